This design comes from an exercise in tuning for a short achievable clock period and few clock cycles per item on the open sky130 flow, not from production work.
The RTL was checked by simulation tests, not by an equivalence proof against the original design.
The runs stand in the order in which they began. Some may have run side by side, so a run need not build on the results above it, and the first need not be the original design.
Some runs may be left out. An edit can pass the tests and still lose a function that they never use.
In runs 3 to 5 the design's own scripts or RTL, not TritonCTS, make the clock network.
No driver is modelled on the clock port, so clock power and skew are understated where the tree is cut down; a real chip needs a root buffer or a tree.
No activity file was given, so power comes from the tool's default toggle rates.

## flow/design.v

```verilog
package mr_ctl_pkg;
    typedef struct packed {
        logic [3-1:0]      chnl;
        logic [5-1:0] local_tag;
    } mr_tag_fields_t;
    typedef union packed {
        logic [8-1:0] flat;
        mr_tag_fields_t         f;
    } mr_tag_u;
    localparam int CHNL_SQ      = 0;
    localparam int CHNL_RQ      = 1;
    localparam int CHNL_TX_REQ  = 2;
    localparam int CHNL_RX_REQ  = 3;
    localparam int CHNL_RX_RESP = 4;
endpackage
`timescale 1ns/100ps
module mr_req_sched (
    input  logic                                                clk,
    input  logic                                                rst,
    input  logic [5-1:0]                             req_valid,
    input  logic [5-1:0][8-1:0]            req_qpn,
    input  logic [5-1:0][4-1:0]            req_key,
    input  logic [5-1:0][32-1:0]       req_offset,
    output logic [5-1:0]                             req_ready,
    output logic                                                issue_valid,
    output mr_ctl_pkg::mr_tag_u                                 issue_tag,
    output logic [4-1:0]                              issue_key,
    output logic [32-1:0]                         issue_offset,
    input  logic                                                issue_ready,
    output logic                                                tbl_wr_en,
    output logic [8-1:0]                              tbl_wr_tag,
    output logic [8-1:0]                              tbl_wr_qpn,
    input  logic                                                release_valid,
    input  logic [3-1:0]                             release_chnl
);
    localparam int NCH = 5;
    localparam int CL  = 3;
    localparam int LTL = 5;
    logic [CL-1:0]            rr_ptr;
    logic [NCH-1:0][LTL-1:0]  tag_cnt;
    logic [NCH-1:0][LTL:0]    out_cnt;
    logic                     issue_free;
    logic                     grant_found;
    logic [CL-1:0]            grant_chnl;
    logic [NCH-1:0]           dec_vec;
    mr_ctl_pkg::mr_tag_u      new_tag;
    assign issue_free = !issue_valid || issue_ready;
    always_comb begin
        int idx;
        grant_found = 1'b0;
        grant_chnl  = '0;
        for (int i = 0; i < NCH; i++) begin
            idx = (int'(rr_ptr) + i) % NCH;
            if (issue_free && !grant_found && req_valid[idx] &&
                int'(out_cnt[idx]) < (1 << LTL)) begin
                grant_found = 1'b1;
                grant_chnl  = CL'(idx);
            end
        end
    end
    assign req_ready = grant_found ? (NCH'(1) << grant_chnl) : '0;
    assign dec_vec   = release_valid ? (NCH'(1) << release_chnl) : '0;
    always_comb begin
        new_tag.f.chnl      = grant_chnl;
        new_tag.f.local_tag = tag_cnt[grant_chnl];
    end
    assign tbl_wr_en  = grant_found;
    assign tbl_wr_tag = new_tag.flat;
    assign tbl_wr_qpn = req_qpn[grant_chnl];
    always_ff @(posedge clk or posedge rst) begin
        if (rst) begin
            rr_ptr      <= '0;
            tag_cnt     <= '0;
            out_cnt     <= '0;
            issue_valid <= 1'b0;
        end else begin
            if (grant_found) begin
                rr_ptr              <= (grant_chnl == CL'(NCH - 1)) ? '0 : grant_chnl + 1'b1;
                tag_cnt[grant_chnl] <= tag_cnt[grant_chnl] + 1'b1;
                issue_valid         <= 1'b1;
            end else if (issue_ready) begin
                issue_valid <= 1'b0;
            end
            for (int c = 0; c < NCH; c++) begin
                if (req_ready[c] && !dec_vec[c]) begin
                    out_cnt[c] <= out_cnt[c] + 1'b1;
                end else if (dec_vec[c] && !req_ready[c]) begin
                    out_cnt[c] <= out_cnt[c] - 1'b1;
                end
            end
        end
    end
    always_ff @(posedge clk) begin
        if (grant_found) begin
            issue_tag    <= new_tag;
            issue_key    <= req_key[grant_chnl];
            issue_offset <= req_offset[grant_chnl];
        end
    end
endmodule
`timescale 1ns/100ps
module tag_qpn_table (
    input  logic                     clk,
    input  logic                     rst,
    input  logic                     wr_en,
    input  logic [8-1:0]   wr_tag,
    input  logic [8-1:0]   wr_qpn,
    input  logic [8-1:0]   rd_tag,
    input  logic                     rd_done,
    output logic [8-1:0]   rd_qpn
);
    localparam int DEPTH = 1 << 8;
    logic [DEPTH-1:0][8-1:0] qpn_mem;
    logic [DEPTH-1:0]                  busy;
    always_ff @(posedge clk or posedge rst) begin
        if (rst) begin
            qpn_mem <= '0;
            busy    <= '0;
        end else begin
            if (rd_done) begin
                busy[rd_tag] <= 1'b0;
            end
            if (wr_en) begin
                qpn_mem[wr_tag] <= wr_qpn;
                busy[wr_tag]    <= 1'b1;
            end
        end
    end
    assign rd_qpn = qpn_mem[rd_tag];
endmodule
`timescale 1ns/100ps
module mr_translate (
    input  logic                              clk,
    input  logic                              rst,
    input  logic                              cfg_wr_en,
    input  logic [4-1:0]            cfg_key,
    input  logic                              cfg_key_valid,
    input  logic [48-1:0]         cfg_base,
    input  logic [32-1:0]       cfg_len,
    input  logic                              issue_valid,
    input  logic [8-1:0]            issue_tag,
    input  logic [4-1:0]            issue_key,
    input  logic [32-1:0]       issue_offset,
    output logic                              issue_ready,
    output logic                              mr_rsp_valid,
    output logic [8-1:0]            mr_rsp_tag,
    output logic [49-1:0]    mr_rsp_data,
    input  logic                              mr_rsp_ready
);
    localparam int KN = 1 << 4;
    logic [KN-1:0]                 tbl_valid;
    logic [48-1:0]     tbl_base [KN];
    logic [32-1:0]   tbl_len  [KN];
    logic                          stall;
    logic                          s1_valid;
    logic [8-1:0]        s1_tag;
    logic [32-1:0]   s1_offset;
    logic                          s1_ent_valid;
    logic [48-1:0]     s1_base;
    logic [32-1:0]   s1_len;
    logic                          s2_err;
    logic [48-1:0]     s2_addr;
    always_ff @(posedge clk or posedge rst) begin
        if (rst) begin
            tbl_valid <= '0;
        end else if (cfg_wr_en) begin
            tbl_valid[cfg_key] <= cfg_key_valid;
        end
    end
    always_ff @(posedge clk) begin
        if (cfg_wr_en) begin
            tbl_base[cfg_key] <= cfg_base;
            tbl_len[cfg_key]  <= cfg_len;
        end
    end
    assign stall       = mr_rsp_valid && !mr_rsp_ready;
    assign issue_ready = !stall;
    always_ff @(posedge clk or posedge rst) begin
        if (rst) begin
            s1_valid     <= 1'b0;
            mr_rsp_valid <= 1'b0;
        end else if (!stall) begin
            s1_valid     <= issue_valid;
            mr_rsp_valid <= s1_valid;
        end
    end
    always_ff @(posedge clk) begin
        if (!stall && issue_valid) begin
            s1_tag       <= issue_tag;
            s1_offset    <= issue_offset;
            s1_ent_valid <= tbl_valid[issue_key];
            s1_base      <= tbl_base[issue_key];
            s1_len       <= tbl_len[issue_key];
        end
    end
    assign s2_err  = !s1_ent_valid || (s1_offset >= s1_len);
    assign s2_addr = s1_base + {{(48 - 32){1'b0}}, s1_offset};
    always_ff @(posedge clk) begin
        if (!stall && s1_valid) begin
            mr_rsp_tag  <= s1_tag;
            mr_rsp_data <= s2_err ? {1'b1, {48{1'b0}}} : {1'b0, s2_addr};
        end
    end
endmodule
`timescale 1ns/100ps
module mr_rsp_dispatch (
    input  logic                                                 clk,
    input  logic                                                 rst,
    input  logic                                                 mr_rsp_valid,
    input  mr_ctl_pkg::mr_tag_u                                  mr_rsp_tag,
    input  logic [49-1:0]                       mr_rsp_data,
    output logic                                                 mr_rsp_ready,
    output logic [8-1:0]                               tbl_rd_tag,
    output logic                                                 tbl_rd_done,
    input  logic [8-1:0]                               tbl_rd_qpn,
    output logic [5-1:0]                              rsp_valid,
    output logic [5-1:0][16-1:0]     rsp_head,
    output logic [5-1:0][49-1:0]     rsp_data,
    input  logic [5-1:0]                              rsp_ready,
    output logic                                                 release_valid,
    output logic [3-1:0]                              release_chnl
);
    localparam int NCH = 5;
    localparam int CL  = 3;
    localparam logic [CL-1:0] ST_IDLE = CL'(NCH);
    logic [CL-1:0]                     state;
    logic [CL-1:0]                     state_nxt;
    logic                              rsp_fire;
    mr_ctl_pkg::mr_tag_u               lat_tag;
    logic [49-1:0]    lat_data;
    always_ff @(posedge clk or posedge rst) begin
        if (rst) begin
            state <= ST_IDLE;
        end else begin
            state <= state_nxt;
        end
    end
    always_comb begin
        state_nxt = state;
        if (state == ST_IDLE) begin
            if (mr_rsp_valid) begin
                case (mr_rsp_tag.f.chnl)
                    CL'(mr_ctl_pkg::CHNL_SQ),
                    CL'(mr_ctl_pkg::CHNL_RQ),
                    CL'(mr_ctl_pkg::CHNL_TX_REQ),
                    CL'(mr_ctl_pkg::CHNL_RX_REQ),
                    CL'(mr_ctl_pkg::CHNL_RX_RESP): state_nxt = mr_rsp_tag.f.chnl;
                    default:                  state_nxt = ST_IDLE;
                endcase
            end
        end else if (rsp_fire) begin
            state_nxt = ST_IDLE;
        end
    end
    always_ff @(posedge clk) begin
        if (state == ST_IDLE && mr_rsp_valid) begin
            lat_tag  <= mr_rsp_tag;
            lat_data <= mr_rsp_data;
        end
    end
    assign mr_rsp_ready = (state == ST_IDLE);
    assign rsp_fire     = |(rsp_valid & rsp_ready);
    assign tbl_rd_tag    = lat_tag.flat;
    assign tbl_rd_done   = rsp_fire;
    assign release_valid = rsp_fire;
    assign release_chnl  = lat_tag.f.chnl;
    for (genvar c = 0; c < NCH; c++) begin : g_chnl
        assign rsp_valid[c] = (state == CL'(c));
        assign rsp_head[c]  = rsp_valid[c] ?
            {tbl_rd_qpn, {(8 - 5){1'b0}}, lat_tag.f.local_tag} : '0;
        assign rsp_data[c]  = rsp_valid[c] ? lat_data : '0;
    end
endmodule
`timescale 1ns/100ps
module mr_ctl_top (
    input  logic                                                 clk,
    input  logic                                                 rst,
    input  logic                                                 cfg_wr_en,
    input  logic [4-1:0]                               cfg_key,
    input  logic                                                 cfg_key_valid,
    input  logic [48-1:0]                            cfg_base,
    input  logic [32-1:0]                          cfg_len,
    input  logic [5-1:0]                              req_valid,
    input  logic [5-1:0][8-1:0]             req_qpn,
    input  logic [5-1:0][4-1:0]             req_key,
    input  logic [5-1:0][32-1:0]        req_offset,
    output logic [5-1:0]                              req_ready,
    output logic [5-1:0]                              rsp_valid,
    output logic [5-1:0][16-1:0]     rsp_head,
    output logic [5-1:0][49-1:0]     rsp_data,
    input  logic [5-1:0]                              rsp_ready
);
    logic                              issue_valid;
    mr_ctl_pkg::mr_tag_u               issue_tag;
    logic [4-1:0]            issue_key;
    logic [32-1:0]       issue_offset;
    logic                              issue_ready;
    logic                              tbl_wr_en;
    logic [8-1:0]            tbl_wr_tag;
    logic [8-1:0]            tbl_wr_qpn;
    logic [8-1:0]            tbl_rd_tag;
    logic                              tbl_rd_done;
    logic [8-1:0]            tbl_rd_qpn;
    logic                              mr_rsp_valid;
    mr_ctl_pkg::mr_tag_u               mr_rsp_tag;
    logic [49-1:0]    mr_rsp_data;
    logic                              mr_rsp_ready;
    logic                              release_valid;
    logic [3-1:0]           release_chnl;
    mr_req_sched i_sched (
        .clk           (clk),
        .rst           (rst),
        .req_valid     (req_valid),
        .req_qpn       (req_qpn),
        .req_key       (req_key),
        .req_offset    (req_offset),
        .req_ready     (req_ready),
        .issue_valid   (issue_valid),
        .issue_tag     (issue_tag),
        .issue_key     (issue_key),
        .issue_offset  (issue_offset),
        .issue_ready   (issue_ready),
        .tbl_wr_en     (tbl_wr_en),
        .tbl_wr_tag    (tbl_wr_tag),
        .tbl_wr_qpn    (tbl_wr_qpn),
        .release_valid (release_valid),
        .release_chnl  (release_chnl)
    );
    tag_qpn_table i_tag_tbl (
        .clk     (clk),
        .rst     (rst),
        .wr_en   (tbl_wr_en),
        .wr_tag  (tbl_wr_tag),
        .wr_qpn  (tbl_wr_qpn),
        .rd_tag  (tbl_rd_tag),
        .rd_done (tbl_rd_done),
        .rd_qpn  (tbl_rd_qpn)
    );
    mr_translate i_xlate (
        .clk           (clk),
        .rst           (rst),
        .cfg_wr_en     (cfg_wr_en),
        .cfg_key       (cfg_key),
        .cfg_key_valid (cfg_key_valid),
        .cfg_base      (cfg_base),
        .cfg_len       (cfg_len),
        .issue_valid   (issue_valid),
        .issue_tag     (issue_tag),
        .issue_key     (issue_key),
        .issue_offset  (issue_offset),
        .issue_ready   (issue_ready),
        .mr_rsp_valid  (mr_rsp_valid),
        .mr_rsp_tag    (mr_rsp_tag),
        .mr_rsp_data   (mr_rsp_data),
        .mr_rsp_ready  (mr_rsp_ready)
    );
    mr_rsp_dispatch i_dispatch (
        .clk           (clk),
        .rst           (rst),
        .mr_rsp_valid  (mr_rsp_valid),
        .mr_rsp_tag    (mr_rsp_tag),
        .mr_rsp_data   (mr_rsp_data),
        .mr_rsp_ready  (mr_rsp_ready),
        .tbl_rd_tag    (tbl_rd_tag),
        .tbl_rd_done   (tbl_rd_done),
        .tbl_rd_qpn    (tbl_rd_qpn),
        .rsp_valid     (rsp_valid),
        .rsp_head      (rsp_head),
        .rsp_data      (rsp_data),
        .rsp_ready     (rsp_ready),
        .release_valid (release_valid),
        .release_chnl  (release_chnl)
    );
endmodule
```

## flow/run.sh

```bash
#!/bin/bash
# synth_recipe.tcl (not shown) runs the flow's synth.tcl, then flattens the netlist and writes it again
# the make line also repeats each setting of config.mk as NAME=value (left out here)
make -C /OpenROAD-flow-scripts/flow DESIGN_CONFIG=/design/flow/config.mk WORK_HOME=/design/flow/orfs CLKGATE_MAP_FILE= SYNTH_SCRIPT=/design/flow/synth_recipe.tcl finish
```

## flow/config.mk

```make
export PLATFORM = sky130hd
export DESIGN_NAME = mr_ctl_top
export DESIGN_NICKNAME = mr_ctl_top
export VERILOG_FILES = /design/flow/design.v
export SDC_FILE = /design/flow/constraint.sdc
export NUM_CORES = 4
export LEC_CHECK = 0
export CAP_MARGIN = 20
export CORE_MARGIN = 2
export CORE_UTILIZATION = 40
export SLEW_MARGIN = 20
```

## flow/constraint.sdc

```tcl
create_clock -name core_clock -period 12.0 [get_ports {clk}]
set_input_delay 2.4000 -clock core_clock [delete_from_list [all_inputs] [get_ports {clk}]]
set_output_delay 2.4000 -clock core_clock [all_outputs]
set_load 0.01 [all_outputs]
```

==> flow_metrics.env, run 1 <==
export IMPL_status="finished clean"
export IMPL_met3_usage=0.03527
export IMPL_grt_pass1_wl_mm=688.3
export IMPL_rows=236
export IMPL_r2r_start="i_sched.rr_ptr[1]"
export IMPL_dr_total_vias=92030
export IMPL_synth_warnings=4
export IMPL_mostFrequentLayoutCells="2,124 x dfrtp_1, 2,009 x mux2_2, 1,559 x edfxtp_1"
export IMPL_cts_root_buf="clkbuf_16"
export IMPL_ant_nets=0
export IMPL_insertion_delay_ps=970
export IMPL_synth_cell_types=108
export IMPL_cts_max_path_buffers=4
export IMPL_async_reset_ff_frac=0.5772
export IMPL_ioPinCount=653
export IMPL_dp_hpwl_mm=300.8
export IMPL_r2r_slack_ps=790
export IMPL_clk_pin_slew_ps=60
export IMPL_crit_type="flip-flop to output pin"
export IMPL_viasPerCell=5.735
export IMPL_die_area_sq_mm=0.4184
export IMPL_final_nets=10710
export IMPL_die_height_um=646.8
export IMPL_worst_setup_path_end_kind="output pin"
export IMPL_fin_crit_sh=0.9647
export IMPL_coreArea_sq_mm=0.4122
export IMPL_min_delay_path_depth=0
export IMPL_cp_common_cell="ha_1"
export IMPL_critPathRequiredTime_ps=9600
export IMPL_cap_viol_max_count=0
export IMPL_use_met1=0.3008
export IMPL_post_route_drc_count=0
export IMPL_max_freq_ghz=0.08638
export IMPL_syn_to_final_growth_pct=15.56
export IMPL_cp_arrival_ps=9180
export IMPL_critical_path_slowest_cell="clkdlybuf4s50_1"
export IMPL_synth_enable_flop_cells=1559
export IMPL_grt_max_degree=181
export IMPL_gr_total_overflow=0
export IMPL_cts_buffers=389
export IMPL_antenna_found_initial=68
export IMPL_cp_slowest_stage_delay_ps=610
export IMPL_skew_ps=60.66
export IMPL_yosysTopAreaCellShare=0.3219
export IMPL_fin_setup_tns_ps=0
export IMPL_drv_slew=0
export IMPL_tritoncts="built"
export IMPL_r2r_cells=30
export IMPL_final_cells=16050
export IMPL_wirelength_mm=471.4
export IMPL_ctsHtreeMaxLevel=5
export IMPL_place_gp_congestion=0.9386
export IMPL_port_buffers=637
export IMPL_min_from="i_sched.issue_tag[2]"
export IMPL_final_common_cell="dfrtp_1"
export IMPL_drive_above_1_share=0.3922
export IMPL_cts_sinks=3687
export IMPL_whs_endpoint="i_xlate.s1_tag[2]"
export IMPL_yosysTopAreaCell="dfrtp_1"
export IMPL_synthCells=9668
export IMPL_start_util=0.4010
export IMPL_synth_ff_type="dfrtp_1"
export IMPL_grt_usage=0.2238
export IMPL_fillers=35070
export IMPL_relSlewSlack=0.1135
export IMPL_yosysSeqAreaShare=0.6054
export IMPL_die_x_um=646.8
export IMPL_ctsHoldBuffers=0
export IMPL_drt_pass1_iterations=5
export IMPL_dp_cells=15300
export IMPL_start_kind="flip-flop"
export IMPL_synth_area_per_cell_sq_um=17.10
export IMPL_drt_iter0_drc=7515
export IMPL_grt_pass1_vias=96550
export IMPL_setup_viol=0
export IMPL_busiest_layer="met2"
export IMPL_rsz0062_at_grt="no"
export IMPL_postLayoutCoreUtil=0.4634
export IMPL_synthTopCellsByArea="dfrtp_1 32%, edfxtp_1 28%, mux4_2 15%"
export IMPL_ys_seq_elements=3687
export IMPL_max_slew_worst_pin_slew_ps=1330
export IMPL_use_met2=0.3736
export IMPL_r2r_end="i_tag_tbl.qpn_mem[1861]"
export IMPL_hold_viol=0
export IMPL_synth_area_sq_mm=0.1653
export IMPL_period_needed_ps=11580
export IMPL_min_path_type="flip-flop to flip-flop"
export IMPL_path_max_fanout=27
export IMPL_wire_per_inst_um=29.38
==> how the worst max path moves through the flow <==
| stage | endpoint | cells past startpoint | start |
|---|---|---|---|
| floorplan | i_dispatch.state[1] | 1 | rst |
| global placement | i_tag_tbl.qpn_mem[1887] | 34 | i_sched.rr_ptr[0] |
| detailed placement | i_tag_tbl.qpn_mem[1866] | 32 | i_sched.rr_ptr[2] |
| CTS | req_ready[4] | 26 | i_sched.rr_ptr[0] |
| global route | req_ready[0] | 25 | i_sched.rr_ptr[1] |
| finish | req_ready[0] | 25 | i_sched.rr_ptr[1] |
==> worst max-delay path: cells and delay by family, from the launching register on <==
kind                     cells  cell delay, ps
flip-flops                   1             500
buffers and inverters        5            1410
AND/OR/NAND/NOR              6            1460
adder cells (fa/ha/maj)      6            2360
XOR/XNOR                     1             230
multiplexers                 1             250
AO/OA/AOI/OAI                6            2020
==> flip-flops by register name (all words and copies together) (netlist names), 16 cells and up <==
name,count
i_xlate.tbl_valid,16
i_xlate.s1_len,32
i_xlate.s1_offset,32
i_xlate.s1_base,48
i_xlate.tbl_len,512
i_xlate.tbl_base,768
i_tag_tbl.qpn_mem,2048
i_sched.out_cnt,30
i_xlate.mr_rsp_data,49
i_dispatch.lat_data,49
i_sched.tag_cnt,25
i_sched.issue_offset,32
==> routing by layer <==
layer,share of wire,vias up
met1,0.42,50030
li1,-,38420
met4,0.033,48
met2,0.49,2815
met5,0.00064,-
met3,0.056,713
==> timing repair <==
item                       in CTS  in global routing
gates resized for setup         1                 10
pin swaps                       1                  0
setup buffers                   1                  0
setup endpoints to repair       3                717
==> through the flow <==
stage | hold WS [ps] | cell area [sq um] | setup WS (ps)
floorplan | 400.3 | 165300 | -19950
finish | 415.7 | 191000 | 423.4
global route | 419.9 | 191000 | 31.08
CTS | 413.8 | 190900 | 177.7
detailed placement | 404.5 | 178000 | 429.3
global placement | 400.3 | 178000 | 479.7
==> cell type report <==
type,count,area (sq um),share of cell area
clock inverter,169,1872,0.009799
tap,5474,6849,0.03586
inverter,123,469.2,0.002456
multi-input combinational,5208,62500,0.3272
sequential,3687,100100,0.5239
clock buffer,541,10970,0.05743
timing repair buffer,815,8205,0.04296
antenna,30,75.07,0.0003930
==> cells in the mapped netlist (all sizes together), types with 9 or more instances <==
library cell / instances
a22o: 14
nor2: 303
o21ai: 118
nand3: 69
nand4: 15
clkbuf: 520
xor2: 32
inv: 123
mux4: 1087
o221ai: 38
or2: 20
nand3b: 9
o211ai: 13
o21bai: 11
mux2: 2088
mux2i: 119
edfxtp: 1559
buf: 144
nand2b: 30
a21oi: 81
a21o: 35
and2: 261
ha: 159
a31oi: 18
nor2b: 20
and3: 89
xnor2: 71
dfrtp: 2126
nand2: 261
nor3: 45
nor4: 10
fa: 11
a211oi: 14
==> cells by family (layout without fill, tap and decap cells) <==
logic type / after synthesis / in the layout / share of synthesized area
flip-flops: 3687 / 3687 / 0.6054
multiplexers: 3294 / 3294 / 0.2976
AND/OR/NAND/NOR: 1170 / 1170 / 0.04027
XOR/XNOR: 103 / 103 / 0.005503
buffers and inverters: 787 / 1648 / 0.01869
AO/OA/AOI/OAI: 456 / 456 / 0.01917
adder cells (fa/ha/maj): 170 / 170 / 0.01337
other: 1 / 45 / 0.00002269
Testbench counts, summed over its fixed seeds: cycles 25,162, items 12,000.
Power of run 1 is left out: the tool's default activity adds up to more than one toggle a clock period on the data nets, which glitch-free logic cannot reach.
==> run 2: changes to the inputs <==
==> flow/design.v (replaced) <==
package mr_ctl_pkg;
    typedef struct packed {
        logic [3-1:0]      chnl;
        logic [5-1:0] local_tag;
    } mr_tag_fields_t;
    typedef union packed {
        logic [8-1:0] flat;
        mr_tag_fields_t         f;
    } mr_tag_u;
    localparam int CHNL_SQ      = 0;
    localparam int CHNL_RQ      = 1;
    localparam int CHNL_TX_REQ  = 2;
    localparam int CHNL_RX_REQ  = 3;
    localparam int CHNL_RX_RESP = 4;
endpackage
`timescale 1ns/100ps
module mr_ctl_top (
    input  logic                                                 clk,
    input  logic                                                 rst,
    input  logic                                                 cfg_wr_en,
    input  logic [4-1:0]                               cfg_key,
    input  logic                                                 cfg_key_valid,
    input  logic [48-1:0]                            cfg_base,
    input  logic [32-1:0]                          cfg_len,
    input  logic [5-1:0]                              req_valid,
    input  logic [5-1:0][8-1:0]             req_qpn,
    input  logic [5-1:0][4-1:0]             req_key,
    input  logic [5-1:0][32-1:0]        req_offset,
    output logic [5-1:0]                              req_ready,
    output logic [5-1:0]                              rsp_valid,
    output logic [5-1:0][16-1:0]     rsp_head,
    output logic [5-1:0][49-1:0]     rsp_data,
    input  logic [5-1:0]                              rsp_ready
);
    localparam int NCH = 5;
    localparam int KN  = 1 << 4;
    localparam int AW  = 48;
    localparam int OW  = 32;
    localparam int QW  = 8;
    localparam int KW  = 4;
    localparam int LTL = 5;
    logic              cq_we;
    logic [KW-1:0]     cq_key;
    logic              cq_kv;
    logic [AW-1:0]     cq_base;
    logic [OW-1:0]     cq_len;
    logic [KN-1:0]     tbl_valid;
    logic [AW-1:0]     tbl_base [KN];
    logic [OW-1:0]     tbl_len  [KN];
    always_ff @(posedge clk or posedge rst) begin
        if (rst) begin
            cq_we <= 1'b0;
        end else begin
            cq_we <= cfg_wr_en;
        end
    end
    always_ff @(posedge clk) begin
        cq_key  <= cfg_key;
        cq_kv   <= cfg_key_valid;
        cq_base <= cfg_base;
        cq_len  <= cfg_len;
    end
    always_ff @(posedge clk or posedge rst) begin
        if (rst) begin
            tbl_valid <= '0;
        end else if (cq_we) begin
            tbl_valid[cq_key] <= cq_kv;
        end
    end
    always_ff @(posedge clk) begin
        if (cq_we) begin
            tbl_base[cq_key] <= cq_base;
            tbl_len[cq_key]  <= cq_len;
        end
    end
    for (genvar c = 0; c < NCH; c++) begin : g_ch
        logic            rdy_q;
        logic            stall;
        logic            take;
        logic            sk_v;
        logic [QW-1:0]   sk_qpn;
        logic [KW-1:0]   sk_key;
        logic [OW-1:0]   sk_off;
        logic            r_v;
        logic [QW-1:0]   r_qpn;
        logic [KW-1:0]   r_key;
        logic [OW-1:0]   r_off;
        logic            m_v;
        logic [QW-1:0]   m_qpn;
        logic [OW-1:0]   m_off;
        logic            m_ent_v;
        logic [AW-1:0]   m_base;
        logic [OW-1:0]   m_len;
        logic            o_v;
        logic [QW-1:0]   o_qpn;
        logic [LTL-1:0]  o_tag;
        logic [AW:0]     o_data;
        logic            x_err;
        logic [AW-1:0]   x_addr;
        assign stall = o_v && !rsp_ready[c];
        assign take  = req_valid[c] && rdy_q;
        always_ff @(posedge clk or posedge rst) begin
            if (rst) begin
                rdy_q <= 1'b1;
                sk_v  <= 1'b0;
                r_v   <= 1'b0;
                m_v   <= 1'b0;
                o_v   <= 1'b0;
                o_tag <= '0;
            end else begin
                if (stall) begin
                    sk_v  <= sk_v || take;
                    rdy_q <= !(sk_v || take);
                end else begin
                    sk_v  <= 1'b0;
                    rdy_q <= 1'b1;
                    r_v   <= sk_v || take;
                    m_v   <= r_v;
                    o_v   <= m_v;
                end
                if (o_v && rsp_ready[c]) begin
                    o_tag <= o_tag + 1'b1;
                end
            end
        end
        always_ff @(posedge clk) begin
            if (!sk_v) begin
                sk_qpn <= req_qpn[c];
                sk_key <= req_key[c];
                sk_off <= req_offset[c];
            end
        end
        assign x_err  = !m_ent_v || (m_off >= m_len);
        assign x_addr = m_base + {{(AW - OW){1'b0}}, m_off};
        always_ff @(posedge clk) begin
            if (!stall) begin
                r_qpn   <= sk_v ? sk_qpn : req_qpn[c];
                r_key   <= sk_v ? sk_key : req_key[c];
                r_off   <= sk_v ? sk_off : req_offset[c];
                m_qpn   <= r_qpn;
                m_off   <= r_off;
                m_ent_v <= tbl_valid[r_key];
                m_base  <= tbl_base[r_key];
                m_len   <= tbl_len[r_key];
                o_qpn   <= m_qpn;
                o_data  <= x_err ? {1'b1, {AW{1'b0}}} : {1'b0, x_addr};
            end
        end
        assign req_ready[c] = rdy_q;
        assign rsp_valid[c] = o_v;
        assign rsp_head[c]  = {o_qpn, {(8 - LTL){1'b0}}, o_tag};
        assign rsp_data[c]  = o_data;
    end
endmodule
==> flow_metrics.env, run 2 <==
export IMPL_status="finished clean"
export IMPL_yosysSeqAreaShare=0.5454
export IMPL_yosysTopAreaCellShare=0.4920
export IMPL_grt_pass1_vias=88290
export IMPL_skew_ps=48.72
export IMPL_synth_area_sq_mm=0.1459
export IMPL_relSlewSlack=0.1547
export IMPL_grt_pass1_wl_mm=711.3
export IMPL_die_area_sq_mm=0.3695
export IMPL_critPathRequiredTime_ps=12790
export IMPL_antenna_found_initial=86
export IMPL_dp_hpwl_mm=337.3
export IMPL_drt_iter0_drc=13100
export IMPL_fin_setup_tns_ps=0
export IMPL_whs_endpoint="g_ch[3].m_off[22]"
export IMPL_drv_slew=0
export IMPL_async_reset_ff_frac=0.02426
export IMPL_cts_sinks=2762
export IMPL_start_util=0.4021
export IMPL_total_power_w=0.03999
export IMPL_switching_share=0.3652
export IMPL_fin_crit_sh=0.4503
export IMPL_post_route_drc_count=0
export IMPL_cap_viol_max_count=0
export IMPL_mostFrequentLayoutCells="2,390 x edfxtp_1, 2,025 x mux4_2, 637 x clkdlybuf4s50_1"
export IMPL_synth_cell_types=92
export IMPL_largest_register_ffs=768
export IMPL_die_x_um=607.9
export IMPL_ioPinCount=653
export IMPL_gr_total_overflow=0
export IMPL_syn_to_final_growth_pct=15.64
export IMPL_insertion_delay_ps=950
export IMPL_synth_enable_flop_cells=2390
export IMPL_internal_power_w=0.02539
export IMPL_synth_warnings=1
export IMPL_synthTopCellsByArea="edfxtp_1 49%, mux4_2 31%, dfxtp_1 4.2%"
export IMPL_synth_commonest_cells="2,390 x edfxtp_1, 2,025 x mux4_2, 379 x clkbuf_1"
export IMPL_r2r_start="g_ch[1].m_off[0]"
export IMPL_wirelength_mm=514.8
export IMPL_yosysTopAreaCell="edfxtp_1"
export IMPL_p_sw_w=0.01460
export IMPL_ctsHoldBuffers=0
export IMPL_crit_type="flip-flop to flip-flop"
export IMPL_min_delay_path_depth=0
export IMPL_max_slew_worst_pin_slew_ps=1268
export IMPL_r2r_cells=15
export IMPL_grt_usage=0.2746
export IMPL_worst_setup_path_end_kind="flip-flop"
export IMPL_place_area_sq_mm=0.1578
export IMPL_tritoncts="built"
export IMPL_min_from="g_ch[3].r_off[22]"
export IMPL_die_height_um=607.9
export IMPL_synthCells=7930
export IMPL_clk_pin_slew_ps=60
export IMPL_ant_nets=0
export IMPL_top_register="tbl_base"
export IMPL_r2r_slack_ps=6600
export IMPL_yosysMostFrequentCell="edfxtp_1"
export IMPL_synth_ff_type="edfxtp_1"
export IMPL_crit_path_cell_trace="inv_1 -> ha_1 -> nand2b_1 -> a21o_1 -> a21oi_1 -> o21ai_0 -> o21ai_0 -> a311oi_2 -> nor2_2 -> buf_4 -> inv_2 -> buf_4 -> buf_4 -> or4_1 -> nand2_1"
export IMPL_coreArea_sq_mm=0.3628
export IMPL_final_nets=9147
export IMPL_dr_total_vias=89550
export IMPL_grt_max_degree=129
export IMPL_fin_area_sq_mm=0.1687
export IMPL_hold_viol=0
export IMPL_r2r_end="g_ch[1].o_data[41]"
export IMPL_largestRegisters="tbl_base x768, tbl_len x512, g_ch.o_data x245"
export IMPL_place_gp_congestion=0.9493
export IMPL_power_frac_seq=0.359
export IMPL_path_buf_inv=5
export IMPL_cts_resized=0
export IMPL_period_needed_ps=5403
export IMPL_start_kind="flip-flop"
export IMPL_path_max_fanout=25
export IMPL_wire_per_inst_um=37.85
export IMPL_vdd_drop_max_mv=0.1808
export IMPL_critical_path_slowest_cell="o21ai_0"
export IMPL_cts_buffers=311
export IMPL_comb_power_share=0.391
export IMPL_cp_common_cell="buf_4"
export IMPL_setup_viol=0
export IMPL_cp_top_family="compound AO/OA/AOI/OAI gates"
export IMPL_viasPerCell=6.585
export IMPL_rsz0062_at_grt="no"
export IMPL_ys_seq_elements=2762
export IMPL_cts_max_path_buffers=4
export IMPL_min_path_type="flip-flop to flip-flop"
export IMPL_p_clk_frac=0.250
export IMPL_cts_setup_buffers=0
export IMPL_ctsHtreeMaxLevel=5
export IMPL_port_buffers=637
export IMPL_rows=221
export IMPL_drive_above_1_share=0.3419
export IMPL_synth_area_per_cell_sq_um=18.39
export IMPL_power_leakage_nw=56.58
export IMPL_drt_pass1_iterations=7
export IMPL_power_density_mw_per_mm2=237.1
export IMPL_cp_arrival_ps=6190
export IMPL_final_common_cell="edfxtp_1"
export IMPL_cts_root_buf="clkbuf_16"
export IMPL_fillers=30240
export IMPL_cp_slowest_stage_delay_ps=900
export IMPL_max_freq_ghz=0.1851
## run 2: through the flow
stage	util	hold WS, ps	worst slack (ps)	instances
after floorplan	-	400.3	3243	7944
after global placement	0.4349	400.4	6702	12970
after detailed placement	0.4351	404.5	6653	12970
after CTS	0.4645	409.4	6674	13550
after global routing	0.4649	414.4	6558	13580
final	0.4650	409.0	6597	13600
## run 2: worst max-delay path by stage
stage / startpoint / endpoint / depth (start not counted)
detailed placement: rsp_ready[3] / g_ch[3].o_data[34] / 4
CTS: g_ch[1].m_off[0] / g_ch[1].o_data[47] / 15
floorplan: rsp_ready[0] / g_ch[0].m_v / 2
finish: g_ch[1].m_off[0] / g_ch[1].o_data[41] / 15
global route: g_ch[1].m_off[0] / g_ch[1].o_data[41] / 15
global placement: g_ch[1].m_off[0] / g_ch[1].o_data[47] / 15
## run 2: area by class of cell
cell class                      count  area [sq um]  area share
Antenna cell                       44         110.1   0.0006527
Tap cell                         4794          5998     0.03556
Clock inverter                    161          1896     0.01124
Multi-Input combinational cell   4379         63430      0.3760
Sequential cell                  2762         79570      0.4717
Timing Repair Buffer              806          8000     0.04743
Inverter                          234         879.6    0.005214
Clock buffer                      419          8798     0.05216
## run 2: layer usage
| layer | vias up | part of all wire | global-route usage |
|---|---|---|---|
| li1 | 35120 | - | - |
| met1 | 47190 | 0.36 | 0.3496 |
| met2 | 5998 | 0.46 | 0.4246 |
| met3 | 1204 | 0.12 | 0.09087 |
| met4 | 44 | 0.055 | 0.1313 |
| met5 | - | 0.00056 | 0 |
## run 2: kinds of logic (layout without fill, tap and decap cells)
kind of cell / after synthesis / in the layout / synth area share
flip-flops: 2762 / 2762 / 0.5454
multiplexers: 2277 / 2277 / 0.3319
AND/OR/NAND/NOR: 834 / 834 / 0.02865
buffers and inverters: 803 / 1620 / 0.02140
AO/OA/AOI/OAI: 750 / 750 / 0.03350
adder cells (fa/ha/maj): 335 / 335 / 0.02899
XOR/XNOR: 168 / 168 / 0.01009
other: 1 / 59 / 0.00002571
## run 2: power by group through the flow
stage,logic [W],registers [W],clock network [W]
after global routing,0.0164,0.0145,0.0105
after floorplan,0.00922,0.0141,0
after detailed placement,0.0154,0.0145,0
after CTS,0.0155,0.0144,0.0102
after global placement,0.0153,0.0145,0
final,0.0156,0.0143,0.0100
Testbench counts for the RTL of run 2, summed over its fixed seeds: cycles 2,678, items 12,000.
==> run 3: changes to the inputs <==
--- a/flow/design.v
+++ b/flow/design.v
@@ -13,4 +13,44 @@
     localparam int CHNL_RX_REQ  = 3;
     localparam int CHNL_RX_RESP = 4;
+    function automatic logic [48:0] ks_carry(
+        input logic [48-1:0] g_in,
+        input logic [48-1:0] p_in,
+        input logic                      cin
+    );
+        logic [48:0] g;
+        logic [48:0] p;
+        logic [48:0] g_n;
+        logic [48:0] p_n;
+        g = {g_in, cin};
+        p = {p_in, 1'b0};
+        for (int k = 0; (1 << k) <= 48; k++) begin
+            g_n = g;
+            p_n = p;
+            for (int i = (1 << k); i <= 48; i++) begin
+                g_n[i] = g[i] | (p[i] & g[i - (1 << k)]);
+                p_n[i] = p[i] & p[i - (1 << k)];
+            end
+            g = g_n;
+            p = p_n;
+        end
+        ks_carry = g;
+    endfunction
+    function automatic logic [48-1:0] add_fast(
+        input logic [48-1:0] a,
+        input logic [48-1:0] b
+    );
+        logic [48:0] c;
+        c = ks_carry(a & b, a ^ b, 1'b0);
+        add_fast = (a ^ b) ^ c[48-1:0];
+    endfunction
+    function automatic logic geq_fast(
+        input logic [32-1:0] a,
+        input logic [32-1:0] b
+    );
+        logic [48:0] c;
+        c = ks_carry({{(48 - 32){1'b0}}, a & ~b},
+                     {{(48 - 32){1'b0}}, a | ~b}, 1'b1);
+        geq_fast = c[32];
+    endfunction
 endpackage
 `timescale 1ns/100ps
@@ -40,9 +80,4 @@
     localparam int KW  = 4;
     localparam int LTL = 5;
-    logic              cq_we;
-    logic [KW-1:0]     cq_key;
-    logic              cq_kv;
-    logic [AW-1:0]     cq_base;
-    logic [OW-1:0]     cq_len;
     logic [KN-1:0]     tbl_valid;
     logic [AW-1:0]     tbl_base [KN];
@@ -50,26 +85,13 @@
     always_ff @(posedge clk or posedge rst) begin
         if (rst) begin
-            cq_we <= 1'b0;
-        end else begin
-            cq_we <= cfg_wr_en;
+            tbl_valid <= '0;
+        end else if (cfg_wr_en) begin
+            tbl_valid[cfg_key] <= cfg_key_valid;
         end
     end
     always_ff @(posedge clk) begin
-        cq_key  <= cfg_key;
-        cq_kv   <= cfg_key_valid;
-        cq_base <= cfg_base;
-        cq_len  <= cfg_len;
-    end
-    always_ff @(posedge clk or posedge rst) begin
-        if (rst) begin
-            tbl_valid <= '0;
-        end else if (cq_we) begin
-            tbl_valid[cq_key] <= cq_kv;
-        end
-    end
-    always_ff @(posedge clk) begin
-        if (cq_we) begin
-            tbl_base[cq_key] <= cq_base;
-            tbl_len[cq_key]  <= cq_len;
+        if (cfg_wr_en) begin
+            tbl_base[cfg_key] <= cfg_base;
+            tbl_len[cfg_key]  <= cfg_len;
         end
     end
@@ -82,4 +104,7 @@
         logic [KW-1:0]   sk_key;
         logic [OW-1:0]   sk_off;
+        logic [QW-1:0]   in_qpn;
+        logic [KW-1:0]   in_key;
+        logic [OW-1:0]   in_off;
         logic            r_v;
         logic [QW-1:0]   r_qpn;
@@ -97,30 +122,38 @@
         logic [AW:0]     o_data;
         logic            x_err;
-        logic [AW-1:0]   x_addr;
-        assign stall = o_v && !rsp_ready[c];
+        logic            o_nv;
+        logic            o_v_nxt;
+        logic [LTL-1:0]  t_cnt;
+        logic [LTL-1:0]  t_nxt;
+        assign stall   = !o_nv && !rsp_ready[c];
+        assign o_v_nxt = stall || m_v;
+        assign t_nxt   = t_cnt + {{(LTL - 1){1'b0}}, !o_nv && rsp_ready[c]};
         assign take  = req_valid[c] && rdy_q;
         always_ff @(posedge clk or posedge rst) begin
             if (rst) begin
-                rdy_q <= 1'b1;
                 sk_v  <= 1'b0;
                 r_v   <= 1'b0;
                 m_v   <= 1'b0;
                 o_v   <= 1'b0;
-                o_tag <= '0;
+                o_nv  <= 1'b1;
+                t_cnt <= '0;
             end else begin
                 if (stall) begin
                     sk_v  <= sk_v || take;
-                    rdy_q <= !(sk_v || take);
                 end else begin
                     sk_v  <= 1'b0;
-                    rdy_q <= 1'b1;
                     r_v   <= sk_v || take;
                     m_v   <= r_v;
-                    o_v   <= m_v;
                 end
-                if (o_v && rsp_ready[c]) begin
-                    o_tag <= o_tag + 1'b1;
-                end
-            end
+                o_v   <= o_v_nxt;
+                o_nv  <= !o_v_nxt;
+                t_cnt <= t_nxt;
+            end
+        end
+        always_ff @(posedge clk) begin
+            o_tag <= t_nxt;
+        end
+        always_ff @(posedge clk) begin
+            rdy_q <= !(stall && (sk_v || take));
         end
         always_ff @(posedge clk) begin
@@ -131,11 +164,17 @@
             end
         end
-        assign x_err  = !m_ent_v || (m_off >= m_len);
-        assign x_addr = m_base + {{(AW - OW){1'b0}}, m_off};
+        assign in_qpn = sk_v ? sk_qpn : req_qpn[c];
+        assign in_key = sk_v ? sk_key : req_key[c];
+        assign in_off = sk_v ? sk_off : req_offset[c];
+        logic [AW-1:0]   x_sum;
+        logic            x_ge;
+        assign x_sum = mr_ctl_pkg::add_fast(m_base, {{(AW - OW){1'b0}}, m_off});
+        assign x_ge  = mr_ctl_pkg::geq_fast(m_off, m_len);
+        assign x_err = !m_ent_v || x_ge;
         always_ff @(posedge clk) begin
             if (!stall) begin
-                r_qpn   <= sk_v ? sk_qpn : req_qpn[c];
-                r_key   <= sk_v ? sk_key : req_key[c];
-                r_off   <= sk_v ? sk_off : req_offset[c];
+                r_qpn   <= in_qpn;
+                r_key   <= in_key;
+                r_off   <= in_off;
                 m_qpn   <= r_qpn;
                 m_off   <= r_off;
@@ -143,7 +182,17 @@
                 m_base  <= tbl_base[r_key];
                 m_len   <= tbl_len[r_key];
-                o_qpn   <= m_qpn;
-                o_data  <= x_err ? {1'b1, {AW{1'b0}}} : {1'b0, x_addr};
-            end
+            end
+        end
+        logic [AW:0]     x_data;
+        logic [QW-1:0]   h_qpn;
+        logic [AW:0]     h_data;
+        assign x_data = x_err ? {1'b1, {AW{1'b0}}} : {1'b0, x_sum};
+        always_ff @(posedge clk) begin
+            if (!stall && m_v) begin
+                h_qpn  <= m_qpn;
+                h_data <= x_data;
+            end
+            o_qpn  <= stall ? h_qpn : m_qpn;
+            o_data <= stall ? h_data : x_data;
         end
         assign req_ready[c] = rdy_q;
==> flow/flow/run.sh (new file) <==
#!/bin/bash
# The standard layout, run step by step with the standard synthesis
# unchanged, and two changes from clock tree synthesis on:
# - flow/ctree.tcl (ORFS's PRE_CTS_TCL hook) builds the clock tree itself,
#   a balanced three-level tree of clkbuf_16 made by recursive bisection of
#   the flip-flops, in place of TritonCTS, and first moves each flip-flop that
#   drives an output port next to that port's buffer;
# - with the clock propagated, the timing repairs are asked to leave more
#   setup slack than the fixed clock period needs, so that the achieved
#   period (period less slack) shrinks; after global routing only the worst
#   endpoints are repaired, to keep the run short.
# The constraints (constraint.sdc) are not touched. Each step's output goes
# to its own log here; ORFS's own logs are under orfs/logs.
set -euo pipefail
bash standard.sh synth > synth.log 2>&1
bash standard.sh floorplan > floorplan.log 2>&1
bash standard.sh place > place.log 2>&1
cat >> config.mk <<CFG
export SETUP_SLACK_MARGIN = 8.5
export PRE_CTS_TCL = $PWD/flow/ctree.tcl
CFG
bash standard.sh cts > cts.log 2>&1
cat >> config.mk <<'CFG'
export TNS_END_PERCENT = 5
CFG
bash standard.sh route > route.log 2>&1
bash standard.sh finish > finish.log 2>&1
==> flow/flow/ctree.tcl (new file) <==
# Build a clock tree on net clk by recursive bisection: the clock port
# drives a few root buffers, each at the centre of its part of the die, each
# level drives the buffers of the level below in its part, and each leaf
# buffer drives a compact cluster of flip-flop clock pins.
proc ctree_bisect {items idx maxn} {
  # items: list of {x y payload}; split at the median of the wider side
  if {[llength $items] <= $maxn} { return [list $items] }
  set xs [lsort -real [lmap i $items {lindex $i 0}]]
  set ys [lsort -real [lmap i $items {lindex $i 1}]]
  set k [expr {([lindex $xs end] - [lindex $xs 0]) >= ([lindex $ys end] - [lindex $ys 0]) ? 0 : 1}]
  set s [lsort -real -index $k $items]
  set h [expr {[llength $s] / 2}]
  return [concat [ctree_bisect [lrange $s 0 [expr {$h - 1}]] $idx $maxn] \
                 [ctree_bisect [lrange $s $h end] $idx $maxn]]
}

proc ctree_centroid {items} {
  set sx 0.0; set sy 0.0
  foreach i $items { set sx [expr {$sx + [lindex $i 0]}]; set sy [expr {$sy + [lindex $i 1]}] }
  set n [llength $items]
  return [list [expr {$sx / $n}] [expr {$sy / $n}]]
}

proc ctree_buf {block master name x y in_net} {
  set b [odb::dbInst_create $block $master $name]
  $b setLocation [expr {int($x)}] [expr {int($y)}]
  $b setPlacementStatus PLACED
  set net [odb::dbNet_create $block "${name}_clk"]
  $net setSigType CLOCK
  [$b findITerm A] connect $in_net
  [$b findITerm X] connect $net
  return $net
}

# levels: the number of buffers each level has, root first; the last level
# is the leaf level, which gets clusters of at most leaf_size clock pins.
proc ctree_build {leaf_size levels buf_master} {
  set block [ord::get_db_block]
  set master [[ord::get_db] findMaster $buf_master]
  set clk [$block findNet clk]
  set sinks {}
  foreach it [$clk getITerms] {
    set bb [[$it getInst] getBBox]
    lappend sinks [list [expr {([$bb xMin] + [$bb xMax]) / 2.0}] [expr {([$bb yMin] + [$bb yMax]) / 2.0}] $it]
  }
  # Leaf clusters, then each upper level clusters the level below it
  set nodes {}
  foreach l [ctree_bisect $sinks 0 $leaf_size] {
    set c [ctree_centroid $l]
    lappend nodes [list [lindex $c 0] [lindex $c 1] $l]
  }
  set tree [list $nodes]
  foreach n [lrange [lreverse $levels] 1 end] {
    set per [expr {int(ceil([llength $nodes] / double($n)))}]
    set up {}
    foreach g [ctree_bisect $nodes 0 $per] {
      set c [ctree_centroid $g]
      lappend up [list [lindex $c 0] [lindex $c 1] $g]
    }
    set nodes $up
    set tree [linsert $tree 0 $nodes]
  }
  # Create buffers top down; a node's children are its payload
  set count 0
  proc ctree_make {block master node in_net depth nlev} {
    upvar count count
    set name "ctree_l${depth}_$count"
    incr count
    set net [ctree_buf $block $master $name [lindex $node 0] [lindex $node 1] $in_net]
    foreach ch [lindex $node 2] {
      if {$depth == $nlev - 1} {
        set it [lindex $ch 2]
        $it disconnect
        $it connect $net
      } else {
        ctree_make $block $master $ch $net [expr {$depth + 1}] $nlev
      }
    }
  }
  foreach top [lindex $tree 0] {
    ctree_make $block $master $top $clk 0 [llength $levels]
  }
  puts "ctree: [llength $sinks] sinks, [llength [lindex $tree end]] leaf buffers, levels [lmap t $tree {llength $t}]"
}

# Run as ORFS's PRE_CTS_TCL hook: build the tree here, then stand in for
# TritonCTS so that cts.tcl's own call leaves the tree as built. The rest of
# cts.tcl (legalisation, timing repair) runs as usual. The clock port feeds
# the 4 root buffers directly.
# Each flip-flop that drives an output port's buffer goes next to that
# buffer; the detailed placement after this legalises it.
proc pull_output_flops {} {
  set block [ord::get_db_block]
  set n 0
  foreach bt [$block getBTerms] {
    if {[$bt getIoType] != "OUTPUT"} continue
    set net [$bt getNet]
    if {$net == "NULL"} continue
    set buf ""
    foreach it [$net getITerms] { if {[$it isOutputSignal]} { set buf [$it getInst] } }
    if {$buf == ""} continue
    set a [$buf findITerm A]
    if {$a == "NULL"} continue
    set inet [$a getNet]
    if {$inet == "NULL"} continue
    set drv ""
    foreach it [$inet getITerms] { if {[$it isOutputSignal]} { set drv [$it getInst] } }
    if {$drv == ""} continue
    if {![string match "*__df*" [[$drv getMaster] getName]]} continue
    set l [$buf getLocation]
    $drv setLocation [lindex $l 0] [lindex $l 1]
    incr n
  }
  puts "pulled $n output flip-flops next to their port buffers"
}

pull_output_flops
ctree_build 24 {4 16 128} sky130_fd_sc_hd__clkbuf_16
set_propagated_clock [all_clocks]
proc clock_tree_synthesis {args} {
  puts "clock tree built by flow/ctree.tcl; TritonCTS not run"
}
==> flow/standard.sh (new file) <==
#!/bin/bash
# synth_recipe.tcl (not shown) runs the flow's synth.tcl, then flattens the netlist and writes it again
# the make line also repeats each setting of config.mk as NAME=value (left out here)
make -C /OpenROAD-flow-scripts/flow DESIGN_CONFIG=/design/flow/config.mk WORK_HOME=/design/flow/orfs CLKGATE_MAP_FILE= SYNTH_SCRIPT=/design/flow/synth_recipe.tcl "${@:-finish}"
--- a/flow/config.mk
+++ b/flow/config.mk
@@ -6,6 +6,11 @@
 export NUM_CORES = 4
 export LEC_CHECK = 0
+export ABC_CLOCK_PERIOD_IN_PS = 2500
 export CAP_MARGIN = 20
 export CORE_MARGIN = 2
 export CORE_UTILIZATION = 40
+export PLACE_DENSITY = 0.6
 export SLEW_MARGIN = 20
+export SETUP_SLACK_MARGIN = 8.5
+export PRE_CTS_TCL = /design/flow/flow/ctree.tcl
+export TNS_END_PERCENT = 5
removed: flow/run.sh
==> flow_metrics.env, run 3 <==
export IMPL_status="finished clean"
export IMPL_yosysMostFrequentCell="edfxtp_1"
export IMPL_mostFrequentLayoutCells="2,390 x edfxtp_1, 2,025 x mux4_2, 466 x nand2_1"
export IMPL_synth_area_sq_mm=0.1529
export IMPL_async_reset_ff_frac=0.02207
export IMPL_yosysSeqAreaShare=0.5504
export IMPL_antenna_found_initial=159
export IMPL_ant_nets=0
export IMPL_fin_setup_tns_ps=0
export IMPL_cp_top_family="compound AO/OA/AOI/OAI gates"
export IMPL_grt_max_degree=125
export IMPL_power_leakage_nw=57.54
export IMPL_max_slew_worst_pin_slew_ps=1285
export IMPL_synth_area_per_cell_sq_um=17.44
export IMPL_drv_slew=0
export IMPL_postLayoutCoreUtil=0.4545
export IMPL_period_needed_ps=3603
export IMPL_skew_ps=60.55
export IMPL_die_x_um=622.2
export IMPL_yosysTopAreaCellShare=0.4695
export IMPL_cp_arrival_ps=3980
export IMPL_critical_path_slowest_cell="edfxtp_1"
export IMPL_critPathRequiredTime_ps=12380
export IMPL_drt_pass1_iterations=8
export IMPL_hold_viol=0
export IMPL_start_kind="flip-flop"
export IMPL_multi_input_area_sq_mm=0.06654
export IMPL_power_density_mw_per_mm2=238.9
export IMPL_r2r_start="g_ch[2].m_base[0]"
export IMPL_min_path_type="flip-flop to flip-flop"
export IMPL_syn_to_final_growth_pct=13.40
export IMPL_startpoint="g_ch[2].m_base[0]"
export IMPL_dp_hpwl_mm=355.4
export IMPL_synthCells=8767
export IMPL_viasPerCell=6.640
export IMPL_grt_pass1_wl_mm=780.8
export IMPL_wirelength_mm=573.6
export IMPL_fin_crit_sh=0.3003
export IMPL_grt_usage=0.2897
export IMPL_synth_warnings=1
export IMPL_dr_total_vias=96400
export IMPL_cap_viol_max_count=0
export IMPL_fin_ws_ps=8397
export IMPL_yosysTopAreaCell="edfxtp_1"
export IMPL_pre_cts_slack_ps=5096
export IMPL_rows=227
export IMPL_insertion_delay_ps=670
export IMPL_gr_total_overflow=0
export IMPL_cp_slowest_stage_delay_ps=470
export IMPL_clk_pin_slew_ps=100
export IMPL_min_from="g_ch[2].r_off[8]"
export IMPL_r2r_cells=12
export IMPL_synthTopCellsByArea="edfxtp_1 47%, mux4_2 30%, dfxtp_1 7.0%"
export IMPL_coreArea_sq_mm=0.3814
export IMPL_largestRegisters="tbl_base x768, tbl_len x512"
export IMPL_die_area_sq_mm=0.3871
export IMPL_path_max_fanout=8
export IMPL_synth_commonest_cells="2,390 x edfxtp_1, 2,025 x mux4_2, 535 x dfxtp_1"
export IMPL_min_delay_path_depth=0
export IMPL_die_height_um=622.2
export IMPL_drive_above_1_share=0.3729
export IMPL_place_gp_congestion=0.9305
export IMPL_port_buffers=637
export IMPL_ys_seq_elements=2991
export IMPL_relSlewSlack=0.1434
export IMPL_regArea_sq_mm=0.08434
export IMPL_largest_register_ffs=768
export IMPL_start_util=0.4008
export IMPL_worst_setup_path_end_kind="flip-flop"
export IMPL_fillers=32300
export IMPL_path_depth=12
export IMPL_final_nets=9759
export IMPL_wire_per_inst_um=39.51
export IMPL_grt_pass1_vias=92360
export IMPL_synth_cell_types=94
export IMPL_synth_enable_flop_cells=2390
export IMPL_post_route_drc_count=0
export IMPL_max_freq_ghz=0.2775
export IMPL_synth_ff_type="edfxtp_1"
export IMPL_crit_path_cell_trace="ha_1 -> inv_1 -> fa_1 -> nor2b_1 -> o21ai_0 -> a211o_1 -> nand3_1 -> a221oi_2 -> a21oi_4 -> o2111ai_1 -> xnor2_1 -> nor2_1"
export IMPL_ioPinCount=653
export IMPL_vdd_drop_max_mv=0.1680
export IMPL_final_common_cell="edfxtp_1"
export IMPL_setup_viol=0
export IMPL_crit_type="flip-flop to flip-flop"
export IMPL_drt_iter0_drc=15360
export IMPL_rsz0062_at_grt="yes"
export IMPL_top_register="tbl_base"
export IMPL_path_buf_inv=1
-- run 3: cell types whose count changed after synthesis, sizes merged, moves of 39 or more --
cell,delta
nand2,+308
ha,-155
mux2,+62
maj3,+45
nand2b,+39
nor2b,+52
o31ai,+74
o21ai,+66
nor2,+128
a21o,-56
dfxtp,+230
xor2,+44
clkbuf,+40
-- run 3: final timing paths --
| kind | to | slack [ps] |
|---|---|---|
| setup / recovery | g_ch[2].h_data[42] | 8400 |
| hold / removal | g_ch[2].m_off[8] | 410 |
| setup reg to reg | g_ch[2].h_data[42] | 8400 |
| hold reg to reg | g_ch[2].m_off[8] | 410 |
| max in group asynchronous | g_ch[2].sk_v | 8750 |
| min in group asynchronous | g_ch[1].t_cnt[4] | 2210 |
-- run 3: stage by stage --
step | hold WS (ps) | total power [W] | instance area (sq um) | instances
detailed placement | 404.5 | 0.03449 | 164700 | 13970
finish | 411.9 | 0.04141 | 173400 | 14520
global placement | 400.8 | 0.03436 | 164700 | 13970
CTS | 420.6 | 0.04094 | 172300 | 14280
global route | 427.8 | 0.04277 | 173200 | 14470
floorplan | 400.3 | 0.02673 | 152900 | 8781
-- run 3: cells by family after synthesis --
logic type,share of synthesized area
AO/OA/AOI/OAI,0.03856
XOR/XNOR,0.01346
adder cells (fa/ha/maj),0.01797
buffers and inverters,0.02181
flip-flops,0.5504
multiplexers,0.3203
other,0.00002453
AND/OR/NAND/NOR,0.03745
-- run 3: what timing repair did --
action	in CTS	in global routing
gates cloned	82	0
setup buffers	84	17
resized for setup	2028	77
endpoints found under the setup margin	3334	1393
hold buffers	0	0
pin swaps	39	12
-- run 3: area by class of cell --
cell class | count | area share
Sequential cell | 2991 | 0.4865
Antenna cell | 222 | 0.003205
Inverter | 213 | 0.005074
Multi-Input combinational cell | 4957 | 0.3838
Buffer | 148 | 0.02136
Timing Repair inverter | 11 | 0.0005558
Timing Repair Buffer | 939 | 0.06310
Tap cell | 5038 | 0.03636
-- run 3: routing by layer --
metal	part of all wire	vias up	GRT usage
li1	-	37560	-
met1	0.35	50520	0.3662
met2	0.45	6989	0.4371
met3	0.12	1269	0.07939
met4	0.079	64	0.1954
met5	0.00080	-	0
-- run 3: report_power, final --
part	leakage (nW)	internal, W	switching [W]	total, W
registers	28.0	0.0144	0.00175	0.0161
clock network	1.83	0.00222	0.00330	0.00552
logic	27.8	0.00782	0.0119	0.0198
Testbench counts for the RTL of run 3, summed over its fixed seeds: cycles 2,678, items 12,000.
==> run 4: changes to the inputs <==
--- a/flow/config.mk
+++ b/flow/config.mk
@@ -9,6 +9,6 @@
 export CAP_MARGIN = 20
 export CORE_MARGIN = 2
-export CORE_UTILIZATION = 40
-export PLACE_DENSITY = 0.6
+export CORE_UTILIZATION = 35
+export PLACE_DENSITY = 0.55
 export SLEW_MARGIN = 20
 export SETUP_SLACK_MARGIN = 8.5
==> flow_metrics.env, run 4 <==
export IMPL_insertion_delay_ps=670
export IMPL_largestRegisters="tbl_base x768, tbl_len x512"
export IMPL_cap_viol_max_count=0
export IMPL_critical_path_slowest_cell="edfxtp_1"
export IMPL_viasPerCell=6.384
export IMPL_yosysTopAreaCellShare=0.4695
export IMPL_regArea_sq_mm=0.08438
export IMPL_fillers=38780
export IMPL_drt_pass1_iterations=6
export IMPL_drive_above_1_share=0.3772
export IMPL_antenna_found_initial=144
export IMPL_top_register="tbl_base"
export IMPL_place_gp_congestion=0.9137
export IMPL_ant_nets=0
export IMPL_cp_common_cell="nand4_1"
export IMPL_fin_crit_sh=0.3063
export IMPL_period_needed_ps=3675
export IMPL_crit_path_cell_trace="ha_1 -> nand4_1 -> nor4_2 -> nand2_1 -> o31ai_4 -> nand4_1 -> xor2_1 -> o21ai_0"
export IMPL_port_buffers=637
export IMPL_grt_pass1_vias=92740
export IMPL_path_max_fanout=8
export IMPL_ioPinCount=653
export IMPL_status="finished clean"
export IMPL_gr_total_overflow=0
export IMPL_multi_input_area_sq_mm=0.06652
export IMPL_ys_seq_elements=2991
export IMPL_drv_slew=0
export IMPL_grt_max_degree=120
export IMPL_synth_ff_type="edfxtp_1"
export IMPL_fin_setup_tns_ps=0
export IMPL_yosysMostFrequentCell="edfxtp_1"
export IMPL_synth_enable_flop_cells=2390
export IMPL_yosysTopAreaCell="edfxtp_1"
export IMPL_setup_viol=0
export IMPL_total_power_w=0.04166
export IMPL_coreArea_sq_mm=0.4348
export IMPL_final_nets=9770
export IMPL_cp_slowest_stage_delay_ps=680
export IMPL_die_x_um=664.9
export IMPL_rows=242
export IMPL_async_reset_ff_frac=0.02207
export IMPL_ctsHoldBuffers=0
export IMPL_dp_hpwl_mm=376.1
export IMPL_drt_iter0_drc=14310
export IMPL_crit_type="flip-flop to flip-flop"
export IMPL_post_route_drc_count=0
export IMPL_grt_usage=0.2686
export IMPL_die_area_sq_mm=0.4421
export IMPL_start_kind="flip-flop"
export IMPL_max_slew_worst_pin_slew_ps=1211
export IMPL_final_common_cell="edfxtp_1"
export IMPL_power_leakage_nw=57.82
export IMPL_power_density_mw_per_mm2=238.4
export IMPL_synthCells=8767
export IMPL_wirelength_mm=611.4
export IMPL_critPathRequiredTime_ps=12500
export IMPL_cp_arrival_ps=4180
export IMPL_max_freq_ghz=0.2721
export IMPL_synth_area_per_cell_sq_um=17.44
export IMPL_synth_cell_types=94
export IMPL_min_path_type="flip-flop to flip-flop"
export IMPL_syn_to_final_growth_pct=14.30
export IMPL_rsz0062_at_grt="yes"
export IMPL_yosysSeqAreaShare=0.5504
export IMPL_synth_warnings=1
export IMPL_start_util=0.3516
export IMPL_worst_setup_path_end_kind="flip-flop"
export IMPL_largest_register_ffs=768
export IMPL_relSlewSlack=0.1926
export IMPL_skew_ps=61.52
export IMPL_dr_total_vias=96630
export IMPL_vdd_drop_max_mv=0.1703
export IMPL_mostFrequentLayoutCells="2,390 x edfxtp_1, 2,025 x mux4_2, 466 x nand2_1"
export IMPL_synth_area_sq_mm=0.1529
export IMPL_clk_pin_slew_ps=100
export IMPL_die_height_um=664.9
export IMPL_hold_viol=0
export IMPL_synthTopCellsByArea="edfxtp_1 47%, mux4_2 30%, dfxtp_1 7.0%"
export IMPL_wire_per_inst_um=40.39
export IMPL_grt_pass1_wl_mm=818.5
export IMPL_synth_commonest_cells="2,390 x edfxtp_1, 2,025 x mux4_2, 535 x dfxtp_1"
[run 4: cell families after synthesis]
| family | count (synthesis) | synth area share |
|---|---|---|
| DFF | 2991 | 0.5504 |
| buffers and inverters | 843 | 0.02181 |
| AOI/OAI and AO/OA | 895 | 0.03856 |
| muxes | 2324 | 0.3203 |
| and+or+nand+nor | 1253 | 0.03745 |
| adders and majority gates | 225 | 0.01797 |
| other | 1 | 0.00002453 |
| xor gates and xnor gates | 235 | 0.01346 |
[run 4: path summary, 6_finish.rpt]
kind	from	endpoint	slack, ps	cells after the start
max	g_ch[2].m_base[20]	g_ch[2].o_data[45]	8320	8
min	g_ch[1].r_off[14]	g_ch[1].m_off[14]	420	0
max reg2reg	g_ch[2].m_base[20]	g_ch[2].o_data[45]	8320	8
min reg2reg	g_ch[1].r_off[14]	g_ch[1].m_off[14]	420	0
max in group asynchronous	rst	g_ch[2].sk_v	8590	3
min in group asynchronous	rst	g_ch[0].t_cnt[4]	2350	2
[run 4: worst max-delay path, delay by kind of cell, from the launching register on]
| kind | cells | cell delay (ps) |
|---|---|---|
| DFF | 1 | 680 |
| adders and majority gates | 1 | 570 |
| and+or+nand+nor | 4 | 1110 |
| AOI/OAI and AO/OA | 2 | 950 |
| xor gates and xnor gates | 1 | 200 |
[run 4: repair_timing]
item	CTS	global route
hold endpoints to repair	0	0
resized for setup	2157	49
gates cloned	92	4
pin swaps	38	14
setup buffers	80	10
endpoints found under the setup margin	3296	1087
[run 4: stage by stage]
step / cells / util / instance area, sq um / hold WS [ps] / setup slack [ps]
final: 15140 / 0.4019 / 174700 / 416.3 / 8325
after global routing: 15090 / 0.4016 / 174600 / 428.1 / 8335
after CTS: 14990 / 0.4001 / 174000 / 417.6 / 8366
after detailed placement: 14670 / 0.3809 / 165600 / 404.5 / 5633
after global placement: 14670 / 0.3809 / 165600 / 400.4 / 5660
after floorplan: 8781 / - / 152900 / 400.3 / 2702
[run 4: report_power, final]
group	internal, W	total, W	switching, W
clock network	0.00222	0.00553	0.00331
logic	0.00781	0.0197	0.0119
registers	0.0144	0.0164	0.00200
[run 4: final cells by class]
type | count | share of cell area
well taps | 5734 | 0.04106
inverters | 213 | 0.005048
diodes | 133 | 0.001905
repair inverters | 11 | 0.0005657
flip-flops and latches | 2991 | 0.4829
multi-input cells | 4952 | 0.3807
plain buffers | 148 | 0.02120
repair buffers | 955 | 0.06661
[run 4: per-layer routing]
metal | GRT usage | routed length, um | vias up
li1 | - | - | 37510
met1 | 0.3392 | 220000 | 51280
met2 | 0.4114 | 276600 | 6453
met3 | 0.05879 | 61450 | 1315
met4 | 0.1908 | 52930 | 70
met5 | 0 | 466 | -
==> run 5: changes to the inputs <==
--- a/flow/design.v
+++ b/flow/design.v
@@ -117,4 +117,7 @@
         logic [AW-1:0]   m_base;
         logic [OW-1:0]   m_len;
+        logic            a_v;
+        logic [QW-1:0]   a_qpn;
+        logic [AW:0]     a_data;
         logic            o_v;
         logic [QW-1:0]   o_qpn;
@@ -127,5 +130,5 @@
         logic [LTL-1:0]  t_nxt;
         assign stall   = !o_nv && !rsp_ready[c];
-        assign o_v_nxt = stall || m_v;
+        assign o_v_nxt = stall || a_v;
         assign t_nxt   = t_cnt + {{(LTL - 1){1'b0}}, !o_nv && rsp_ready[c]};
         assign take  = req_valid[c] && rdy_q;
@@ -135,4 +138,5 @@
                 r_v   <= 1'b0;
                 m_v   <= 1'b0;
+                a_v   <= 1'b0;
                 o_v   <= 1'b0;
                 o_nv  <= 1'b1;
@@ -145,4 +149,5 @@
                     r_v   <= sk_v || take;
                     m_v   <= r_v;
+                    a_v   <= m_v;
                 end
                 o_v   <= o_v_nxt;
@@ -172,4 +177,6 @@
         assign x_ge  = mr_ctl_pkg::geq_fast(m_off, m_len);
         assign x_err = !m_ent_v || x_ge;
+        logic [AW:0]     x_data;
+        assign x_data = x_err ? {1'b1, {AW{1'b0}}} : {1'b0, x_sum};
         always_ff @(posedge clk) begin
             if (!stall) begin
@@ -182,17 +189,17 @@
                 m_base  <= tbl_base[r_key];
                 m_len   <= tbl_len[r_key];
-            end
-        end
-        logic [AW:0]     x_data;
+                a_qpn   <= m_qpn;
+                a_data  <= x_data;
+            end
+        end
         logic [QW-1:0]   h_qpn;
         logic [AW:0]     h_data;
-        assign x_data = x_err ? {1'b1, {AW{1'b0}}} : {1'b0, x_sum};
-        always_ff @(posedge clk) begin
-            if (!stall && m_v) begin
-                h_qpn  <= m_qpn;
-                h_data <= x_data;
-            end
-            o_qpn  <= stall ? h_qpn : m_qpn;
-            o_data <= stall ? h_data : x_data;
+        always_ff @(posedge clk) begin
+            if (!stall && a_v) begin
+                h_qpn  <= a_qpn;
+                h_data <= a_data;
+            end
+            o_qpn  <= stall ? h_qpn : a_qpn;
+            o_data <= stall ? h_data : a_data;
         end
         assign req_ready[c] = rdy_q;
--- a/flow/flow/ctree.tcl
+++ b/flow/flow/ctree.tcl
@@ -10,5 +10,8 @@
   set k [expr {([lindex $xs end] - [lindex $xs 0]) >= ([lindex $ys end] - [lindex $ys 0]) ? 0 : 1}]
   set s [lsort -real -index $k $items]
-  set h [expr {[llength $s] / 2}]
+  # Split so that each side fills whole clusters of at most maxn
+  set n [llength $s]
+  set nc [expr {($n + $maxn - 1) / $maxn}]
+  set h [expr {int(round($n * double($nc / 2) / $nc))}]
   return [concat [ctree_bisect [lrange $s 0 [expr {$h - 1}]] $idx $maxn] \
                  [ctree_bisect [lrange $s $h end] $idx $maxn]]
@@ -116,5 +119,5 @@
 
 pull_output_flops
-ctree_build 24 {4 16 128} sky130_fd_sc_hd__clkbuf_16
+ctree_build 22 {4 16 128} sky130_fd_sc_hd__clkbuf_16
 set_propagated_clock [all_clocks]
 proc clock_tree_synthesis {args} {
--- a/flow/config.mk
+++ b/flow/config.mk
@@ -9,6 +9,6 @@
 export CAP_MARGIN = 20
 export CORE_MARGIN = 2
-export CORE_UTILIZATION = 35
-export PLACE_DENSITY = 0.55
+export CORE_UTILIZATION = 40
+export PLACE_DENSITY = 0.6
 export SLEW_MARGIN = 20
 export SETUP_SLACK_MARGIN = 8.5
==> flow_metrics.env, run 5 <==
export IMPL_synth_commonest_cells="2,675 x edfxtp_1, 2,025 x mux4_2, 535 x dfxtp_1"
export IMPL_max_slew_worst_pin_slew_ps=1115
export IMPL_crit_type="primary input to flip-flop"
export IMPL_critical_path_slowest_cell="nor2_4"
export IMPL_synth_ff_type="edfxtp_1"
export IMPL_synthTopCellsByArea="edfxtp_1 50%, mux4_2 28%, dfxtp_1 6.6%"
export IMPL_fin_setup_tns_ps=0
export IMPL_ant_nets=0
export IMPL_rsz0062_at_grt="yes"
export IMPL_start_kind="primary input"
export IMPL_antenna_found_initial=154
export IMPL_fin_crit_sh=0.3020
export IMPL_hold_viol=0
export IMPL_final_nets=9834
export IMPL_period_needed_ps=3624
export IMPL_power_density_mw_per_mm2=230.1
export IMPL_cp_slowest_stage_delay_ps=320
export IMPL_total_power_w=0.04225
export IMPL_final_common_cell="edfxtp_1"
export IMPL_final_cells=14690
export IMPL_synth_cell_types=92
export IMPL_start_util=0.4012
export IMPL_yosysTopAreaCellShare=0.4976
export IMPL_drt_iter0_drc=14930
export IMPL_critPathRequiredTime_ps=12290
export IMPL_dp_cells=14230
export IMPL_die_x_um=639.3
export IMPL_synth_area_sq_mm=0.1614
export IMPL_rows=233
export IMPL_pre_cts_slack_ps=5644
export IMPL_viasPerCell=6.723
export IMPL_wire_per_inst_um=41.23
export IMPL_yosysSeqAreaShare=0.5750
export IMPL_vdd_drop_max_mv=0.1365
export IMPL_drv_slew=0
export IMPL_setup_viol=0
export IMPL_status="finished clean"
export IMPL_fin_ws_ps=8376
export IMPL_dr_total_vias=98780
export IMPL_place_gp_congestion=0.9649
export IMPL_port_buffers=637
export IMPL_syn_to_final_growth_pct=13.74
export IMPL_yosysTopAreaCell="edfxtp_1"
export IMPL_die_height_um=639.3
export IMPL_top_register="tbl_base"
export IMPL_cp_arrival_ps=3920
export IMPL_power_leakage_nw=61.08
export IMPL_relSlewSlack=0.2569
export IMPL_synth_enable_flop_cells=2675
export IMPL_skew_ps=102.6
export IMPL_async_reset_ff_frac=0.02164
export IMPL_ys_seq_elements=3281
export IMPL_synth_area_per_cell_sq_um=18.47
export IMPL_synthCells=8738
export IMPL_largest_register_ffs=768
export IMPL_worst_setup_path_end_kind="flip-flop"
export IMPL_synth_warnings=1
export IMPL_grt_pass1_vias=95460
export IMPL_min_path_type="flip-flop to flip-flop"
export IMPL_ioPinCount=653
export IMPL_drive_above_1_share=0.4061
export IMPL_wirelength_mm=605.8
export IMPL_drt_pass1_iterations=8
export IMPL_path_max_fanout=40
export IMPL_coreArea_sq_mm=0.4023
export IMPL_cap_viol_max_count=0
export IMPL_max_freq_ghz=0.2759
export IMPL_dp_hpwl_mm=364.4
export IMPL_insertion_delay_ps=720
export IMPL_yosysMostFrequentCell="edfxtp_1"
export IMPL_clk_pin_slew_ps=90
export IMPL_post_route_drc_count=0
export IMPL_grt_usage=0.2899
export IMPL_gr_total_overflow=0
export IMPL_mostFrequentLayoutCells="2,675 x edfxtp_1, 2,025 x mux4_2, 523 x mux2_2"
export IMPL_die_area_sq_mm=0.4086
export IMPL_crit_path_cell_trace="clkdlybuf4s15_2 -> ha_1 -> nand2_4 -> nor2_4 -> buf_16"
export IMPL_grt_max_degree=119
export IMPL_grt_pass1_wl_mm=816.7
export IMPL_largestRegisters="tbl_base x768, tbl_len x512"
-- run 5: critical path: cells and delay by family --
| kind | cells | cell delay, ps |
|---|---|---|
| fa+ha+maj | 1 | 220 |
| buf+inv | 2 | 530 |
| simple gates | 2 | 460 |
-- run 5: worst paths after layout --
path / depth (start not counted) / slack, ps / startpoint / end
setup / recovery: 5 / 8380 / cfg_key[1] / tbl_base[7][4]
hold / removal: 0 / 410 / g_ch[4].r_off[17] / g_ch[4].m_off[17]
setup reg to reg: 5 / 8400 / g_ch[1].r_key[1] / g_ch[1].m_base[2]
hold reg to reg: 0 / 410 / g_ch[4].r_off[17] / g_ch[4].m_off[17]
max in group asynchronous: 3 / 8640 / rst / g_ch[1].sk_v
min in group asynchronous: 2 / 2130 / rst / g_ch[4].t_cnt[0]
-- run 5: where the power goes --
part	switching (W)	total, W	internal (W)	leakage (nW)
logic	0.0108	0.0185	0.00762	28.0
clock network	0.00359	0.00610	0.00252	2.08
registers	0.00175	0.0177	0.0159	31.0
total	0.0162	0.0422	0.0261	61.1
-- run 5: per-stage QoR --
step	instance area, sq um	util	hold slack (ps)
detailed placement	174000	0.4324	404.5
finish	183600	0.4563	406.3
CTS	183000	0.4548	406.8
global placement	174000	0.4324	400.5
global route	183500	0.4560	409.9
floorplan	161500	-	400.3
-- run 5: layout make-up --
class | instances | area, sq um
fill | 33620 | 218700
sequential | 3281 | 93040
multi-input combinational | 4655 | 66490
timing repair buffer | 997 | 12000
tap | 5287 | 6615
buffer | 169 | 4229
inverter | 219 | 924.6
antenna | 72 | 180.2
timing repair inverter | 13 | 113.9
-- run 5: kinds of logic after synthesis --
kind of cell	share of synthesized area
compound gates	0.03051
xor+xnor	0.008953
fa+ha+maj	0.01781
buf+inv	0.02002
flops	0.5750
mux	0.3193
other cells	0.00002323
simple gates	0.02838
-- run 5: what timing repair did --
action,in CTS,in global routing
pin swaps,58,33
gates resized for setup,2110,84
hold buffers,0,0
cloned,94,3
setup buffers,113,15
endpoints found under the setup margin,3593,851
-- run 5: routing by layer --
layer | wire length [um] | track usage | share of wire
met1 | 218000 | 0.3706 | 0.36
met2 | 271600 | 0.4409 | 0.45
met4 | 34690 | 0.1354 | 0.057
met3 | 81050 | 0.1045 | 0.13
met5 | 476 | 0 | 0.00079
Testbench counts for the RTL of run 5, summed over its fixed seeds: cycles 2,687, items 12,000.

what the ideal ports hide:
How much do the figures lean on ideal ports? The routed layouts below were timed once more, with nothing changed but the port constraints. Step 1 sets driving cells, clkbuf_16 on the clock port and buf_2 on the other inputs (assumed; they add their load-dependent delay and slew). Step 2 also shifts input and output timing later by t, the mid clock arrival at the registers, as if the neighbouring blocks saw the same clock. Slacks: no drivers / after step 1 / after step 2; pairs: no drivers / after step 1.
| run | shift t [ns] | setup slack, ns | worst data-port slew with drivers (ns) |
|---|---|---|---|
| run 1 | 1.052 | 0.423 / 0.308 / 0.788 | 0.23 |
| run 2 | 1.038 | 6.597 / 6.597 / 6.597 | 0.24 |
| run 3 | 0.881 | 8.397 / 8.168 / 7.744 | 0.26 |
| run 4 | 0.889 | 8.325 / 8.175 / 7.695 | 0.34 |
| run 5 | 0.912 | 8.376 / 8.174 / 7.679 | 0.41 |
After both steps every run listed still meets setup and hold. The setup slack of run 5, which loses most, moves by -0.202 ns with the drivers and by -0.697 ns with both steps.
